Source: an optimization exercise on an open RTL-to-GDS flow (aim: a short achievable clock period and few clock cycles). Production flows keep margins and buffers that such runs may drop. In this exercise RTL edits were held to simulation tests only and were not proved equivalent to the original. Runs are listed by start time; runs that overlapped did not see each other's results, and the first one shown may already differ from the original design. Some runs may be left out. An edit can pass the tests and still lose a function that they never use. Power figures rest on the tool's default switching activity, not on a simulated workload.

File: design.v
package dcachePkg;
	localparam int WORD_W = 32;
	localparam int SETS = 8;
	localparam int IDX_W = 3;
	localparam int TAG_W = 26;
	localparam int WORD_BYTES = 4;
	localparam logic [WORD_W-1:0] STATS_ADDR = 32'h00003100;
	typedef logic [WORD_W-1:0] word_t;
	typedef struct packed {
		logic [TAG_W-1:0] tag;
		logic [IDX_W-1:0] idx;
		logic             blkOff;
		logic [1:0]       bytOff;
	} dAddr_t;
	typedef struct packed {
		word_t wordA;
		word_t wordB;
	} block_t;
	typedef struct packed {
		logic [TAG_W-1:0] tag;
		block_t           data;
		logic             valid;
		logic             dirty;
	} frame_t;
	typedef struct packed {
		logic   ren;
		logic   wen;
		dAddr_t addr;
		word_t  store;
	} cpuReq_t;
	typedef struct packed {
		logic  ren;
		logic  wen;
		word_t addr;
		word_t store;
	} memReq_t;
	typedef struct packed {
		logic             fillA;
		logic             fillB;
		logic             store;
		logic             clean;
		logic             touchTag;
		logic [IDX_W-1:0] idx;
		logic [TAG_W-1:0] tag;
		logic             wordSel;
		word_t            data;
	} wayCmd_t;
	typedef enum logic [3:0] {
		IDLE      = 4'h0,
		READHIT   = 4'h1,
		OVERWRITE = 4'h2,
		WRITEHIT  = 4'h3,
		WBA       = 4'h4,
		WBB       = 4'h5,
		FILLA     = 4'h6,
		FILLB     = 4'h7,
		FLUSH     = 4'h8,
		STATS     = 4'h9,
		STOP      = 4'hA
	} cacheState_t;
endpackage
`timescale 1ns/1ps
module cacheWay (
	input  logic                             CLK,
	input  logic                             nRST,
	input  dcachePkg::wayCmd_t               cmd,
	input  logic [dcachePkg::IDX_W-1:0]      rdIdx,
	input  logic [dcachePkg::TAG_W-1:0]      tag,
	output dcachePkg::frame_t                frame,
	output logic                             hit,
	output logic [dcachePkg::SETS-1:0]       dirtyVec
);
	logic [dcachePkg::TAG_W-1:0] tagMem [dcachePkg::SETS];
	dcachePkg::word_t dataA [dcachePkg::SETS];
	dcachePkg::word_t dataB [dcachePkg::SETS];
	logic [dcachePkg::SETS-1:0] validVec;
	always_ff @(posedge CLK, negedge nRST) begin
		if (!nRST) begin
			validVec <= '0;
			dirtyVec <= '0;
		end else begin
			if (cmd.touchTag) begin
				validVec[cmd.idx] <= 1'b0;
			end
			if (cmd.fillB) begin
				validVec[cmd.idx] <= 1'b1;
				dirtyVec[cmd.idx] <= 1'b0;
			end
			if (cmd.clean) begin
				dirtyVec[cmd.idx] <= 1'b0;
			end
			if (cmd.store) begin
				dirtyVec[cmd.idx] <= 1'b1;
			end
		end
	end
	always_ff @(posedge CLK) begin
		if (cmd.touchTag) begin
			tagMem[cmd.idx] <= cmd.tag;
		end
		if (cmd.fillA) begin
			dataA[cmd.idx] <= cmd.data;
		end
		if (cmd.fillB) begin
			dataB[cmd.idx] <= cmd.data;
		end
		if (cmd.store) begin
			if (cmd.wordSel) begin
				dataB[cmd.idx] <= cmd.data;
			end else begin
				dataA[cmd.idx] <= cmd.data;
			end
		end
	end
	assign frame.tag = tagMem[rdIdx];
	assign frame.data.wordA = dataA[rdIdx];
	assign frame.data.wordB = dataB[rdIdx];
	assign frame.valid = validVec[rdIdx];
	assign frame.dirty = dirtyVec[rdIdx];
	assign hit = frame.valid && (frame.tag == tag);
endmodule
`timescale 1ns/1ps
module victimSelect (
	input  logic                        CLK,
	input  logic                        nRST,
	input  logic [dcachePkg::IDX_W-1:0] idx,
	input  logic                        validZero,
	input  logic                        validOne,
	input  logic                        touch,
	input  logic                        touchWay,
	output logic                        fillWay
);
	logic [dcachePkg::SETS-1:0] recUsed;
	always_ff @(posedge CLK, negedge nRST) begin
		if (!nRST) begin
			recUsed <= '0;
		end else if (touch) begin
			recUsed[idx] <= touchWay;
		end
	end
	always_comb begin
		if (!validZero) begin
			fillWay = 1'b0;
		end else if (!validOne) begin
			fillWay = 1'b1;
		end else begin
			fillWay = !recUsed[idx];
		end
	end
endmodule
`timescale 1ns/1ps
module flushScan (
	input  logic [dcachePkg::SETS-1:0]  dirtyZero,
	input  logic [dcachePkg::SETS-1:0]  dirtyOne,
	output logic                        found,
	output logic                        flushWay,
	output logic [dcachePkg::IDX_W-1:0] flushIdx
);
	always_comb begin
		flushWay = 1'b0;
		flushIdx = '0;
		for (int i = dcachePkg::SETS - 1; i >= 0; i--) begin
			if (dirtyOne[i]) begin
				flushWay = 1'b1;
				flushIdx = dcachePkg::IDX_W'(i);
			end
		end
		for (int i = dcachePkg::SETS - 1; i >= 0; i--) begin
			if (dirtyZero[i]) begin
				flushWay = 1'b0;
				flushIdx = dcachePkg::IDX_W'(i);
			end
		end
	end
	assign found = (|dirtyZero) || (|dirtyOne);
endmodule
`timescale 1ns/1ps
module dcacheController (
	input  logic                  CLK,
	input  logic                  nRST,
	input  dcachePkg::cpuReq_t    cpuReq,
	input  logic                  halt,
	input  logic                  hitZero,
	input  logic                  hitOne,
	input  dcachePkg::frame_t     frameZero,
	input  dcachePkg::frame_t     frameOne,
	input  logic                  fillWay,
	input  logic                  found,
	input  logic                  flushWay,
	input  dcachePkg::word_t      memLoad,
	input  logic                  memWait,
	output dcachePkg::wayCmd_t    cmdZero,
	output dcachePkg::wayCmd_t    cmdOne,
	output logic                  touch,
	output logic                  touchWay,
	output logic                  dHit,
	output dcachePkg::word_t      loadData,
	output logic                  flushed,
	output dcachePkg::memReq_t    memReq
);
	dcachePkg::cacheState_t state;
	dcachePkg::cacheState_t nextState;
	dcachePkg::word_t hitCount;
	dcachePkg::word_t missCount;
	dcachePkg::frame_t hitFrame;
	dcachePkg::frame_t victim;
	dcachePkg::word_t wbAddr;
	dcachePkg::word_t fillAddr;
	dcachePkg::wayCmd_t cmd;
	logic hitWay;
	logic victimWay;
	logic cmdWay;
	logic anyReq;
	function automatic dcachePkg::wayCmd_t gateCmd(
		input dcachePkg::wayCmd_t c,
		input logic en
	);
		dcachePkg::wayCmd_t g;
		g = c;
		if (!en) begin
			g.fillA = 1'b0;
			g.fillB = 1'b0;
			g.store = 1'b0;
			g.clean = 1'b0;
			g.touchTag = 1'b0;
		end
		gateCmd = g;
	endfunction
	assign anyReq = cpuReq.ren || cpuReq.wen;
	assign hitWay = !hitZero && hitOne;
	assign hitFrame = hitWay ? frameOne : frameZero;
	assign victimWay = halt ? flushWay : fillWay;
	assign victim = victimWay ? frameOne : frameZero;
	assign wbAddr = {victim.tag, cpuReq.addr.idx, 3'b000};
	assign fillAddr = {cpuReq.addr.tag, cpuReq.addr.idx, 3'b000};
	always_ff @(posedge CLK, negedge nRST) begin
		if (!nRST) begin
			state <= dcachePkg::IDLE;
		end else begin
			state <= nextState;
		end
	end
	always_ff @(posedge CLK, negedge nRST) begin
		if (!nRST) begin
			hitCount <= '0;
			missCount <= '0;
		end else begin
			if (state == dcachePkg::READHIT || state == dcachePkg::WRITEHIT) begin
				hitCount <= hitCount + 1'b1;
			end
			if (state == dcachePkg::FILLA && !memWait) begin
				missCount <= missCount + 1'b1;
			end
		end
	end
	always_comb begin
		nextState = state;
		case (state)
			dcachePkg::IDLE: begin
				if (halt) begin
					nextState = dcachePkg::FLUSH;
				end else if (anyReq && (hitZero || hitOne)) begin
					nextState = cpuReq.ren ? dcachePkg::READHIT : dcachePkg::OVERWRITE;
				end else if (anyReq) begin
					nextState = victim.dirty ? dcachePkg::WBA : dcachePkg::FILLA;
				end
			end
			dcachePkg::READHIT:   nextState = dcachePkg::IDLE;
			dcachePkg::OVERWRITE: nextState = dcachePkg::WRITEHIT;
			dcachePkg::WRITEHIT:  nextState = dcachePkg::IDLE;
			dcachePkg::WBA: begin
				if (!memWait) begin
					nextState = dcachePkg::WBB;
				end
			end
			dcachePkg::WBB: begin
				if (!memWait) begin
					nextState = halt ? dcachePkg::FLUSH : dcachePkg::FILLA;
				end
			end
			dcachePkg::FILLA: begin
				if (!memWait) begin
					nextState = dcachePkg::FILLB;
				end
			end
			dcachePkg::FILLB: begin
				if (!memWait) begin
					nextState = cpuReq.wen ? dcachePkg::OVERWRITE : dcachePkg::IDLE;
				end
			end
			dcachePkg::FLUSH: nextState = found ? dcachePkg::WBA : dcachePkg::STATS;
			dcachePkg::STATS: begin
				if (!memWait) begin
					nextState = dcachePkg::STOP;
				end
			end
			default: nextState = dcachePkg::STOP;
		endcase
	end
	always_comb begin
		memReq = '0;
		case (state)
			dcachePkg::WBA: begin
				memReq.wen = 1'b1;
				memReq.addr = wbAddr;
				memReq.store = victim.data.wordA;
			end
			dcachePkg::WBB: begin
				memReq.wen = 1'b1;
				memReq.addr = wbAddr + dcachePkg::WORD_BYTES;
				memReq.store = victim.data.wordB;
			end
			dcachePkg::FILLA: begin
				memReq.ren = 1'b1;
				memReq.addr = fillAddr;
			end
			dcachePkg::FILLB: begin
				memReq.ren = 1'b1;
				memReq.addr = fillAddr + dcachePkg::WORD_BYTES;
			end
			dcachePkg::STATS: begin
				memReq.wen = 1'b1;
				memReq.addr = dcachePkg::STATS_ADDR;
				memReq.store = hitCount - missCount;
			end
			default: memReq = '0;
		endcase
	end
	always_comb begin
		cmd = '0;
		cmd.idx = cpuReq.addr.idx;
		cmd.tag = cpuReq.addr.tag;
		cmd.wordSel = cpuReq.addr.blkOff;
		cmd.data = memLoad;
		cmdWay = victimWay;
		case (state)
			dcachePkg::WBB: cmd.clean = !memWait;
			dcachePkg::FILLA: begin
				cmd.fillA = !memWait;
				cmd.touchTag = !memWait;
			end
			dcachePkg::FILLB: cmd.fillB = !memWait;
			dcachePkg::OVERWRITE: begin
				cmd.store = 1'b1;
				cmd.data = cpuReq.store;
				cmdWay = hitWay;
			end
			default: cmdWay = victimWay;
		endcase
	end
	assign cmdZero = gateCmd(cmd, !cmdWay);
	assign cmdOne = gateCmd(cmd, cmdWay);
	assign dHit = (state == dcachePkg::READHIT) || (state == dcachePkg::WRITEHIT);
	assign touch = dHit;
	assign touchWay = hitWay;
	assign loadData = cpuReq.addr.blkOff ? hitFrame.data.wordB : hitFrame.data.wordA;
	assign flushed = (state == dcachePkg::STOP);
endmodule
`timescale 1ns/1ps
module dcache (
	input  logic               CLK,
	input  logic               nRST,
	input  dcachePkg::cpuReq_t cpuReq,
	input  logic               halt,
	output logic               dHit,
	output dcachePkg::word_t   loadData,
	output logic               flushed,
	output dcachePkg::memReq_t memReq,
	input  dcachePkg::word_t   memLoad,
	input  logic               memWait
);
	dcachePkg::cpuReq_t reqSel;
	logic [dcachePkg::IDX_W-1:0] rdIdx;
	logic [dcachePkg::IDX_W-1:0] flushIdx;
	dcachePkg::wayCmd_t cmdZero;
	dcachePkg::wayCmd_t cmdOne;
	dcachePkg::frame_t frameZero;
	dcachePkg::frame_t frameOne;
	logic [dcachePkg::SETS-1:0] dirtyZero;
	logic [dcachePkg::SETS-1:0] dirtyOne;
	logic hitZero;
	logic hitOne;
	logic fillWay;
	logic touch;
	logic touchWay;
	logic found;
	logic flushWay;
	assign rdIdx = halt ? flushIdx : cpuReq.addr.idx;
	assign reqSel = dcachePkg::cpuReq_t'({
		cpuReq.ren,
		cpuReq.wen,
		cpuReq.addr.tag,
		rdIdx,
		cpuReq.addr.blkOff,
		cpuReq.addr.bytOff,
		cpuReq.store
	});
	cacheWay wayZero (
		.CLK(CLK), .nRST(nRST), .cmd(cmdZero), .rdIdx(rdIdx), .tag(reqSel.addr.tag),
		.frame(frameZero), .hit(hitZero), .dirtyVec(dirtyZero)
	);
	cacheWay wayOne (
		.CLK(CLK), .nRST(nRST), .cmd(cmdOne), .rdIdx(rdIdx), .tag(reqSel.addr.tag),
		.frame(frameOne), .hit(hitOne), .dirtyVec(dirtyOne)
	);
	victimSelect victimSel (
		.CLK(CLK), .nRST(nRST), .idx(rdIdx),
		.validZero(frameZero.valid), .validOne(frameOne.valid),
		.touch(touch), .touchWay(touchWay), .fillWay(fillWay)
	);
	flushScan scan (
		.dirtyZero(dirtyZero), .dirtyOne(dirtyOne),
		.found(found), .flushWay(flushWay), .flushIdx(flushIdx)
	);
	dcacheController ctrl (
		.CLK(CLK), .nRST(nRST), .cpuReq(reqSel), .halt(halt),
		.hitZero(hitZero), .hitOne(hitOne), .frameZero(frameZero), .frameOne(frameOne),
		.fillWay(fillWay), .found(found), .flushWay(flushWay),
		.memLoad(memLoad), .memWait(memWait),
		.cmdZero(cmdZero), .cmdOne(cmdOne), .touch(touch), .touchWay(touchWay),
		.dHit(dHit), .loadData(loadData), .flushed(flushed), .memReq(memReq)
	);
endmodule
`timescale 1ns/1ps
module dcacheTop (
	input  logic        CLK,
	input  logic        nRST,
	input  logic        cpuRen,
	input  logic        cpuWen,
	input  logic [31:0] cpuAddr,
	input  logic [31:0] cpuStore,
	input  logic        halt,
	output logic        dHit,
	output logic [31:0] loadData,
	output logic        flushed,
	output logic        memRen,
	output logic        memWen,
	output logic [31:0] memAddr,
	output logic [31:0] memStore,
	input  logic [31:0] memLoad,
	input  logic        memWait
);
	dcachePkg::cpuReq_t cpuReq;
	dcachePkg::memReq_t memReq;
	assign cpuReq.ren = cpuRen;
	assign cpuReq.wen = cpuWen;
	assign cpuReq.addr = dcachePkg::dAddr_t'(cpuAddr);
	assign cpuReq.store = cpuStore;
	dcache cache (
		.CLK(CLK), .nRST(nRST), .cpuReq(cpuReq), .halt(halt), .dHit(dHit),
		.loadData(loadData), .flushed(flushed), .memReq(memReq),
		.memLoad(memLoad), .memWait(memWait)
	);
	assign memRen = memReq.ren;
	assign memWen = memReq.wen;
	assign memAddr = memReq.addr;
	assign memStore = memReq.store;
endmodule
File: run.sh
#!/bin/bash
# synth_recipe.tcl (not shown) runs the flow's synth.tcl, then flattens the netlist and writes it again
# the make line also repeats each setting of config.mk as NAME=value (left out here)
make -C /OpenROAD-flow-scripts/flow DESIGN_CONFIG=/design/flow/config.mk WORK_HOME=/design/flow/orfs CLKGATE_MAP_FILE= SYNTH_SCRIPT=/design/flow/synth_recipe.tcl finish
File: config.mk
export PLATFORM = sky130hd
export DESIGN_NAME = dcacheTop
export DESIGN_NICKNAME = dcacheTop
export VERILOG_FILES = /design/flow/design.v
export SDC_FILE = /design/flow/constraint.sdc
export NUM_CORES = 4
export LEC_CHECK = 0
export CAP_MARGIN = 20
export CORE_MARGIN = 2
export CORE_UTILIZATION = 40
export SETUP_SLACK_MARGIN = 0.2
export SLEW_MARGIN = 20
File: constraint.sdc
create_clock -name core_clock -period 10.0 [get_ports {CLK}]
set_input_delay 2.0000 -clock core_clock [delete_from_list [all_inputs] [get_ports {CLK}]]
set_output_delay 2.0000 -clock core_clock [all_outputs]
set_load 0.01 [all_outputs]
==> flow_summary.yaml, run 1 <==
yosys:
  ys_warn_count: 4
  synth-adder-area-share_pct: 0.719
  synth-simple-area-share_pct: 11.0
  synth_cell_types: 115
  ys.flop_type: "edfxtp_1"
  synth_xor_area_share_pct: 1.56
  synth_area_mm2: 0.0672
  ys_seq_area_share_pct: 68.4
  synthArstFlopShare_pct: 6.98
  synth_comb_area_leader: "compound AO/OA/AOI/OAI gates"
  synth_edf_count: 1440
  synth_area_per_cell_um2: 13.0
  synth-seq-cells: 1548
  synthCells: 5159
  synth_mux_area_share_pct: 3.82
  synth_compound_area_share_pct: 12.0
cts:
  cts.clk_slew.worst_paths_ns: 0.06
  h-tree-depth: 4
  clk_latency_ns: 0.82
  postCtsHoldBufs: 0
  clkSinkCount: 1548
  clockRootBuffer: "clkbuf_16"
  tritoncts: "built"
  numCtsBuffers: 163
  ctsLongestPathBuffers: 3
setup_path:
  end_kind: "output pin"
  worstPathArrival_ns: 7.69
  cp_slowest_stage_delay_ns: 0.66
  cp-start-kind: "primary input"
  critPathKind: "primary input to output pin"
  reg2reg_depth: 17
  path_max_fanout: 37
  crit_top_cell: "buf_4"
  crit_slowest_cell: "mux4_2"
  crit_path_cell_trace: "clkdlybuf4s50_1 > buf_4 > or4b_1 > nor3_4 > nor2_2 > nand2_8 > inv_8 > buf_4 > o221ai_1 > a22oi_1 > xnor2_1 > nand4_1 > or3_1 > nor3_4 > buf_4 > and2_2 > buf_12 > mux4_2 > clkdlybuf4s50_1"
  cp.required_ns: 8.00
floorplan:
  die_area_mm2: 0.171
  die_x_um: 414
  core_area_mm2: 0.167
  die_h_um: 414
  rows: 150
  start_util_pct: 40.2
  ios: 202
route:
  drc: 0
  vias_per_cell: 6.16
  routedWlPerCell_um: 30.1
  drtIter0Drc: 6553
  highest_layer: "met5"
  met1_length_um: 92200
  met3_length_um: 25300
  vias: 47900
  detail-route-antenna-nets: 0
  dr.pass1.iters: 6
  drt-total-wl_um: 234000
  met2WireLength_um: 106000
cells_and_area:
  mostFrequentLayoutCell: "edfxtp_1"
  final_cell_mix: "edfxtp_1, nand2_1, a21oi_1"
  utilization_pct: 47.2
  final_area_mm2: 0.0788
  fillers: 14700
  drive_gt1_share_pct: 12.8
  area_growth_pct: 17.2
  nets: 5593
sta:
  finalCriticalPeriod_ns: 9.69
  worst_pin_slew_ns: 1.22
  hold_viol: 0
  finalMaxSlewViolations: 0
  setup_viol: 0
  fmax_ghz: 0.103
  finalClockSkew_ns: 0.0571
  rsz0062_at_grt: "no"
  tns_ns: 0
  slew_headroom_pct: 18.3
  finalCritPeriodShare_pct: 96.9
outcome:
  outcome: "complete, no violations"
global_route:
  overflow: 0
  grt_antenna_before_repair: 22
  grt_pass1_wl_um: 330000
  grt_start_max_net_pins: 129
  grt.total_usage_pct: 26.9
  grt_pass1_vias: 44800
pwr:
  leakagePower_nw: 26.6
  power_density_mw_per_mm2: 250
  ir_worst_vdd_uv: 232
placed_design:
  dpl_cell_area_mm2: 0.0735
  hpwl_um: 139000
  portBuffers: 197
  place.gp.congestion: 0.928
flow_run:
  cap_viol_max_count: 0
min_path:
  hold_path_depth: 1
  worst_hold_path_type: "register to register"
worst paths after layout:
kind | startpoint | to | slack, ns
hold reg to reg | cache.ctrl.missCount[4] | cache.ctrl.missCount[4] | 0.47
setup reg to reg | register | cache.wayOne.dataB[7][24] | 2.62
hold / removal | cache.ctrl.missCount[4] | cache.ctrl.missCount[4] | 0.47
max in group asynchronous | nRST | cache.ctrl.hitCount[30] | 7.58
setup / recovery | halt | loadData[2] | 0.31
min in group asynchronous | nRST | cache.ctrl.state[0] | 1.17
repair_timing:
| action | CTS | global route |
|---|---|---|
| resized for setup | 5 | 17 |
| setup endpoints to repair | 31 | 28 |
| setup buffers | 4 | 1 |
| cloned | 0 | 0 |
| pin swaps | 1 | 1 |
critical path, delay by kind of cell:
kind,cells,cell delay [ns]
buf+inv,7,2.12
simple gates,8,2.13
xor+xnor,1,0.26
mux,1,0.66
compound gates,2,0.45
cells by family after synthesis:
family | count (synthesis)
muxes | 201
AOI/OAI and AO/OA | 1178
DFF | 1548
adders and majority gates | 38
and+or+nand+nor | 1671
xor gates and xnor gates | 120
buffers and inverters | 402
other | 1
report_power, final:
| part | leakage (nW) | internal, mW | switching (mW) |
|---|---|---|---|
| Clock | 2.43 | 3.24 | 2.57 |
| Sequential | 14.4 | 7.74 | 0.111 |
| Combinational | 9.81 | 1.85 | 4.18 |
cell type report:
type / count / area (um2) / share of cell area [%]
Sequential cell: 1548 / 45900 / 58.3
Antenna cell: 2 / 5.00 / 0.00635
Timing Repair Buffer: 464 / 4500 / 5.71
Tap cell: 2204 / 2760 / 3.50
Inverter: 66 / 263 / 0.334
Multi-Input combinational cell: 3210 / 20300 / 25.8
Clock buffer: 201 / 4300 / 5.45
Clock inverter: 84 / 722 / 0.916
stage by stage:
step | hold WS (ns) | instances | power [mW] | setup WS, ns
finish | 0.474 | 7779 | 19.7 | 0.311
global route | 0.497 | 7778 | 20.3 | 0.201
CTS | 0.478 | 7773 | 19.6 | 0.247
detailed placement | 0.466 | 7484 | 13.8 | -0.139
global placement | 0.463 | 7484 | 13.8 | -0.211
floorplan | 0.443 | 5160 | 11.0 | 2.12
routing by layer:
metal / vias to the layer above / track usage (%)
met5: - / 0
met4: 16 / 10.8
met3: 566 / 6.10
met2: 2839 / 41.6
met1: 24200 / 36.8
li1: 20300 / -
flip-flops by register name (all words and copies together), names as in the netlist, named ones only:
signal	count
cache.wayZero.tagMem	208
cache.wayOne.dataB	256
cache.wayZero.dataA	256
cache.wayOne.validVec	1
cache.wayZero.dirtyVec	8
cache.wayOne.dirtyVec	1
cache.wayZero.validVec	8
cache.ctrl.hitCount	32
cache.ctrl.state	4
cache.ctrl.missCount	32
cache.wayZero.dataB	256
cache.wayOne.tagMem	208
cache.wayOne.dataA	256
cache.victimSel.recUsed	8
cells in the mapped netlist (52+ instances only):
cell type  count  area share (%)
a211oi_1     133             1.5
a21oi_1      390             2.9
buf_1         55            0.31
buf_2         52            0.39
clkbuf_1     204             1.1
dfrtp_1      108             4.0
edfxtp_1    1440              64
inv_1         63            0.35
mux2i_1      132             2.0
nand2_1      879             4.9
nand3_1      234             1.7
nor2_1       250             1.4
nor3_1        81            0.60
o21ai_0      156             1.2
o221ai_1      61            0.79
xnor2_1       91             1.2
Testbench counts, summed over its fixed seeds: cycles 81,990.
==> inputs of run 2 (changes only) <==
==> design.v (replaced) <==
package dcachePkg;
	localparam int WORD_W = 32;
	localparam int SETS = 8;
	localparam int IDX_W = 3;
	localparam int TAG_W = 26;
	localparam int WORD_BYTES = 4;
	localparam logic [WORD_W-1:0] STATS_ADDR = 32'h00003100;
	typedef logic [WORD_W-1:0] word_t;
	typedef struct packed {
		logic [TAG_W-1:0] tag;
		logic [IDX_W-1:0] idx;
		logic             blkOff;
		logic [1:0]       bytOff;
	} dAddr_t;
	typedef struct packed {
		word_t wordA;
		word_t wordB;
	} block_t;
	typedef struct packed {
		logic [TAG_W-1:0] tag;
		block_t           data;
		logic             valid;
		logic             dirty;
	} frame_t;
	typedef struct packed {
		logic   ren;
		logic   wen;
		dAddr_t addr;
		word_t  store;
	} cpuReq_t;
	typedef struct packed {
		logic  ren;
		logic  wen;
		word_t addr;
		word_t store;
	} memReq_t;
	typedef struct packed {
		logic             fillA;
		logic             fillB;
		logic             store;
		logic             clean;
		logic             touchTag;
		logic [IDX_W-1:0] idx;
		logic [TAG_W-1:0] tag;
		logic             wordSel;
		word_t            data;
	} wayCmd_t;
	typedef enum logic [3:0] {
		IDLE      = 4'h0,
		READHIT   = 4'h1,
		OVERWRITE = 4'h2,
		WRITEHIT  = 4'h3,
		WBA       = 4'h4,
		WBB       = 4'h5,
		FILLA     = 4'h6,
		FILLB     = 4'h7,
		FLUSH     = 4'h8,
		STATS     = 4'h9,
		STOP      = 4'hA
	} cacheState_t;
endpackage
`timescale 1ns/1ps
module dcacheTop (
	input  logic        CLK,
	input  logic        nRST,
	input  logic        cpuRen,
	input  logic        cpuWen,
	input  logic [31:0] cpuAddr,
	input  logic [31:0] cpuStore,
	input  logic        halt,
	output logic        dHit,
	output logic [31:0] loadData,
	output logic        flushed,
	output logic        memRen,
	output logic        memWen,
	output logic [31:0] memAddr,
	output logic [31:0] memStore,
	input  logic [31:0] memLoad,
	input  logic        memWait
);
	localparam logic [3:0] S_LOOK  = 4'd0;   
	localparam logic [3:0] S_RESP  = 4'd1;   
	localparam logic [3:0] S_RESPM = 4'd2;   
	localparam logic [3:0] S_WBA   = 4'd3;   
	localparam logic [3:0] S_WBB   = 4'd4;
	localparam logic [3:0] S_FA    = 4'd5;   
	localparam logic [3:0] S_FB    = 4'd6;
	localparam logic [3:0] S_FWA   = 4'd7;   
	localparam logic [3:0] S_FWB   = 4'd8;
	localparam logic [3:0] S_FST   = 4'd9;   
	localparam logic [3:0] S_DONE  = 4'd10;
	logic [25:0] tag0 [8];
	logic [25:0] tag1 [8];
	logic [31:0] a0 [8];
	logic [31:0] b0 [8];
	logic [31:0] a1 [8];
	logic [31:0] b1 [8];
	logic [7:0]  valid0, valid1;
	logic [7:0]  dirty0, dirty1;
	logic [7:0]  lru;        
	logic [31:0] hitCount;
	logic [3:0]  state;
	logic        vWay;       
	logic        hWay;       
	logic        fWay;       
	logic [2:0]  fIdx;
	logic [31:0] holdA;      
	logic [31:0] loadQ;      
	logic        dHitQ, flushedQ, memRenQ, memWenQ;
	logic [31:0] loadDataQ, memAddrQ, memStoreQ;
	assign dHit = dHitQ;
	assign loadData = loadDataQ;
	assign flushed = flushedQ;
	assign memRen = memRenQ;
	assign memWen = memWenQ;
	assign memAddr = memAddrQ;
	assign memStore = memStoreQ;
	logic        rqWen;
	logic [29:0] rqAddr;
	logic [31:0] rqStore;
	always_ff @(posedge CLK) begin
		rqWen <= cpuWen;
		rqAddr <= cpuAddr[31:2];
		rqStore <= cpuStore;
		loadQ <= memLoad;
	end
	logic        lkReq, lkHalt;
	logic [29:0] lkAddr;
	assign lkReq   = cpuRen || cpuWen;
	assign lkHalt  = halt;
	assign lkAddr  = cpuAddr[31:2];
	logic [25:0] cTag;
	logic [2:0]  idx;
	logic        off;
	assign cTag = lkAddr[29:4];
	assign idx  = lkAddr[3:1];
	assign off  = lkAddr[0];
	logic [7:0] eq0, eq1;
	always_comb begin
		for (int s = 0; s < 8; s++) begin
			eq0[s] = valid0[s] && (tag0[s] == cTag);
			eq1[s] = valid1[s] && (tag1[s] == cTag);
		end
	end
	logic hit0, hit1, hit;
	assign hit0 = eq0[idx];
	assign hit1 = eq1[idx];
	assign hit = hit0 || hit1;
	logic [31:0] w0, w1;
	assign w0 = off ? b0[idx] : a0[idx];
	assign w1 = off ? b1[idx] : a1[idx];
	logic vw;
	assign vw = !valid0[idx] ? 1'b0 : !valid1[idx] ? 1'b1 : !lru[idx];
	logic vDirty;
	assign vDirty = vw ? dirty1[idx] : dirty0[idx];
	logic [25:0] vTag;
	assign vTag = vw ? tag1[idx] : tag0[idx];
	logic [31:0] vA;
	assign vA = vw ? a1[idx] : a0[idx];
	logic [25:0] mTag;
	logic [2:0]  mIdx;
	logic        mOff;
	assign mTag = rqAddr[29:4];
	assign mIdx = rqAddr[3:1];
	assign mOff = rqAddr[0];
	logic [25:0] mvTag;
	logic [31:0] mvB;
	assign mvTag = vWay ? tag1[mIdx] : tag0[mIdx];
	assign mvB = vWay ? b1[mIdx] : b0[mIdx];
	logic found;
	logic fw;
	logic [2:0] fi;
	always_comb begin
		fw = 1'b0;
		fi = '0;
		for (int s = 7; s >= 0; s--) begin
			if (dirty1[s]) begin
				fw = 1'b1;
				fi = 3'(s);
			end
		end
		for (int s = 7; s >= 0; s--) begin
			if (dirty0[s]) begin
				fw = 1'b0;
				fi = 3'(s);
			end
		end
	end
	assign found = (|dirty0) || (|dirty1);
	logic [25:0] sTag;
	logic [31:0] sA;
	assign sTag = fw ? tag1[fi] : tag0[fi];
	assign sA = fw ? a1[fi] : a0[fi];
	logic [31:0] fB;
	assign fB = fWay ? b1[fIdx] : b0[fIdx];
	logic [31:0] scanAddr, scanStore;
	assign scanAddr = found ? {sTag, fi, 3'b000} : 32'h00003100;
	assign scanStore = found ? sA : hitCount;
	logic look, resp, respWrite;
	assign look = (state == S_LOOK);
	assign resp = (state == S_RESP);
	assign respWrite = resp && rqWen;
	logic startFlush;    
	assign startFlush = (look && !lkReq && lkHalt) || (state == S_FWB && !memWait);
	always_ff @(posedge CLK, negedge nRST) begin
		if (!nRST) begin
			state <= S_LOOK;
			dHitQ <= 1'b0;
			flushedQ <= 1'b0;
			memRenQ <= 1'b0;
			memWenQ <= 1'b0;
		end else begin
			dHitQ <= 1'b0;
			case (state)
				S_LOOK: begin
					if (lkReq) begin
						if (hit) begin
							dHitQ <= 1'b1;
							state <= S_RESP;
						end else if (vDirty) begin
							memWenQ <= 1'b1;
							state <= S_WBA;
						end else begin
							memRenQ <= 1'b1;
							state <= S_FA;
						end
					end else if (lkHalt) begin
						memWenQ <= 1'b1;
						state <= found ? S_FWA : S_FST;
					end
				end
				S_RESP, S_RESPM: state <= S_LOOK;
				S_WBA: if (!memWait) state <= S_WBB;
				S_WBB: if (!memWait) begin
					memWenQ <= 1'b0;
					memRenQ <= 1'b1;
					state <= S_FA;
				end
				S_FA: if (!memWait) state <= S_FB;
				S_FB: if (!memWait) begin
					memRenQ <= 1'b0;
					dHitQ <= 1'b1;
					state <= S_RESPM;
				end
				S_FWA: if (!memWait) state <= S_FWB;
				S_FWB: if (!memWait) state <= found ? S_FWA : S_FST;
				S_FST: if (!memWait) begin
					memWenQ <= 1'b0;
					flushedQ <= 1'b1;
					state <= S_DONE;
				end
				S_DONE: state <= S_DONE;
				default: state <= S_LOOK;
			endcase
		end
	end
	always_ff @(posedge CLK) begin
		case (state)
			S_LOOK: begin
				vWay <= vw;
				hWay <= hit1;
				if (lkHalt && !lkReq) begin
					memAddrQ <= scanAddr;
					memStoreQ <= scanStore;
				end else begin
					memAddrQ <= {(vDirty ? vTag : cTag), idx, 3'b000};
					memStoreQ <= vA;
				end
			end
			S_WBA: if (!memWait) begin
				memAddrQ <= {mvTag, mIdx, 3'b100};
				memStoreQ <= mvB;
			end
			S_WBB: if (!memWait) memAddrQ <= {mTag, mIdx, 3'b000};
			S_FA: if (!memWait) memAddrQ <= {mTag, mIdx, 3'b100};
			S_FWA: if (!memWait) begin
				memAddrQ <= {memAddrQ[31:3], 3'b100};
				memStoreQ <= fB;
			end
			S_FWB: if (!memWait) begin
				memAddrQ <= scanAddr;
				memStoreQ <= scanStore;
			end
			S_FST: ;
			default: ;
		endcase
		loadDataQ <= (state == S_FB) ? (mOff ? memLoad : holdA) : (hit0 ? w0 : w1);
		if (state == S_FA) begin
			holdA <= memLoad;
		end
		if (startFlush) begin
			fWay <= fw;
			fIdx <= fi;
		end
	end
	logic fill;
	assign fill = (state == S_RESPM);
	always_ff @(posedge CLK, negedge nRST) begin
		if (!nRST) begin
			valid0 <= '0;
			valid1 <= '0;
			dirty0 <= '0;
			dirty1 <= '0;
			lru <= '0;
			hitCount <= '0;
		end else begin
			if (resp) begin
				hitCount <= hitCount + 32'd1;
				lru[mIdx] <= hWay;
			end
			if (respWrite) begin
				if (hWay) dirty1[mIdx] <= 1'b1;
				else dirty0[mIdx] <= 1'b1;
			end
			if (fill) begin
				lru[mIdx] <= vWay;
				if (vWay) begin
					valid1[mIdx] <= 1'b1;
					dirty1[mIdx] <= rqWen;
				end else begin
					valid0[mIdx] <= 1'b1;
					dirty0[mIdx] <= rqWen;
				end
			end
			if (startFlush && found) begin
				if (fw) dirty1[fi] <= 1'b0;
				else dirty0[fi] <= 1'b0;
			end
		end
	end
	always_ff @(posedge CLK) begin
		if (respWrite) begin
			if (hWay) begin
				if (mOff) b1[mIdx] <= rqStore;
				else a1[mIdx] <= rqStore;
			end else begin
				if (mOff) b0[mIdx] <= rqStore;
				else a0[mIdx] <= rqStore;
			end
		end
		if (fill) begin
			if (vWay) begin
				tag1[mIdx] <= mTag;
				a1[mIdx] <= (rqWen && !mOff) ? rqStore : holdA;
				b1[mIdx] <= (rqWen && mOff) ? rqStore : loadQ;
			end else begin
				tag0[mIdx] <= mTag;
				a0[mIdx] <= (rqWen && !mOff) ? rqStore : holdA;
				b0[mIdx] <= (rqWen && mOff) ? rqStore : loadQ;
			end
		end
	end
endmodule
==> run 2 against run 1 <==
Net effect:
- via count increased by 47%
- critical path type is now primary input to register
- synthesized cell count increased by 34%
- worst hold slack got worse by 0.022 ns
==> flow_summary.yaml, run 2 <==
sta:
  setup_viol: 0
  hold_viol: 0
  finalCriticalPeriod_ns: 6.43
  fmax_ghz: 0.156
  finalMaxSlewViolations: 0
  slew_headroom_pct: 7.34
  worst_pin_slew_ns: 1.39
  finalClockSkew_ns: 0.0731
  rsz0062_at_grt: "no"
  tns_ns: 0
  finalCritPeriodShare_pct: 64.3
cts:
  postCtsHoldBufs: 0
  cts.clk_slew.worst_paths_ns: 0.06
  clk_latency_ns: 0.88
  clkSinkCount: 1750
  h-tree-depth: 4
  clockRootBuffer: "clkbuf_16"
  cts.repair.resized: 0
  ctsLongestPathBuffers: 3
  tritoncts: "built"
  numCtsBuffers: 191
  post-cts-setup-buffers: 0
global_route:
  grt_pass1_vias: 67400
  overflow: 0
  grt_antenna_before_repair: 39
  grt.total_usage_pct: 33.7
  grt_start_max_net_pins: 125
  grt_pass1_wl_um: 553000
setup_path:
  crit_top_cell: "o22ai_1"
  cp_slowest_stage_delay_ns: 1.11
  end_kind: "register"
  crit_path_cell_trace: "clkdlybuf4s50_1 > xor2_1 > nor4_1 > nand4_1 > o22ai_1 > o22ai_1 > nor2_4 > buf_4 > mux4_2 > a21oi_1"
  path_max_fanout: 13
  critPathKind: "primary input to register"
  cp.required_ns: 10.78
  crit_slowest_cell: "clkdlybuf4s50_1"
  worstPathArrival_ns: 7.20
  cp-start-kind: "primary input"
pwr:
  leakagePower_nw: 35.0
  finalPower_mw: 24.9
  switching_share_pct: 36.1
  p_clk_share_pct: 30.2
  power_density_mw_per_mm2: 236
  p_int_mw: 15.9
  p_sw_mw: 8.98
  ir_worst_vdd_uv: 222
  power_frac_comb_pct: 32.6
  seqPwrFrac_pct: 37.2
route:
  dr.pass1.iters: 9
  vias: 70600
  detail-route-antenna-nets: 0
  drt-total-wl_um: 408000
  drc: 0
  drtIter0Drc: 12000
  routedWlPerCell_um: 40.1
  vias_per_cell: 6.94
yosys:
  synth_cell_types: 79
  synth_area_leaders: "edfxtp_1, mux4_2, mux2i_1, nand2_1, dfxtp_1"
  synth_top_area_cell: "edfxtp_1"
  synth_area_mm2: 0.0932
  yosysMostFrequentCell: "edfxtp_1"
  yosysTopAreaCellShare_pct: 49.6
  synth_edf_count: 1540
  ys_warn_count: 1
  ys_top_cells_by_count: "edfxtp_1, nand2_1, mux4_2, nand3_1, mux2i_1"
  ys_seq_area_share_pct: 54.6
  synth_area_per_cell_um2: 13.5
  synthCells: 6905
  synthArstFlopShare_pct: 4.57
  synth-seq-cells: 1750
  ys.flop_type: "edfxtp_1"
floorplan:
  die_area_mm2: 0.237
  ios: 202
  die_h_um: 487
  start_util_pct: 40.1
  core_area_mm2: 0.232
  rows: 177
  die_x_um: 487
outcome:
  outcome: "complete, no violations"
cells_and_area:
  fillers: 20300
  utilization_pct: 45.5
  final_cell_mix: "edfxtp_1, nand2_1, mux4_2"
  mostFrequentLayoutCell: "edfxtp_1"
  area_growth_pct: 13.4
  nets: 7059
  drive_gt1_share_pct: 20.6
flow_run:
  cap_viol_max_count: 0
placed_design:
  portBuffers: 197
  hpwl_um: 255000
  place.gp.congestion: 1.05
min_path:
  worst_hold_path_type: "register to register"
-- run 2: cell count changes after synthesis, sizes merged, moves of 123 or more --
cell    change
mux4      +639
xor2      +229
mux2i     +211
nand3     +199
dfxtp     +130
clkbuf    +123
-- run 2: worst paths after layout --
kind / from / to / slack, ns / depth (start not counted)
min: valid0[4] / valid0[4] / 0.45 / 1
max reg2reg: dirty0[2] / memAddrQ[18] / 4.56 / 10
max in group asynchronous: nRST / valid0[0] / 7.73 / 2
min reg2reg: valid0[4] / valid0[4] / 0.45 / 1
max: cpuAddr[11] / loadDataQ[20] / 3.57 / 10
min in group asynchronous: nRST / hitCount[23] / 1.06 / 1
-- run 2: through the flow --
step	setup WS, ns	hold slack (ns)	cells	cell area (um2)
5_1_grt	3.62	0.470	10200	106000
3_3_place_gp	3.04	0.433	9797	99000
6_report	3.57	0.452	10200	106000
3_5_place_dp	3.02	0.437	9797	99000
4_1_cts	3.95	0.451	10200	106000
2_1_floorplan	4.93	0.420	6906	93200
-- run 2: area by class of cell --
type	count	area, um2	share of cell area [%]
flip-flops and latches	1750	50900	48.1
multi-input cells	4567	40500	38.3
clock buffers	258	5300	5.02
well taps	3043	3810	3.60
repair buffers	416	3720	3.52
clock inverters	101	1340	1.27
inverters	23	104	0.0983
diodes	13	32.5	0.0308
-- run 2: power by group through the flow --
stage / Sequential [mW] / Clock, mW / Combinational [mW]
final: 9.27 / 7.52 / 8.11
after global routing: 9.30 / 7.83 / 8.39
after CTS: 9.25 / 7.55 / 7.90
after detailed placement: 9.39 / 0 / 7.86
after global placement: 9.39 / 0 / 7.79
after floorplan: 9.15 / 0 / 4.77
-- run 2: cell families after synthesis --
| family | share of synthesized area (%) |
|---|---|
| AOI/OAI and AO/OA | 7.49 |
| xor gates and xnor gates | 4.24 |
| adders and majority gates | 0.107 |
| buffers and inverters | 2.63 |
| DFF | 54.6 |
| muxes | 21.9 |
| other | 0.00402 |
| and+or+nand+nor | 9.05 |
-- run 2: worst max-delay path: cells and delay by family --
kind                      cells  cell delay, ns
buffers and inverters         2            1.63
and+or+nand+nor               3            1.92
muxes                         1            0.57
AOI/OAI and AO/OA             3            0.75
xor gates and xnor gates      1            0.26
-- run 2: routing by layer --
metal / track usage, % / routed length (um) / vias up / part of all wire [%]
met5: 0 / 270 / - / 0.066
met2: 49.9 / 177000 / 6268 / 43
met1: 42.3 / 140000 / 35600 / 34
met4: 24.4 / 36000 / 38 / 8.8
li1: - / - / 27300 / -
met3: 9.67 / 54500 / 1408 / 13
Testbench counts for the RTL of run 2, summed over its fixed seeds: cycles 73,532.
==> inputs of run 3 (changes only) <==
--- a/design.v
+++ b/design.v
@@ -89,6 +89,7 @@
 	localparam logic [3:0] S_FWB   = 4'd8;
 	localparam logic [3:0] S_FST   = 4'd9;   
 	localparam logic [3:0] S_DONE  = 4'd10;
+	localparam logic [3:0] S_FLUSH = 4'd11;  
 	logic [25:0] tag0 [8];
 	logic [25:0] tag1 [8];
 	logic [31:0] a0 [8];
@@ -142,9 +143,15 @@
 			eq1[s] = valid1[s] && (tag1[s] == cTag);
 		end
 	end
+	logic [7:0] dec;
+	always_comb begin
+		for (int s = 0; s < 8; s++) begin
+			dec[s] = (idx == 3'(s));
+		end
+	end
 	logic hit0, hit1, hit;
-	assign hit0 = eq0[idx];
-	assign hit1 = eq1[idx];
+	assign hit0 = |(eq0 & dec);
+	assign hit1 = |(eq1 & dec);
 	assign hit = hit0 || hit1;
 	logic [31:0] w0, w1;
 	assign w0 = off ? b0[idx] : a0[idx];
@@ -187,21 +194,32 @@
 		end
 	end
 	assign found = (|dirty0) || (|dirty1);
+	logic foundQ, fwQ;
+	logic [2:0] fiQ;
+	always_ff @(posedge CLK) begin
+		foundQ <= found;
+		fwQ <= fw;
+		fiQ <= fi;
+	end
 	logic [25:0] sTag;
 	logic [31:0] sA;
-	assign sTag = fw ? tag1[fi] : tag0[fi];
-	assign sA = fw ? a1[fi] : a0[fi];
+	assign sTag = fwQ ? tag1[fiQ] : tag0[fiQ];
+	assign sA = fwQ ? a1[fiQ] : a0[fiQ];
 	logic [31:0] fB;
 	assign fB = fWay ? b1[fIdx] : b0[fIdx];
 	logic [31:0] scanAddr, scanStore;
-	assign scanAddr = found ? {sTag, fi, 3'b000} : 32'h00003100;
-	assign scanStore = found ? sA : hitCount;
+	assign scanAddr = foundQ ? {sTag, fiQ, 3'b000} : 32'h00003100;
+	assign scanStore = foundQ ? sA : hitCount;
+	logic [31:0] fillWord, ld0, ld1;
+	assign fillWord = mOff ? memLoad : holdA;
+	assign ld0 = (state == S_FB) ? fillWord : w0;
+	assign ld1 = (state == S_FB) ? fillWord : w1;
 	logic look, resp, respWrite;
 	assign look = (state == S_LOOK);
 	assign resp = (state == S_RESP);
 	assign respWrite = resp && rqWen;
 	logic startFlush;    
-	assign startFlush = (look && !lkReq && lkHalt) || (state == S_FWB && !memWait);
+	assign startFlush = (state == S_FLUSH) || (state == S_FWB && !memWait);
 	always_ff @(posedge CLK, negedge nRST) begin
 		if (!nRST) begin
 			state <= S_LOOK;
@@ -225,8 +243,7 @@
 							state <= S_FA;
 						end
 					end else if (lkHalt) begin
-						memWenQ <= 1'b1;
-						state <= found ? S_FWA : S_FST;
+						state <= S_FLUSH;
 					end
 				end
 				S_RESP, S_RESPM: state <= S_LOOK;
@@ -242,8 +259,12 @@
 					dHitQ <= 1'b1;
 					state <= S_RESPM;
 				end
+				S_FLUSH: begin
+					memWenQ <= 1'b1;
+					state <= foundQ ? S_FWA : S_FST;
+				end
 				S_FWA: if (!memWait) state <= S_FWB;
-				S_FWB: if (!memWait) state <= found ? S_FWA : S_FST;
+				S_FWB: if (!memWait) state <= foundQ ? S_FWA : S_FST;
 				S_FST: if (!memWait) begin
 					memWenQ <= 1'b0;
 					flushedQ <= 1'b1;
@@ -259,13 +280,12 @@
 			S_LOOK: begin
 				vWay <= vw;
 				hWay <= hit1;
-				if (lkHalt && !lkReq) begin
-					memAddrQ <= scanAddr;
-					memStoreQ <= scanStore;
-				end else begin
-					memAddrQ <= {(vDirty ? vTag : cTag), idx, 3'b000};
-					memStoreQ <= vA;
-				end
+				memAddrQ <= {(vDirty ? vTag : cTag), idx, 3'b000};
+				memStoreQ <= vA;
+			end
+			S_FLUSH: begin
+				memAddrQ <= scanAddr;
+				memStoreQ <= scanStore;
 			end
 			S_WBA: if (!memWait) begin
 				memAddrQ <= {mvTag, mIdx, 3'b100};
@@ -284,13 +304,13 @@
 			S_FST: ;
 			default: ;
 		endcase
-		loadDataQ <= (state == S_FB) ? (mOff ? memLoad : holdA) : (hit0 ? w0 : w1);
+		loadDataQ <= hit0 ? ld0 : ld1;
 		if (state == S_FA) begin
 			holdA <= memLoad;
 		end
 		if (startFlush) begin
-			fWay <= fw;
-			fIdx <= fi;
+			fWay <= fwQ;
+			fIdx <= fiQ;
 		end
 	end
 	logic fill;
@@ -322,9 +342,9 @@
 					dirty0[mIdx] <= rqWen;
 				end
 			end
-			if (startFlush && found) begin
-				if (fw) dirty1[fi] <= 1'b0;
-				else dirty0[fi] <= 1'b0;
+			if (startFlush && foundQ) begin
+				if (fwQ) dirty1[fiQ] <= 1'b0;
+				else dirty0[fiQ] <= 1'b0;
 			end
 		end
 	end
==> flow/run.sh (new file) <==
#!/bin/bash
# The standard layout, with timing repair aimed well below the clock period
set -euo pipefail
bash standard.sh SETUP_SLACK_MARGIN=6.5 finish > standard.log 2>&1
==> standard.sh (new file) <==
#!/bin/bash
# synth_recipe.tcl (not shown) runs the flow's synth.tcl, then flattens the netlist and writes it again
# the make line also repeats each setting of config.mk as NAME=value (left out here)
make -C /OpenROAD-flow-scripts/flow DESIGN_CONFIG=/design/flow/config.mk WORK_HOME=/design/flow/orfs CLKGATE_MAP_FILE= SYNTH_SCRIPT=/design/flow/synth_recipe.tcl "${@:-finish}"
--- a/config.mk
+++ b/config.mk
@@ -5,8 +5,8 @@
 export SDC_FILE = /design/flow/constraint.sdc
 export NUM_CORES = 4
 export LEC_CHECK = 0
+export ABC_CLOCK_PERIOD_IN_PS = 1500
 export CAP_MARGIN = 20
 export CORE_MARGIN = 2
 export CORE_UTILIZATION = 40
-export SETUP_SLACK_MARGIN = 0.2
 export SLEW_MARGIN = 20
removed: run.sh
==> run 3 against run 2 <==
Net effect:
- still clean on timing, DRC and antenna
- register-to-register slack better by 1.8 ns
- non-clock buffer count is 272 higher
- sequential cell count is 5 higher
- combinational power is 9.7% lower
==> flow_summary.yaml, run 3 <==
cells_and_area:
  fillers: 18900
  nets: 6466
  final_cell_mix: "edfxtp_1, mux4_2, nand2_1"
  area_growth_pct: 22.6
  mostFrequentLayoutCell: "edfxtp_1"
  drive_gt1_share_pct: 36.7
yosys:
  yosysTopAreaCellShare_pct: 50.4
  synth_edf_count: 1540
  ys_top_cells_by_count: "edfxtp_1, mux4_2, xnor2_1, nand2_1, mux2i_1"
  ys_seq_area_share_pct: 55.5
  synth_top_area_cell: "edfxtp_1"
  synth-seq-cells: 1755
  synth_area_leaders: "edfxtp_1, mux4_2, xnor2_1, mux2i_1, dfxtp_1"
  synth_area_per_cell_um2: 15.4
  synth_cell_types: 73
  ys_warn_count: 1
  synthCells: 5965
  ys.flop_type: "edfxtp_1"
  synthArstFlopShare_pct: 4.56
  synth_area_mm2: 0.0918
  yosysMostFrequentCell: "edfxtp_1"
sta:
  finalCritPeriodShare_pct: 39.8
  rsz0062_at_grt: "yes"
  hold_viol: 0
  finalClockSkew_ns: 0.0601
  tns_ns: 0
  slew_headroom_pct: 19.7
  setup_viol: 0
  fmax_ghz: 0.252
  finalMaxSlewViolations: 0
  worst_pin_slew_ns: 1.20
  finalCriticalPeriod_ns: 3.98
setup_path:
  cp-start-kind: "primary input"
  worstPathArrival_ns: 4.69
  cp.required_ns: 10.72
  path_max_fanout: 18
  end_kind: "register"
  critPathKind: "primary input to register"
cts:
  clk_latency_ns: 0.88
  numCtsBuffers: 192
  h-tree-depth: 4
  cts.clk_slew.worst_paths_ns: 0.06
  postCtsHoldBufs: 0
  clockRootBuffer: "clkbuf_16"
  tritoncts: "built"
  ctsLongestPathBuffers: 3
  clkSinkCount: 1755
floorplan:
  die_h_um: 483
  die_area_mm2: 0.233
  start_util_pct: 40.3
  core_area_mm2: 0.228
  rows: 175
  ios: 202
  die_x_um: 483
route:
  vias: 68300
  dr.pass1.iters: 8
  routedWlPerCell_um: 43.2
  detail-route-antenna-nets: 0
  drc: 0
  drt-total-wl_um: 413000
  vias_per_cell: 7.15
  drtIter0Drc: 12300
global_route:
  grt_start_max_net_pins: 56
  grt_antenna_before_repair: 41
  grt_pass1_wl_um: 555000
  grt.total_usage_pct: 34.5
  overflow: 0
  grt_pass1_vias: 64600
pwr:
  switching_share_pct: 33.1
  finalPower_mw: 24.1
  p_int_mw: 16.1
  leakagePower_nw: 36.9
  seqPwrFrac_pct: 38.2
  p_sw_mw: 7.97
  ir_worst_vdd_uv: 190
  p_clk_share_pct: 31.4
  power_density_mw_per_mm2: 214
  power_frac_comb_pct: 30.4
min_path:
  worst_hold_path_type: "register to register"
placed_design:
  hpwl_um: 234000
  place.gp.congestion: 1.05
  portBuffers: 197
flow_run:
  cap_viol_max_count: 0
outcome:
  outcome: "complete, no violations"
==> run 3: changes by cell type after synthesis, moves of 61 or more <==
cell	delta
nand3_1	-362
xnor2_1	+242
nand4_1	+66
nand2_1	-538
a21oi_1	-61
mux4_2	+132
xor2_1	-242
clkbuf_1	-95
==> run 3: worst max-delay path: stages <==
cell and delay, ns:
buf_4 0.23, xnor2_4 0.33, nand4_1 0.37, nor4_1 0.28
a22oi_1 0.14, nand4_1 0.12, buf_6 0.18, buf_16 0.21
buf_4 0.16, buf_16 0.16, a21oi_2 0.04, o21ai_1 0.29
a31oi_1 0.13
==> run 3: timing repair <==
action / in CTS / in global routing
gates cloned: 61 / 4
gates resized for setup: 1054 / 201
endpoints found under the hold margin: 0 / 0
pin swaps: 111 / 99
setup endpoints to repair: 2558 / 964
setup buffers: 187 / 51
==> run 3: final cells by class <==
cell class              instances  area (um2)  area share (%)
flip-flops and latches       1755       51000            45.4
clock inverters               102        1240            1.10
repair buffers                688        8570            7.61
multi-input cells            3696       42300            37.6
inverters                      23         115           0.102
well taps                    3009        3760            3.35
diodes                         24        60.1          0.0534
repair inverters                1        8.76         0.00778
clock buffers                 261        5440            4.84
==> run 3: power by group through the flow <==
stage | combinational [mW] | clock [mW] | sequential, mW
finish | 7.32 | 7.56 | 9.22
global route | 7.45 | 7.86 | 9.24
CTS | 6.85 | 7.58 | 9.18
detailed placement | 6.23 | 0 | 9.35
global placement | 6.20 | 0 | 9.34
floorplan | 3.84 | 0 | 9.09
==> run 3: cells by family (layout without fill, tap and decap cells) <==
group	Yosys count	after routing	synth area share (%)
AOI/OAI and AO/OA	994	994	7.20
muxes	1285	1285	25.3
and+or+nand+nor	956	957	5.00
other	1	26	0.00408
buffers and inverters	516	1075	2.58
xor gates and xnor gates	451	451	4.30
DFF	1755	1755	55.5
adders and majority gates	7	7	0.0954
==> run 3: routing by layer <==
layer | wire [um] | track usage, % | vias to the layer above
li1 | - | - | 25300
met1 | 141000 | 43.7 | 34900
met2 | 173000 | 49.2 | 6552
met3 | 67100 | 14.5 | 1585
met4 | 30700 | 20.5 | 46
met5 | 440 | 0.592 | -
==> run 3: worst paths after layout <==
check / slack [ns] / start / endpoint / depth (start not counted)
worst max-delay path: 6.02 / cpuAddr[11] / loadDataQ[13] / 13
worst min-delay path: 0.45 / fIdx[0] / register / 2
worst max register to register: 6.35 / rqAddr[3] / memStoreQ[30] / 9
worst min register to register: 0.45 / fIdx[0] / register / 2
max in group asynchronous: 7.45 / nRST / dirty1[2] / 2
min in group asynchronous: 1.13 / nRST / memWenQ / 1
==> run 3: metrics by stage <==
stage / cells / hold WS (ns) / instance area, um2 / setup WS (ns) / utilization [%]
after global placement: 8868 / 0.434 / 97500 / 3.06 / 42.8
after detailed placement: 8869 / 0.440 / 97500 / 3.00 / 42.8
after CTS: 9480 / 0.452 / 111000 / 6.11 / 48.7
final: 9559 / 0.455 / 113000 / 6.02 / 49.4
after floorplan: 5966 / 0.415 / 92300 / 5.95 / -
after global routing: 9542 / 0.502 / 112000 / 6.06 / 49.4
Testbench counts for the RTL of run 3, summed over its fixed seeds: cycles 73,540.
==> inputs of run 4 (changes only) <==
--- a/design.v
+++ b/design.v
@@ -156,14 +156,16 @@
 	logic [31:0] w0, w1;
 	assign w0 = off ? b0[idx] : a0[idx];
 	assign w1 = off ? b1[idx] : a1[idx];
-	logic vw;
-	assign vw = !valid0[idx] ? 1'b0 : !valid1[idx] ? 1'b1 : !lru[idx];
-	logic vDirty;
-	assign vDirty = vw ? dirty1[idx] : dirty0[idx];
+	logic [7:0] vwS, wb0S, wb1S;
+	logic vw, wb0, wb1, vDirty;
+	assign vw = vwS[idx];
+	assign wb0 = wb0S[idx];
+	assign wb1 = wb1S[idx];
+	assign vDirty = wb0 || wb1;
 	logic [25:0] vTag;
-	assign vTag = vw ? tag1[idx] : tag0[idx];
+	assign vTag = wb1 ? tag1[idx] : tag0[idx];
 	logic [31:0] vA;
-	assign vA = vw ? a1[idx] : a0[idx];
+	assign vA = wb1 ? a1[idx] : a0[idx];
 	logic [25:0] mTag;
 	logic [2:0]  mIdx;
 	logic        mOff;
@@ -304,7 +306,8 @@
 			S_FST: ;
 			default: ;
 		endcase
-		loadDataQ <= hit0 ? ld0 : ld1;
+		loadDataQ[15:0] <= hit0 ? ld0[15:0] : ld1[15:0];
+		loadDataQ[31:16] <= hit1 ? ld1[31:16] : ld0[31:16];
 		if (state == S_FA) begin
 			holdA <= memLoad;
 		end
@@ -315,6 +318,35 @@
 	end
 	logic fill;
 	assign fill = (state == S_RESPM);
+	logic [7:0] valid0N, valid1N, dirty0N, dirty1N, lruN;
+	always_comb begin
+		valid0N = valid0;
+		valid1N = valid1;
+		dirty0N = dirty0;
+		dirty1N = dirty1;
+		lruN = lru;
+		if (resp) begin
+			lruN[mIdx] = hWay;
+		end
+		if (respWrite) begin
+			if (hWay) dirty1N[mIdx] = 1'b1;
+			else dirty0N[mIdx] = 1'b1;
+		end
+		if (fill) begin
+			lruN[mIdx] = vWay;
+			if (vWay) begin
+				valid1N[mIdx] = 1'b1;
+				dirty1N[mIdx] = rqWen;
+			end else begin
+				valid0N[mIdx] = 1'b1;
+				dirty0N[mIdx] = rqWen;
+			end
+		end
+		if (startFlush && foundQ) begin
+			if (fwQ) dirty1N[fiQ] = 1'b0;
+			else dirty0N[fiQ] = 1'b0;
+		end
+	end
 	always_ff @(posedge CLK, negedge nRST) begin
 		if (!nRST) begin
 			valid0 <= '0;
@@ -322,29 +354,23 @@
 			dirty0 <= '0;
 			dirty1 <= '0;
 			lru <= '0;
+			vwS <= '0;
+			wb0S <= '0;
+			wb1S <= '0;
 			hitCount <= '0;
 		end else begin
+			valid0 <= valid0N;
+			valid1 <= valid1N;
+			dirty0 <= dirty0N;
+			dirty1 <= dirty1N;
+			lru <= lruN;
+			for (int i = 0; i < 8; i++) begin
+				vwS[i] <= !valid0N[i] ? 1'b0 : !valid1N[i] ? 1'b1 : !lruN[i];
+				wb0S[i] <= valid0N[i] && valid1N[i] && lruN[i] && dirty0N[i];
+				wb1S[i] <= valid0N[i] && !(valid1N[i] && lruN[i]) && dirty1N[i];
+			end
 			if (resp) begin
 				hitCount <= hitCount + 32'd1;
-				lru[mIdx] <= hWay;
-			end
-			if (respWrite) begin
-				if (hWay) dirty1[mIdx] <= 1'b1;
-				else dirty0[mIdx] <= 1'b1;
-			end
-			if (fill) begin
-				lru[mIdx] <= vWay;
-				if (vWay) begin
-					valid1[mIdx] <= 1'b1;
-					dirty1[mIdx] <= rqWen;
-				end else begin
-					valid0[mIdx] <= 1'b1;
-					dirty0[mIdx] <= rqWen;
-				end
-			end
-			if (startFlush && foundQ) begin
-				if (fwQ) dirty1[fiQ] <= 1'b0;
-				else dirty0[fiQ] <= 1'b0;
 			end
 		end
 	end
==> run 4 against run 3 <==
Net effect:
- utilization rose by 0.75 points
- design area rose by 3.7%
- critical path type unchanged
- still clean
- cell count rose by 2.2%
- largest power group unchanged
==> flow_summary.yaml, run 4 <==
min_path:
  worst_hold_path_type: "register to register"
cts:
  h-tree-depth: 4
  tritoncts: "built"
  ctsLongestPathBuffers: 3
  clockRootBuffer: "clkbuf_16"
  numCtsBuffers: 195
  cts.clk_slew.worst_paths_ns: 0.06
  clk_latency_ns: 0.91
  postCtsHoldBufs: 0
  clkSinkCount: 1779
yosys:
  synth-seq-cells: 1779
  synth_edf_count: 1540
  ys.flop_type: "edfxtp_1"
  synth_area_leaders: "edfxtp_1, mux4_2, xnor2_1, mux2i_1, dfxtp_1"
  ys_warn_count: 1
  yosysMostFrequentCell: "edfxtp_1"
  synth_top_area_cell: "edfxtp_1"
  synthArstFlopShare_pct: 5.85
  synth_cell_types: 80
  synth_area_per_cell_um2: 15.2
  ys_top_cells_by_count: "edfxtp_1, mux4_2, xnor2_1, nand2_1, mux2i_1"
  yosysTopAreaCellShare_pct: 49.5
  synthCells: 6143
  ys_seq_area_share_pct: 55.2
  synth_area_mm2: 0.0935
placed_design:
  place.gp.congestion: 1.06
  dpl_cell_area_mm2: 0.0995
  place_worst_setup_slack_ns: 3.35
  dp_cells: 9067
  portBuffers: 197
  hpwl_um: 241000
setup_path:
  crit_path_cell_trace: "buf_12 > buf_12 > xnor2_4 > nand4_1 > nor4_4 > a22oi_2 > and4_4 > buf_12 > buf_16 > mux2i_2 > nor4_4 > a221oi_2"
  critPathKind: "primary input to register"
  cp.required_ns: 10.74
  worstPathArrival_ns: 4.90
  crit_top_cell: "buf_12"
  crit_slowest_cell: "nor4_4"
  end_kind: "register"
  cp-start-kind: "primary input"
  cp_slowest_stage_delay_ns: 0.53
  path_max_fanout: 8
route:
  dr.pass1.iters: 6
  drc: 0
  drt-total-wl_um: 414000
  vias_per_cell: 7.03
  routedWlPerCell_um: 42.3
  detail-route-antenna-nets: 0
  drtIter0Drc: 11300
  vias: 68700
floorplan:
  ios: 202
  core_area_mm2: 0.233
  start_util_pct: 40.2
  rows: 177
  die_area_mm2: 0.238
  die_h_um: 487
  die_x_um: 487
cells_and_area:
  area_growth_pct: 24.8
  nets: 6650
  drive_gt1_share_pct: 37.8
  utilization_pct: 50.2
  fillers: 19000
  final_cell_mix: "edfxtp_1, mux4_2, nand2_1"
  final_cells: 9772
  mostFrequentLayoutCell: "edfxtp_1"
  final_area_mm2: 0.117
sta:
  hold_viol: 0
  finalClockSkew_ns: 0.0821
  setup_viol: 0
  slew_headroom_pct: 19.3
  finalCriticalPeriod_ns: 4.16
  worst_pin_slew_ns: 1.21
  finalMaxSlewViolations: 0
  finalCritPeriodShare_pct: 41.6
  rsz0062_at_grt: "yes"
  tns_ns: 0
  layout_setup_ws_ns: 5.84
  hold_ws_ns: 0.462
  fmax_ghz: 0.241
pwr:
  finalPower_mw: 24.3
  leakagePower_nw: 39.1
  ir_worst_vdd_uv: 160
  power_density_mw_per_mm2: 209
global_route:
  grt_pass1_vias: 65400
  grt_pass1_wl_um: 555000
  grt_antenna_before_repair: 18
  grt.total_usage_pct: 34.1
  grt_start_max_net_pins: 135
  overflow: 0
flow_run:
  cap_viol_max_count: 0
outcome:
  outcome: "complete, no violations"
[run 4: cell count changes after synthesis, moves of 29 or more]
| cell | previous run | this run |
|---|---|---|
| nand4_1 | 146 | 218 |
| and3_1 | 9 | 60 |
| o21ai_0 | 123 | 166 |
| a31oi_1 | 60 | 25 |
| nor2_1 | 176 | 210 |
| nor2b_1 | 40 | 6 |
| a211oi_1 | 45 | 14 |
| nand2_1 | 350 | 320 |
| nor3_1 | 52 | 81 |
[run 4: cell type report]
cell class	instances	area, um2	share of cell area (%)
clock inverter	93	1210	1.04
timing repair buffer	702	9130	7.83
clock buffer	278	5630	4.83
tap	3043	3810	3.26
multi-input combinational	3843	45100	38.6
sequential	1779	51600	44.3
antenna	14	35.0	0.0300
inverter	20	97.6	0.0837
[run 4: kinds of logic (layout without fill, tap and decap cells)]
| family | count (synthesis) | count (layout) | share of synthesized area (%) |
|---|---|---|---|
| buffers and inverters | 523 | 1093 | 2.55 |
| muxes | 1310 | 1310 | 25.1 |
| adders and majority gates | 7 | 7 | 0.0937 |
| xor gates and xnor gates | 452 | 452 | 4.24 |
| and+or+nand+nor | 1141 | 1142 | 6.26 |
| AOI/OAI and AO/OA | 930 | 930 | 6.57 |
| DFF | 1779 | 1779 | 55.2 |
| other | 1 | 16 | 0.00401 |
[run 4: repair_timing]
item                                    in CTS  in global routing
resized for setup                         1390                135
pin swaps                                  158                 48
gates cloned                                69                 11
endpoints found under the setup margin    2059                678
setup buffers                              185                 55
[run 4: final timing paths]
kind | start | to | slack [ns] | cells past startpoint
max in group asynchronous | nRST | valid1[1] | 7.45 | 2
worst min-delay path | fIdx[2] | register | 0.46 | 2
worst max register to register | fiQ[2] | memStoreQ[25] | 6.40 | 6
worst max-delay path | cpuAddr[12] | loadDataQ[14] | 5.84 | 12
min in group asynchronous | nRST | dHitQ | 1.18 | 1
worst min register to register | fIdx[2] | register | 0.46 | 2
[run 4: where the power goes]
group	switching (mW)	leakage, nW	internal, mW
logic	4.37	19.4	3.01
clock network	3.22	3.31	4.43
registers	0.538	16.4	8.77
[run 4: critical path: cells and delay by family]
| kind | cells | cell delay [ns] |
|---|---|---|
| buf+inv | 4 | 0.57 |
| xor+xnor | 1 | 0.30 |
| mux | 1 | 0.17 |
| simple gates | 4 | 1.61 |
| compound gates | 2 | 0.20 |
[run 4: metal layers]
metal | routed length (um) | global-route usage, %
met1 | 148000 | 44.8
met2 | 177000 | 49.7
met3 | 58400 | 11.1
met4 | 29400 | 19.3
met5 | 295 | 0
Testbench counts for the RTL of run 4, summed over its fixed seeds: cycles 73,540.
==> inputs of run 5 (changes only) <==
--- a/design.v
+++ b/design.v
@@ -90,6 +90,7 @@
 	localparam logic [3:0] S_FST   = 4'd9;   
 	localparam logic [3:0] S_DONE  = 4'd10;
 	localparam logic [3:0] S_FLUSH = 4'd11;  
+	localparam logic [3:0] S_FIX   = 4'd12;  
 	logic [25:0] tag0 [8];
 	logic [25:0] tag1 [8];
 	logic [31:0] a0 [8];
@@ -153,6 +154,15 @@
 	assign hit0 = |(eq0 & dec);
 	assign hit1 = |(eq1 & dec);
 	assign hit = hit0 || hit1;
+	logic [7:0] pm1;
+	always_comb begin
+		for (int s = 0; s < 8; s++) begin
+			pm1[s] = valid1[s] && (tag1[s][3:0] == cTag[3:0]);
+		end
+	end
+	logic pred, mispred;
+	assign pred = |(pm1 & dec);
+	assign mispred = cpuRen && ((hit0 && pred) || (hit1 && !pred));
 	logic [31:0] w0, w1;
 	assign w0 = off ? b0[idx] : a0[idx];
 	assign w1 = off ? b1[idx] : a1[idx];
@@ -212,10 +222,14 @@
 	logic [31:0] scanAddr, scanStore;
 	assign scanAddr = foundQ ? {sTag, fiQ, 3'b000} : 32'h00003100;
 	assign scanStore = foundQ ? sA : hitCount;
-	logic [31:0] fillWord, ld0, ld1;
+	logic [31:0] fillWord;
 	assign fillWord = mOff ? memLoad : holdA;
-	assign ld0 = (state == S_FB) ? fillWord : w0;
-	assign ld1 = (state == S_FB) ? fillWord : w1;
+	logic [31:0] fixWord;
+	assign fixWord = hWay ? (mOff ? b1[mIdx] : a1[mIdx]) : (mOff ? b0[mIdx] : a0[mIdx]);
+	logic altLd;
+	logic [31:0] altWord;
+	assign altLd = (state == S_FB) || (state == S_FIX);
+	assign altWord = (state == S_FB) ? fillWord : fixWord;
 	logic look, resp, respWrite;
 	assign look = (state == S_LOOK);
 	assign resp = (state == S_RESP);
@@ -235,8 +249,12 @@
 				S_LOOK: begin
 					if (lkReq) begin
 						if (hit) begin
-							dHitQ <= 1'b1;
-							state <= S_RESP;
+							if (mispred) begin
+								state <= S_FIX;
+							end else begin
+								dHitQ <= 1'b1;
+								state <= S_RESP;
+							end
 						end else if (vDirty) begin
 							memWenQ <= 1'b1;
 							state <= S_WBA;
@@ -249,6 +267,10 @@
 					end
 				end
 				S_RESP, S_RESPM: state <= S_LOOK;
+				S_FIX: begin
+					dHitQ <= 1'b1;
+					state <= S_RESP;
+				end
 				S_WBA: if (!memWait) state <= S_WBB;
 				S_WBB: if (!memWait) begin
 					memWenQ <= 1'b0;
@@ -306,8 +328,7 @@
 			S_FST: ;
 			default: ;
 		endcase
-		loadDataQ[15:0] <= hit0 ? ld0[15:0] : ld1[15:0];
-		loadDataQ[31:16] <= hit1 ? ld1[31:16] : ld0[31:16];
+		loadDataQ <= altLd ? altWord : (pred ? w1 : w0);
 		if (state == S_FA) begin
 			holdA <= memLoad;
 		end
==> run 5 against run 4 <==
Net effect:
- sequential power is 0.9% higher
- sequential cell count stayed put
- area after synthesis is 2.2% higher
- via count is 7.4% higher
- combinational power is 11% lower
- design area is 1.6% lower
- wire length is 4.9% higher
- utilization is 1.9 points lower
- critical path depth is 11 lower
- cell count is 3.8% higher
- still clean
- critical path type is now register to output pin
- non-clock buffer count is 49 lower
==> flow_summary.yaml, run 5 <==
pwr:
  power_frac_comb_pct: 27.9
  ir_worst_vdd_uv: 206
  leakagePower_nw: 37.1
  p_clk_share_pct: 32.4
  p_int_mw: 15.7
  switching_share_pct: 33.5
  power_density_mw_per_mm2: 206
  p_sw_mw: 7.91
  finalPower_mw: 23.6
  seqPwrFrac_pct: 39.7
route:
  drc: 0
  vias_per_cell: 7.28
  dr.pass1.iters: 12
  drtIter0Drc: 13600
  detail-route-antenna-nets: 0
  vias: 73800
  routedWlPerCell_um: 42.8
  drt-total-wl_um: 434000
cells_and_area:
  final_cell_mix: "edfxtp_1, mux4_2, a22oi_1"
  nets: 6896
  mostFrequentLayoutCell: "edfxtp_1"
  area_growth_pct: 20.1
  drive_gt1_share_pct: 32.6
global_route:
  grt_pass1_wl_um: 583000
  grt_pass1_vias: 69900
  overflow: 0
  grt_antenna_before_repair: 33
  grt.total_usage_pct: 34.7
  grt_start_max_net_pins: 135
cts:
  postCtsHoldBufs: 0
  h-tree-depth: 4
  cts.clk_slew.worst_paths_ns: 0.06
  clkSinkCount: 1779
  numCtsBuffers: 193
  clockRootBuffer: "clkbuf_16"
  clk_latency_ns: 0.91
  tritoncts: "built"
  ctsLongestPathBuffers: 3
yosys:
  ys_top_cells_by_count: "edfxtp_1, mux4_2, a22oi_1, xnor2_1, mux2i_1"
  synth-simple-area-share_pct: 5.34
  synth-adder-area-share_pct: 0.105
  synth_mux_area_share_pct: 24.1
  synth_comb_area_leader: "multiplexers"
  synth_area_per_cell_um2: 14.7
  synth_area_leaders: "edfxtp_1, mux4_2, a22oi_1, mux2i_1, xnor2_1"
  ys_warn_count: 1
  synth_cell_types: 71
  synth_compound_area_share_pct: 9.70
  synth_edf_count: 1540
  synthCells: 6501
  ys.flop_type: "edfxtp_1"
  synthArstFlopShare_pct: 5.85
  synth_xor_area_share_pct: 4.13
  synth_area_mm2: 0.0955
  yosysTopAreaCellShare_pct: 48.4
  ys_seq_area_share_pct: 54.0
  synth_top_area_cell: "edfxtp_1"
  yosysMostFrequentCell: "edfxtp_1"
  synth-seq-cells: 1779
setup_path:
  critPathKind: "register to output pin"
  critPathBufInv: 1
  cp_top_family: "flip-flops"
  cp_slowest_stage_delay_ns: 0.71
  crit_path_cell_trace: "buf_2"
  path_max_fanout: 1
  cp-start-kind: "register"
  cp.required_ns: 8.00
  crit_slowest_cell: "edfxtp_1"
  end_kind: "output pin"
  worstPathArrival_ns: 1.89
floorplan:
  ios: 202
  start_util_pct: 40.2
  rows: 179
  core_area_mm2: 0.238
  die_area_mm2: 0.243
  die_h_um: 493
  die_x_um: 493
sta:
  hold_viol: 0
  rsz0062_at_grt: "yes"
  tns_ns: 0
  fmax_ghz: 0.257
  setup_viol: 0
  finalCritPeriodShare_pct: 38.9
  worst_pin_slew_ns: 1.23
  finalClockSkew_ns: 0.0713
  finalCriticalPeriod_ns: 3.89
  slew_headroom_pct: 18.1
  finalMaxSlewViolations: 0
  hold_ws_ns: 0.487
placed_design:
  place.gp.congestion: 1.03
  portBuffers: 197
  hpwl_um: 237000
min_path:
  worst_hold_path_type: "register to register"
flow_run:
  cap_viol_max_count: 0
outcome:
  outcome: "complete, no violations"
run 5: power groups by stage:
stage | clock network [mW] | registers (mW) | logic (mW)
finish | 7.65 | 9.39 | 6.59
global route | 7.94 | 9.40 | 6.69
CTS | 7.67 | 9.38 | 6.15
detailed placement | 0 | 9.54 | 5.72
global placement | 0 | 9.53 | 5.69
floorplan | 0 | 9.15 | 3.46
run 5: metal layers:
layer	global-route usage [%]	routed length [um]
met3	12.4	69500
met2	49.4	182000
met5	0.176	167
met4	21.0	32700
met1	45.2	149000
run 5: kinds of logic (layout without fill, tap and decap cells):
group	after synthesis	in the layout
buffers and inverters	597	1046
and+or+nand+nor	1012	1017
muxes	1295	1295
xor gates and xnor gates	451	451
other	1	21
DFF	1779	1779
adders and majority gates	8	8
AOI/OAI and AO/OA	1358	1358
run 5: path summary, 6_finish.rpt:
path / slack [ns] / depth (start not counted) / endpoint / from
min: 0.49 / 1 / register / fIdx[1]
min reg2reg: 0.49 / 1 / register / fIdx[1]
max reg2reg: 6.30 / 10 / loadDataQ[5] / rqAddr[2]
min in group asynchronous: 1.13 / 1 / state[3] / nRST
max in group asynchronous: 7.44 / 2 / hitCount[29] / nRST
max: 6.11 / 1 / memStore[11] / memStoreQ[11]
run 5: layout make-up:
class | count | area [um2]
Timing Repair inverter | 2 | 17.5
Clock inverter | 94 | 1370
Tap cell | 3167 | 3960
Inverter | 26 | 114
Clock buffer | 271 | 5410
Sequential cell | 1779 | 51700
Antenna cell | 19 | 47.5
Timing Repair Buffer | 653 | 7690
Multi-Input combinational cell | 4131 | 44500
Fill cell | 20000 | 123000
run 5: per-stage QoR:
stage	cells	instance area [um2]	util [%]	worst slack [ns]
after floorplan	6502	96400	-	5.96
after global placement	9480	101000	42.6	3.62
after detailed placement	9480	101000	42.6	3.57
after CTS	10100	113000	47.7	6.07
after global routing	10100	115000	48.3	6.15
final	10100	115000	48.3	6.11
run 5: what timing repair did:
item,4_1_cts,5_1_grt
cloned,48,10
resized for setup,1009,184
endpoints found under the setup margin,1716,499
pin swaps,97,59
setup buffers,174,46
Testbench counts for the RTL of run 5, summed over its fixed seeds: cycles 73,635.
==> inputs of run 6 (changes only) <==
--- a/design.v
+++ b/design.v
@@ -299,35 +299,60 @@
 			endcase
 		end
 	end
-	always_ff @(posedge CLK) begin
+	logic [25:0] fTag;
+	logic [31:0] fA;
+	assign fTag = fWay ? tag1[fIdx] : tag0[fIdx];
+	assign fA = fWay ? a1[fIdx] : a0[fIdx];
+	logic [31:0] mvA;
+	assign mvA = vWay ? a1[mIdx] : a0[mIdx];
+	logic [31:0] addrN, storeN;
+	always_comb begin
+		addrN = {mTag, mIdx, 3'b100};
+		storeN = mvB;
 		case (state)
 			S_LOOK: begin
-				vWay <= vw;
-				hWay <= hit1;
-				memAddrQ <= {(vDirty ? vTag : cTag), idx, 3'b000};
-				memStoreQ <= vA;
+				addrN = {(vDirty ? vTag : cTag), idx, 3'b000};
+				storeN = vA;
 			end
 			S_FLUSH: begin
-				memAddrQ <= scanAddr;
-				memStoreQ <= scanStore;
+				addrN = scanAddr;
+				storeN = scanStore;
+			end
+			S_WBA: begin
+				addrN = {mvTag, mIdx, !memWait, 2'b00};
+				storeN = memWait ? mvA : mvB;
+			end
+			S_WBB: begin
+				addrN = memWait ? {mvTag, mIdx, 3'b100} : {mTag, mIdx, 3'b000};
+				storeN = mvB;
+			end
+			S_FA: addrN = {mTag, mIdx, !memWait, 2'b00};
+			S_FB: addrN = {mTag, mIdx, 3'b100};
+			S_FWA: begin
+				addrN = {fTag, fIdx, !memWait, 2'b00};
+				storeN = memWait ? fA : fB;
+			end
+			S_FWB: begin
+				addrN = memWait ? {fTag, fIdx, 3'b100} : scanAddr;
+				storeN = memWait ? fB : scanStore;
+			end
+			S_FST: begin
+				addrN = 32'h00003100;
+				storeN = hitCount;
 			end
-			S_WBA: if (!memWait) begin
-				memAddrQ <= {mvTag, mIdx, 3'b100};
-				memStoreQ <= mvB;
-			end
-			S_WBB: if (!memWait) memAddrQ <= {mTag, mIdx, 3'b000};
-			S_FA: if (!memWait) memAddrQ <= {mTag, mIdx, 3'b100};
-			S_FWA: if (!memWait) begin
-				memAddrQ <= {memAddrQ[31:3], 3'b100};
-				memStoreQ <= fB;
-			end
-			S_FWB: if (!memWait) begin
-				memAddrQ <= scanAddr;
-				memStoreQ <= scanStore;
+			default: ;
+		endcase
+	end
+	always_ff @(posedge CLK) begin
+		case (state)
+			S_LOOK: begin
+				vWay <= vw;
+				hWay <= hit1;
 			end
-			S_FST: ;
 			default: ;
 		endcase
+		memAddrQ <= addrN;
+		memStoreQ <= storeN;
 		loadDataQ <= altLd ? altWord : (pred ? w1 : w0);
 		if (state == S_FA) begin
 			holdA <= memLoad;
==> run 6 against run 5 <==
Net effect:
- sequential cell count stayed put
- utilization shrank 0.54 points
- wire length grew 19%
- clock power grew 1%
- sequential power about the same
- count of clock-buffer cells in the layout rose by 13
- combinational power up 23%
==> flow_summary.yaml, run 6 <==
yosys:
  synthArstFlopShare_pct: 5.85
  synth_area_per_cell_um2: 14.6
  ys_warn_count: 1
  ys.flop_type: "edfxtp_1"
  synth_area_leaders: "edfxtp_1, mux4_2, dfxtp_1, mux2i_1, mux2_2"
  yosysMostFrequentCell: "edfxtp_1"
  synth_edf_count: 1478
  synth_area_mm2: 0.105
  synth_cell_types: 82
  ys_seq_area_share_pct: 48.4
  synthCells: 7178
  synth_top_area_cell: "edfxtp_1"
  yosysTopAreaCellShare_pct: 42.2
  ys_top_cells_by_count: "edfxtp_1, mux4_2, xnor2_1, mux2i_1, nand2_1"
  synth-seq-cells: 1779
cts:
  ctsLongestPathBuffers: 4
  h-tree-depth: 4
  postCtsHoldBufs: 0
  numCtsBuffers: 203
  clockRootBuffer: "clkbuf_16"
  cts.clk_slew.worst_paths_ns: 0.06
  clkSinkCount: 1779
  clk_latency_ns: 0.96
  tritoncts: "built"
floorplan:
  die_x_um: 517
  die_area_mm2: 0.267
  die_h_um: 517
  start_util_pct: 40.2
  ios: 202
  rows: 188
  core_area_mm2: 0.262
route:
  drtIter0Drc: 16800
  dr.pass1.iters: 12
  met2WireLength_um: 209000
  drt-total-wl_um: 518000
  detail-route-antenna-nets: 0
  drc: 0
  vias_per_cell: 7.65
  met3_length_um: 94600
  met1_length_um: 170000
  routedWlPerCell_um: 46.6
  highest_layer: "met5"
  vias: 85000
global_route:
  grt_antenna_before_repair: 47
  grt.total_usage_pct: 37.9
  grt_start_max_net_pins: 134
  grt_pass1_vias: 79300
  grt_pass1_wl_um: 689000
  overflow: 0
pwr:
  p_clk_share_pct: 30.7
  p_sw_mw: 8.80
  ir_worst_vdd_uv: 224
  p_int_mw: 16.4
  leakagePower_nw: 40.7
  seqPwrFrac_pct: 37.2
  power_density_mw_per_mm2: 202
  switching_share_pct: 34.9
  power_frac_comb_pct: 32.1
outcome:
  outcome: "complete, no violations"
cells_and_area:
  fillers: 22100
  nets: 7516
  final_cell_mix: "edfxtp_1, mux4_2, mux2i_1"
  area_growth_pct: 18.9
  mostFrequentLayoutCell: "edfxtp_1"
  drive_gt1_share_pct: 36.5
sta:
  finalCriticalPeriod_ns: 3.83
  setup_viol: 0
  finalClockSkew_ns: 0.146
  worst_pin_slew_ns: 1.22
  fmax_ghz: 0.261
  slew_headroom_pct: 18.8
  tns_ns: 0
  hold_ws_ns: 0.480
  rsz0062_at_grt: "yes"
  hold_viol: 0
  finalMaxSlewViolations: 0
  finalCritPeriodShare_pct: 38.3
setup_path:
  end_kind: "register"
  worstPathArrival_ns: 4.63
  critPathKind: "primary input to register"
  path_max_fanout: 20
  cp.required_ns: 10.80
  cp-start-kind: "primary input"
placed_design:
  portBuffers: 197
  hpwl_um: 289000
  place.gp.congestion: 1.01
flow_run:
  cap_viol_max_count: 0
min_path:
  worst_hold_path_type: "register to register"
## run 6: cell count changes after synthesis, sizes merged, moves of 108 or more
cell	delta
a221oi	+200
mux2	+145
buf	+108
mux4	+309
a22oi	-297
## run 6: cells by family (layout without fill, tap and decap cells)
logic type	Yosys count	in the layout	share of synthesized area, %
compound gates	1367	1367	9.33
xor+xnor	452	452	3.76
fa+ha+maj	7	7	0.0833
flops	1779	1779	48.4
other cells	1	34	0.00357
buf+inv	688	1075	2.97
simple gates	1102	1107	5.04
mux	1782	1782	30.4
## run 6: critical path, stage by stage
cell and delay [ns]:
buf_16 0.20, and3b_2 0.27, nand4_1 0.17, nor3_4 0.34, nor4_4 0.08, buf_12 0.16, nand2_8 0.13, buf_12 0.16
buf_16 0.15, mux4_2 0.51, a221o_1 0.38
## run 6: routing by layer
| layer | GRT usage [%] | up-vias |
|---|---|---|
| met5 | 0 | - |
| met4 | 25.4 | 42 |
| met3 | 17.8 | 2431 |
| met2 | 52.1 | 9402 |
| met1 | 47.2 | 42600 |
| li1 | - | 30500 |
## run 6: through the flow
step,area [um2],worst slack [ns],total power [mW],std cells,util (%)
finish,125000,6.17,25.2,11100,47.8
global route,125000,6.15,25.5,11100,47.7
CTS,123000,6.21,24.5,11000,47.2
detailed placement,111000,2.93,16.2,10400,42.5
global placement,111000,2.97,16.2,10400,42.4
floorplan,106000,5.93,13.2,7179,-
## run 6: path summary, 6_finish.rpt
check	cells past startpoint	from	slack, ns	end
min in group asynchronous	1	nRST	1.18	lru[2]
max reg2reg	5	rqAddr[2]	6.32	a1[3][6]
min	2	fIdx[0]	0.48	register
min reg2reg	2	fIdx[0]	0.48	register
max in group asynchronous	2	nRST	7.49	dHitQ
max	11	cpuAddr[4]	6.17	loadDataQ[1]
## run 6: power by group through the flow
stage | Sequential (mW) | Combinational, mW | Clock [mW]
3_3_place_gp | 9.45 | 6.74 | 0
6_report | 9.38 | 8.10 | 7.76
3_5_place_dp | 9.45 | 6.78 | 0
5_1_grt | 9.40 | 8.12 | 8.03
4_1_cts | 9.35 | 7.42 | 7.75
2_1_floorplan | 9.09 | 4.11 | 0
## run 6: final cells by class
cell class / count / area [um2] / area share [%]
Antenna cell: 32 / 80.1 / 0.0640
Clock buffer: 284 / 5780 / 4.62
Clock inverter: 85 / 1050 / 0.841
Inverter: 24 / 121 / 0.0971
Multi-Input combinational cell: 4717 / 54000 / 43.2
Sequential cell: 1779 / 51100 / 40.9
Tap cell: 3515 / 4400 / 3.52
Timing Repair Buffer: 682 / 8510 / 6.80
## run 6: repair_timing
item / 4_1_cts / 5_1_grt
pin swaps: 93 / 56
endpoints found under the setup margin: 2646 / 334
resized for setup: 996 / 183
cloned: 52 / 7
setup buffers: 188 / 34
Testbench counts for the RTL of run 6, summed over its fixed seeds: cycles 73,635.
==> inputs of run 7 (changes only) <==
--- a/design.v
+++ b/design.v
@@ -154,15 +154,17 @@
 	assign hit0 = |(eq0 & dec);
 	assign hit1 = |(eq1 & dec);
 	assign hit = hit0 || hit1;
-	logic [7:0] pm1;
+	logic [7:0] pm0, pm1;
 	always_comb begin
 		for (int s = 0; s < 8; s++) begin
+			pm0[s] = valid0[s] && (tag0[s][3:0] == cTag[3:0]);
 			pm1[s] = valid1[s] && (tag1[s][3:0] == cTag[3:0]);
 		end
 	end
-	logic pred, mispred;
+	logic pred, predB, mispred;
 	assign pred = |(pm1 & dec);
-	assign mispred = cpuRen && ((hit0 && pred) || (hit1 && !pred));
+	assign predB = |(pm0 & dec);
+	assign mispred = cpuRen && ((hit0 && pred) || (hit1 && predB));
 	logic [31:0] w0, w1;
 	assign w0 = off ? b0[idx] : a0[idx];
 	assign w1 = off ? b1[idx] : a1[idx];
@@ -353,7 +355,8 @@
 		endcase
 		memAddrQ <= addrN;
 		memStoreQ <= storeN;
-		loadDataQ <= altLd ? altWord : (pred ? w1 : w0);
+		loadDataQ[15:0] <= altLd ? altWord[15:0] : (pred ? w1[15:0] : w0[15:0]);
+		loadDataQ[31:16] <= altLd ? altWord[31:16] : (predB ? w0[31:16] : w1[31:16]);
 		if (state == S_FA) begin
 			holdA <= memLoad;
 		end
==> run 7 against run 6 <==
Net effect:
- still clean on timing, DRC and antenna
- maximum frequency fell by 2.2%
- global-route usage fell by 2.1 points
- total power fell by 5.5%
- register-to-register slack got worse by 0.08 ns
- sequential cell count did not move
- die area down 0.81%
- utilization grew 0.48 points
- cell count shrank 0.83%
- sequential share of layout area is 0.082 points lower
==> flow_summary.yaml, run 7 <==
pwr:
  leakagePower_nw: 40.4
  ir_worst_vdd_uv: 199
  power_density_mw_per_mm2: 191
yosys:
  synthCells: 7207
  synth_cell_types: 84
  synth_edf_count: 1478
  yosysMostFrequentCell: "edfxtp_1"
  synthArstFlopShare_pct: 5.85
  synth_area_leaders: "edfxtp_1, mux4_2, a22oi_1, mux2i_1, dfxtp_1"
  ys_seq_area_share_pct: 48.8
  ys.flop_type: "edfxtp_1"
  synth_area_per_cell_um2: 14.5
  ys_top_cells_by_count: "edfxtp_1, mux4_2, a22oi_1, mux2i_1, xor2_1"
  synth_area_mm2: 0.104
  yosysTopAreaCellShare_pct: 42.6
  synth-seq-cells: 1779
  synth_top_area_cell: "edfxtp_1"
  ys_warn_count: 1
cells_and_area:
  final_area_mm2: 0.125
  fillers: 21500
  area_growth_pct: 20.0
  drive_gt1_share_pct: 34.2
  final_cells: 11000
  nets: 7548
  mostFrequentLayoutCell: "edfxtp_1"
  final_cell_mix: "edfxtp_1, mux4_2, a22oi_1"
floorplan:
  rows: 187
  core_area_mm2: 0.259
  ios: 202
  die_x_um: 515
  start_util_pct: 40.2
  die_h_um: 515
  die_area_mm2: 0.265
cts:
  cts.clk_slew.worst_paths_ns: 0.07
  tritoncts: "built"
  clockRootBuffer: "clkbuf_16"
  clkSinkCount: 1779
  numCtsBuffers: 193
  postCtsHoldBufs: 0
  clk_latency_ns: 0.92
  ctsLongestPathBuffers: 3
  h-tree-depth: 4
setup_path:
  crit_slowest_cell: "nor4_4"
  cp_top_family: "simple AND/OR/NAND/NOR gates"
  path_max_fanout: 7
  worstPathArrival_ns: 4.67
  cp_slowest_stage_delay_ns: 0.51
  critPathKind: "primary input to register"
  critPathBufInv: 4
  r2r_setup_slack_ns: 6.24
  end_kind: "register"
  crit_path_cell_trace: "buf_12 > buf_16 > xor2_4 > nor4_4 > nand3_4 > nand4_1 > or4_4 > buf_12 > buf_16 > mux4_2 > nor2_2 > a211oi_1"
  cp-start-kind: "primary input"
  cp.required_ns: 10.75
sta:
  finalCriticalPeriod_ns: 3.92
  finalClockSkew_ns: 0.0862
  rsz0062_at_grt: "yes"
  fmax_ghz: 0.255
  hold_ws_ns: 0.473
  worst_pin_slew_ns: 1.18
  finalCritPeriodShare_pct: 39.2
  slew_headroom_pct: 20.8
  setup_viol: 0
  layout_setup_ws_ns: 6.08
  finalMaxSlewViolations: 0
  tns_ns: 0
  hold_viol: 0
global_route:
  grt_pass1_wl_um: 655000
  grt_start_max_net_pins: 95
  grt_antenna_before_repair: 35
  grt.total_usage_pct: 35.7
  overflow: 0
  grt_pass1_vias: 78600
route:
  detail-route-antenna-nets: 0
  drt-total-wl_um: 488000
  routedWlPerCell_um: 44.3
  dr.pass1.iters: 9
  drc: 0
  vias: 82800
  drtIter0Drc: 15800
  vias_per_cell: 7.51
placed_design:
  portBuffers: 197
  place.gp.congestion: 1.10
  hpwl_um: 275000
  place_worst_setup_slack_ns: 3.25
  dpl_cell_area_mm2: 0.110
  dp_cells: 10400
flow_run:
  cap_viol_max_count: 0
outcome:
  outcome: "complete, no violations"
min_path:
  worst_hold_path_type: "register to register"
run 7: logic make-up after synthesis:
kind of cell / after synthesis / share of synthesized area [%]
DFF: 1779 / 48.8
muxes: 1672 / 28.3
AOI/OAI and AO/OA: 1438 / 9.90
and+or+nand+nor: 1170 / 5.96
buffers and inverters: 690 / 3.11
xor gates and xnor gates: 450 / 3.80
adders and majority gates: 7 / 0.0840
other: 1 / 0.00360
run 7: final timing paths:
kind / from / to / cells after the start
max in group asynchronous: nRST / hitCount[11] / 2
min reg2reg: fIdx[1] / register / 2
min in group asynchronous: nRST / vwS[1] / 1
max: cpuAddr[8] / loadDataQ[14] / 12
min: fIdx[1] / register / 2
max reg2reg: state[0] / memAddrQ[13] / 7
run 7: tightest hold or removal path, delay by kind of cell, from the launching register on:
kind | cells | cell delay, ns
simple gates | 1 | 0.05
compound gates | 1 | 0.06
flops | 1 | 0.35
run 7: layer usage:
metal / GRT usage [%] / wire length, um
met1: 46.4 / 168000
met2: 49.8 / 201000
met3: 15.2 / 84000
met4: 20.7 / 34900
met5: 0 / 223
run 7: stage by stage:
| stage | util, % | power [mW] |
|---|---|---|
| after CTS | 47.4 | 23.3 |
| final | 48.2 | 23.8 |
| after detailed placement | 42.3 | 15.3 |
| after floorplan | - | 12.7 |
| after global routing | 48.2 | 24.3 |
| after global placement | 42.3 | 15.2 |
run 7: area by class of cell:
cell class / count / area (um2) / area share, %
multi-input combinational: 4740 / 54100 / 43.2
tap: 3402 / 4260 / 3.40
inverter: 26 / 106 / 0.0850
antenna: 12 / 30.0 / 0.0240
sequential: 1779 / 51100 / 40.8
timing repair buffer: 699 / 8610 / 6.88
clock buffer: 261 / 5450 / 4.35
clock inverter: 107 / 1500 / 1.20
run 7: report_power, final:
group | switching (mW) | internal [mW] | total (mW) | leakage, nW
clock network | 3.27 | 4.49 | 7.76 | 3.32
logic | 4.34 | 2.64 | 6.98 | 20.8
registers | 0.494 | 8.61 | 9.10 | 16.3
total | 8.11 | 15.7 | 23.8 | 40.4
run 7: what timing repair did:
| item | CTS | global route |
|---|---|---|
| cloned | 42 | 15 |
| hold endpoints to repair | 0 | 0 |
| pin swaps | 76 | 54 |
| gates resized for setup | 1095 | 231 |
| setup buffers | 173 | 66 |
| setup endpoints to repair | 2330 | 1127 |
Testbench counts for the RTL of run 7, summed over its fixed seeds: cycles 73,735.
==> inputs of run 8 (changes only) <==
--- a/design.v
+++ b/design.v
@@ -184,10 +184,18 @@
 	assign mTag = rqAddr[29:4];
 	assign mIdx = rqAddr[3:1];
 	assign mOff = rqAddr[0];
+	logic [2:0]  rIdx;
+	logic        rOff;
+	always_ff @(posedge CLK) begin
+		if (state == S_LOOK) begin
+			rIdx <= cpuAddr[5:3];
+			rOff <= cpuAddr[2];
+		end
+	end
 	logic [25:0] mvTag;
 	logic [31:0] mvB;
-	assign mvTag = vWay ? tag1[mIdx] : tag0[mIdx];
-	assign mvB = vWay ? b1[mIdx] : b0[mIdx];
+	assign mvTag = vWay ? tag1[rIdx] : tag0[rIdx];
+	assign mvB = vWay ? b1[rIdx] : b0[rIdx];
 	logic found;
 	logic fw;
 	logic [2:0] fi;
@@ -225,9 +233,9 @@
 	assign scanAddr = foundQ ? {sTag, fiQ, 3'b000} : 32'h00003100;
 	assign scanStore = foundQ ? sA : hitCount;
 	logic [31:0] fillWord;
-	assign fillWord = mOff ? memLoad : holdA;
+	assign fillWord = rOff ? memLoad : holdA;
 	logic [31:0] fixWord;
-	assign fixWord = hWay ? (mOff ? b1[mIdx] : a1[mIdx]) : (mOff ? b0[mIdx] : a0[mIdx]);
+	assign fixWord = hWay ? (rOff ? b1[rIdx] : a1[rIdx]) : (rOff ? b0[rIdx] : a0[rIdx]);
 	logic altLd;
 	logic [31:0] altWord;
 	assign altLd = (state == S_FB) || (state == S_FIX);
@@ -306,7 +314,7 @@
 	assign fTag = fWay ? tag1[fIdx] : tag0[fIdx];
 	assign fA = fWay ? a1[fIdx] : a0[fIdx];
 	logic [31:0] mvA;
-	assign mvA = vWay ? a1[mIdx] : a0[mIdx];
+	assign mvA = vWay ? a1[rIdx] : a0[rIdx];
 	logic [31:0] addrN, storeN;
 	always_comb begin
 		addrN = {mTag, mIdx, 3'b100};
==> run 8 against run 7 <==
Net effect:
- worst hold slack got worse by 0.018 ns
- critical path depth unchanged
- sequential cell count increased by 7
- non-clock buffer count decreased by 58
- sequential share of layout area decreased by 0.29 points
- maximum frequency increased by 1.6%
- worst setup slack improved by 0.061 ns
- combinational power increased by 53%
==> flow_summary.yaml, run 8 <==
outcome:
  outcome: "complete, no violations"
yosys:
  synth_area_per_cell_um2: 16.3
  synth_top_area_cell: "edfxtp_1"
  synth_xor_area_share_pct: 3.75
  synth_area_leaders: "edfxtp_1, mux4_2, dfxtp_1, xor2_1, mux2i_1"
  synth-seq-cells: 1786
  ys_top_cells_by_count: "edfxtp_1, mux4_2, xor2_1, mux2i_1, clkbuf_1"
  ys_warn_count: 1
  yosysTopAreaCellShare_pct: 42.3
  synth_comb_area_leader: "multiplexers"
  yosysMostFrequentCell: "edfxtp_1"
  synth-simple-area-share_pct: 4.24
  synthCells: 6452
  ys.flop_type: "edfxtp_1"
  synth_edf_count: 1482
  synth_compound_area_share_pct: 4.57
  synth-adder-area-share_pct: 0.0832
  synth_area_mm2: 0.105
  synth_mux_area_share_pct: 36.4
  synth_cell_types: 70
  ys_seq_area_share_pct: 48.5
  synthArstFlopShare_pct: 5.82
global_route:
  grt_start_max_net_pins: 98
  overflow: 0
  grt_antenna_before_repair: 24
  grt_pass1_vias: 72000
  grt.total_usage_pct: 33.3
  grt_pass1_wl_um: 610000
cts:
  tritoncts: "built"
  clkSinkCount: 1786
  numCtsBuffers: 210
  ctsLongestPathBuffers: 4
  h-tree-depth: 4
  cts.clk_slew.worst_paths_ns: 0.06
  clockRootBuffer: "clkbuf_16"
  clk_latency_ns: 0.92
pwr:
  finalPower_mw: 27.9
  ir_worst_vdd_uv: 240
  leakagePower_nw: 40.9
  power_density_mw_per_mm2: 221
sta:
  finalCriticalPeriod_ns: 3.86
  slew_headroom_pct: 24.5
  setup_viol: 0
  tns_ns: 0
  hold_viol: 0
  rsz0062_at_grt: "yes"
  finalClockSkew_ns: 0.0978
  worst_pin_slew_ns: 1.13
  finalCritPeriodShare_pct: 38.6
  fmax_ghz: 0.259
  finalMaxSlewViolations: 0
placed_design:
  place.gp.congestion: 0.977
  dpl_cell_area_mm2: 0.111
  hpwl_um: 257000
  portBuffers: 197
floorplan:
  die_x_um: 517
  start_util_pct: 40.2
  rows: 188
  ios: 202
  die_area_mm2: 0.267
  die_h_um: 517
  core_area_mm2: 0.262
setup_path:
  critPathKind: "primary input to register"
  cp.required_ns: 10.76
  worstPathArrival_ns: 4.62
  cp-start-kind: "primary input"
  end_kind: "register"
  reg2reg_depth: 8
  path_max_fanout: 8
cells_and_area:
  mostFrequentLayoutCell: "edfxtp_1"
  nets: 6837
  register_area_mm2: 0.0513
  multi_input_area_mm2: 0.0557
  final_area_mm2: 0.126
  drive_gt1_share_pct: 44.1
  final_cell_mix: "edfxtp_1, mux4_2, mux2i_1"
  fillers: 21800
  utilization_pct: 48.3
  area_growth_pct: 20.1
route:
  dr.pass1.iters: 8
  vias_per_cell: 7.21
  drc: 0
  routedWlPerCell_um: 43.6
  drtIter0Drc: 12200
  detail-route-antenna-nets: 0
  vias: 75100
  drt-total-wl_um: 455000
min_path:
  worst_hold_path_type: "register to register"
  hold_path_depth: 2
flow_run:
  cap_viol_max_count: 0
==> run 8: cell types whose count changed after synthesis, moves of 63 or more <==
cell and change:
nand4_1 -73, mux2i_1 -153, mux4_2 +454, buf_2 -89, a21oi_1 -70, and4_1 -86
nor2_1 -63, a22oi_1 -560
==> run 8: layout make-up <==
cell class / count / area share, %
diodes: 11 / 0.0218
clock buffers: 284 / 4.69
clock inverters: 101 / 0.908
inverters: 24 / 0.0772
multi-input cells: 4065 / 44.0
flip-flops and latches: 1786 / 40.5
well taps: 3515 / 3.48
repair buffers: 641 / 6.27
==> run 8: kinds of logic after synthesis <==
group | count (synthesis)
xor gates and xnor gates | 451
DFF | 1786
AOI/OAI and AO/OA | 687
other | 1
and+or+nand+nor | 926
buffers and inverters | 603
adders and majority gates | 7
muxes | 1991
==> run 8: metrics by stage <==
stage | cells | hold WS [ns] | setup WS, ns
floorplan | 6453 | 0.406 | 5.98
global placement | 9765 | 0.425 | 3.13
detailed placement | 9765 | 0.432 | 3.21
CTS | 10300 | 0.453 | 6.24
global route | 10400 | 0.468 | 6.10
finish | 10400 | 0.456 | 6.14
==> run 8: critical path, stage by stage <==
cell and delay (ns):
buf_12 0.12, buf_16 0.14, buf_12 0.12, xor2_4 0.20
nor4_4 0.05, buf_4 0.16, and2_4 0.15, or4_4 0.67
buf_12 0.25, mux4_2 0.47, a21oi_4 0.17, nand2_1 0.07
==> run 8: what timing repair did <==
action,in CTS,in global routing
setup endpoints to repair,1837,1050
hold buffers,0,0
gates resized for setup,1049,208
cloned,42,17
setup buffers,142,65
pin swaps,74,60
==> run 8: where the power goes <==
| group | switching (mW) | leakage (nW) | internal (mW) | total (mW) |
|---|---|---|---|---|
| Combinational | 6.11 | 21.1 | 4.59 | 10.7 |
| Clock | 3.25 | 3.46 | 4.72 | 7.97 |
| Sequential | 0.564 | 16.4 | 8.66 | 9.23 |
| Total | 9.93 | 40.9 | 18.0 | 27.9 |
==> run 8: worst paths after layout <==
check	startpoint	to	slack (ns)
worst max-delay path	cpuAddr[7]	loadDataQ[15]	6.14
worst min-delay path	rIdx[0]	register	0.46
worst max register to register	register	memStoreQ[28]	6.41
worst min register to register	rIdx[0]	register	0.46
max in group asynchronous	nRST	valid1[1]	7.52
min in group asynchronous	nRST	hitCount[2]	1.21
==> run 8: per-layer routing <==
metal	global-route usage, %	wire (um)
met4	18.4	29300
met2	49.4	201000
met1	43.7	160000
met5	0.379	210
met3	10.3	64100
Testbench counts for the RTL of run 8, summed over its fixed seeds: cycles 73,735.
==> inputs of run 9 (changes only) <==
--- a/config.mk
+++ b/config.mk
@@ -10,3 +10,4 @@
 export CORE_MARGIN = 2
 export CORE_UTILIZATION = 40
 export SLEW_MARGIN = 20
+export TNS_END_PERCENT = 5
==> run 9 against run 8 <==
Net effect:
- worst setup slack worse by 0.0046 ns
- first-iteration DRC count is 6.1% lower
- global-route usage is 0.076 points higher
- sequential share of layout area up 0.34 points
- non-clock buffer count decreased by 96
- area after synthesis did not move
- design area fell by 0.93%
- sequential cell count is the same
- largest power group unchanged
- wire length fell by 1.1%
- via count down 1.0%
==> flow_summary.yaml, run 9 <==
yosys:
  synth_edf_count: 1482
  synth_area_mm2: 0.105
  synth_area_leaders: "edfxtp_1, mux4_2, dfxtp_1, xor2_1, mux2i_1"
  synth_mux_area_share_pct: 36.4
  yosysMostFrequentCell: "edfxtp_1"
  synth_compound_area_share_pct: 4.57
  synth-simple-area-share_pct: 4.24
  synth-adder-area-share_pct: 0.0832
  synthArstFlopShare_pct: 5.82
  ys_top_cells_by_count: "edfxtp_1, mux4_2, xor2_1, mux2i_1, clkbuf_1"
  synth_comb_area_leader: "multiplexers"
  synthCells: 6452
  synth-seq-cells: 1786
  synth_area_per_cell_um2: 16.3
  yosysTopAreaCellShare_pct: 42.3
  synth_top_area_cell: "edfxtp_1"
  ys_seq_area_share_pct: 48.5
  synth_xor_area_share_pct: 3.75
  synth_cell_types: 70
  ys.flop_type: "edfxtp_1"
  ys_warn_count: 1
cells_and_area:
  nets: 6733
  final_area_mm2: 0.125
  area_growth_pct: 18.9
  multi_input_area_mm2: 0.0552
  register_area_mm2: 0.0512
  fillers: 21900
  final_cell_mix: "edfxtp_1, mux4_2, mux2i_1"
  mostFrequentLayoutCell: "edfxtp_1"
  drive_gt1_share_pct: 41.5
setup_path:
  critPathKind: "primary input to register"
  cp.required_ns: 10.74
  worstPathArrival_ns: 4.61
  cp-start-kind: "primary input"
  path_max_fanout: 12
  r2r_start: "state[0]"
  end_kind: "register"
  startpoint: "cpuAddr[5]"
floorplan:
  start_util_pct: 40.2
  die_area_mm2: 0.267
  die_x_um: 517
  core_area_mm2: 0.262
  die_h_um: 517
  ios: 202
  rows: 188
sta:
  slew_headroom_pct: 19.2
  tns_ns: 0
  rsz0062_at_grt: "yes"
  hold_viol: 0
  setup_viol: 0
  finalCriticalPeriod_ns: 3.86
  worst_pin_slew_ns: 1.21
  finalClockSkew_ns: 0.0681
  finalCritPeriodShare_pct: 38.6
  finalMaxSlewViolations: 0
  fmax_ghz: 0.259
route:
  vias: 74400
  drc: 0
  dr.pass1.iters: 8
  drtIter0Drc: 11500
  routedWlPerCell_um: 43.5
  detail-route-antenna-nets: 0
  drt-total-wl_um: 450000
  vias_per_cell: 7.20
cts:
  tritoncts: "built"
  clockRootBuffer: "clkbuf_16"
  cts.clk_slew.worst_paths_ns: 0.06
  ctsLongestPathBuffers: 3
  numCtsBuffers: 202
  clkSinkCount: 1786
  h-tree-depth: 4
  postCtsHoldBufs: 0
  clk_latency_ns: 0.90
placed_design:
  hpwl_um: 250000
  place.gp.congestion: 0.973
  dpl_cell_area_mm2: 0.111
  portBuffers: 197
min_path:
  min-delay-start: "rIdx[2]"
  worst_hold_path_type: "register to register"
pwr:
  power_density_mw_per_mm2: 221
  leakagePower_nw: 40.5
  finalPower_mw: 27.7
  ir_worst_vdd_uv: 209
global_route:
  grt_pass1_wl_um: 611000
  grt_start_max_net_pins: 118
  grt_pass1_vias: 72500
  grt.total_usage_pct: 33.4
  grt_antenna_before_repair: 23
  overflow: 0
outcome:
  outcome: "complete, no violations"
flow_run:
  cap_viol_max_count: 0
-- run 9: cell counts after synthesis --
Identical to the previous run, type by type.
-- run 9: area by class of cell --
class | instances | share of cell area (%)
multi-input cells | 4065 | 44.0
repair buffers | 545 | 5.71
flip-flops and latches | 1786 | 40.9
clock inverters | 124 | 1.23
well taps | 3515 | 3.51
clock buffers | 260 | 4.56
inverters | 24 | 0.0779
diodes | 15 | 0.0300
-- run 9: kinds of logic (layout without fill, tap and decap cells) --
group / after synthesis / in the layout
other: 1 / 17
AOI/OAI and AO/OA: 687 / 687
buffers and inverters: 603 / 953
adders and majority gates: 7 / 7
xor gates and xnor gates: 451 / 451
muxes: 1991 / 1991
DFF: 1786 / 1786
and+or+nand+nor: 926 / 927
-- run 9: routing by layer --
layer	global-route usage, %	wire length, um
met5	0.162	181
met4	18.6	30100
met3	11.1	63700
met2	49.7	199000
met1	43.0	157000
-- run 9: worst paths after layout --
path	to	slack [ns]	cells past startpoint
max	loadDataQ[21]	6.14	15
min	register	0.45	2
max reg2reg	b1[1][26]	6.26	6
min reg2reg	register	0.45	2
max in group asynchronous	lru[7]	7.53	2
min in group asynchronous	state[2]	1.24	1
-- run 9: report_power, final --
group,leakage (nW),internal [mW],switching [mW]
sequential,16.4,8.65,0.544
combinational,20.7,4.51,5.98
clock,3.52,4.71,3.33
total,40.5,17.9,9.86
-- run 9: what timing repair did --
item / in CTS / in global routing
pin swaps: 99 / 22
endpoints found under the setup margin: 1769 / 1056
setup buffers: 119 / 7
cloned: 55 / 0
resized for setup: 721 / 113
-- run 9: critical path: stages --
cell      delay, ns
buf_16         0.14
buf_16         0.16
buf_12         0.14
buf_8          0.12
and3_4         0.14
and2_4         0.17
nand2_1        0.07
nand4_1        0.13
or2_4          0.29
buf_12         0.17
buf_8          0.15
buf_4          0.16
buf_16         0.18
o211ai_1       0.44
nand2_1        0.09
-- run 9: stage by stage --
step                hold slack [ns]  cells  setup WS [ns]  util [%]
finish                        0.448  10300           6.14      47.8
global route                  0.462  10300           6.15      47.8
CTS                           0.443  10300           6.03      47.7
detailed placement            0.428   9754           3.36      42.5
global placement              0.430   9754           3.38      42.5
floorplan                     0.406   6453           5.98         -
==> inputs of run 10 (changes only) <==
==> flow/run.sh (replaced) <==
#!/bin/bash
# The standard layout, with timing repair aimed well below the clock period
set -euo pipefail
bash standard.sh SETUP_SLACK_MARGIN=6.0 finish > standard.log 2>&1
--- a/config.mk
+++ b/config.mk
@@ -10,4 +10,3 @@
 export CORE_MARGIN = 2
 export CORE_UTILIZATION = 40
 export SLEW_MARGIN = 20
-export TNS_END_PERCENT = 5
==> run 10 against run 9 <==
Net effect:
- synthesized cell count unchanged
- maximum frequency down 6.2%
- clock skew up 0.063 ns
- count of clock-buffer cells in the layout up 10
- first-iteration DRC count up 6.2%
- design area down 2.4%
- critical path depth down 8
- via count down 0.95%
- worst setup slack worse by 0.25 ns
- sequential power up 1%
- sequential share of layout area up 0.97 points
- largest cell class unchanged
==> flow_summary.yaml, run 10 <==
outcome:
  outcome: "complete, no violations"
min_path:
  worst_hold_path_type: "register to register"
cells_and_area:
  utilization_pct: 46.7
  nets: 6651
  final_area_mm2: 0.122
  fillers: 22100
  mostFrequentLayoutCell: "edfxtp_1"
  final_cells: 10200
  area_growth_pct: 16.1
  drive_gt1_share_pct: 38.7
  final_cell_mix: "edfxtp_1, mux4_2, mux2i_1"
yosys:
  synthArstFlopShare_pct: 5.82
  ys.flop_type: "edfxtp_1"
  ys_warn_count: 1
  synth-seq-cells: 1786
  synth_area_per_cell_um2: 16.3
  synth_cell_types: 70
  synth_area_mm2: 0.105
  synthCells: 6452
  yosysTopAreaCellShare_pct: 42.3
  synth_edf_count: 1482
  ys_seq_area_share_pct: 48.5
  yosysMostFrequentCell: "edfxtp_1"
  synth_area_leaders: "edfxtp_1, mux4_2, dfxtp_1, xor2_1, mux2i_1"
  synth_top_area_cell: "edfxtp_1"
  ys_top_cells_by_count: "edfxtp_1, mux4_2, xor2_1, mux2i_1, clkbuf_1"
setup_path:
  r2r_setup_slack_ns: 6.02
  critPathKind: "primary input to register"
  path_max_fanout: 19
  cp-start-kind: "primary input"
  worstPathArrival_ns: 4.84
  cp.required_ns: 10.72
  cp_slowest_stage_delay_ns: 0.82
  crit_slowest_cell: "o21ai_4"
  end_kind: "register"
  critPathBufInv: 2
  crit_path_cell_trace: "clkdlybuf4s15_2 > nor2b_1 > nor2_1 > o21ai_4 > buf_4 > a22oi_1 > nand3_1"
  cp_top_family: "compound AO/OA/AOI/OAI gates"
floorplan:
  ios: 202
  die_x_um: 517
  start_util_pct: 40.2
  rows: 188
  die_area_mm2: 0.267
  die_h_um: 517
  core_area_mm2: 0.262
sta:
  worst_pin_slew_ns: 1.22
  finalCriticalPeriod_ns: 4.11
  finalCritPeriodShare_pct: 41.1
  slew_headroom_pct: 18.9
  setup_viol: 0
  rsz0062_at_grt: "yes"
  tns_ns: 0
  hold_viol: 0
  finalClockSkew_ns: 0.131
  fmax_ghz: 0.243
  finalMaxSlewViolations: 0
flow_run:
  cap_viol_max_count: 0
placed_design:
  dpl_cell_area_mm2: 0.111
  place.gp.congestion: 1.07
  dp_cells: 9759
  hpwl_um: 252000
  portBuffers: 197
route:
  detail-route-antenna-nets: 0
  drt-total-wl_um: 436000
  dr.pass1.iters: 7
  routedWlPerCell_um: 42.6
  vias_per_cell: 7.19
  drtIter0Drc: 12200
  vias: 73700
  drc: 0
pwr:
  power_density_mw_per_mm2: 223
  leakagePower_nw: 39.1
  finalPower_mw: 27.2
  ir_worst_vdd_uv: 279
global_route:
  grt.total_usage_pct: 32.0
  busiest_layer: "met2"
  grt_util_met2_pct: 47.7
  grt_pass1_wl_um: 590000
  grt_start_max_net_pins: 110
  use_met3_pct: 10.3
  grt_antenna_before_repair: 31
  grt_pass1_vias: 71100
  overflow: 0
  met1_usage_pct: 41.6
cts:
  numCtsBuffers: 197
  clkSinkCount: 1786
  tritoncts: "built"
  clockRootBuffer: "clkbuf_16"
  clk_latency_ns: 0.93
  cts.clk_slew.worst_paths_ns: 0.06
  h-tree-depth: 4
  ctsLongestPathBuffers: 3
[run 10: cell count changes in the layout (fill, tap and decap cells not counted), moves of 19 or more]
cell             change
buf_16              -26
buf_12              -19
xor2_2              -32
xor2_4              -27
bufbuf_16           -31
dlymetal6s2s_1      -19
clkdlybuf4s50_1     +43
xor2_1              +59
[run 10: logic make-up after synthesis]
group / Yosys count / synth area share, %
and+or+nand+nor: 926 / 4.24
adders and majority gates: 7 / 0.0831
xor gates and xnor gates: 451 / 3.75
other: 1 / 0.00356
buffers and inverters: 603 / 2.44
AOI/OAI and AO/OA: 687 / 4.57
muxes: 1991 / 36.4
DFF: 1786 / 48.5
[run 10: metal layers]
metal  wire length, um  up-vias
li1                  -    27400
met1            153000    38300
met2            192000     6466
met3             61500     1410
met4             29400       28
met5               192        -
[run 10: layout make-up]
| class | instances | area [um2] | share of cell area (%) |
|---|---|---|---|
| antenna | 12 | 30.0 | 0.0246 |
| multi-input combinational | 4066 | 54200 | 44.3 |
| clock inverter | 104 | 1690 | 1.38 |
| timing repair buffer | 467 | 5190 | 4.25 |
| inverter | 24 | 97.6 | 0.0798 |
| clock buffer | 270 | 5570 | 4.55 |
| sequential | 1786 | 51200 | 41.8 |
| tap | 3515 | 4400 | 3.60 |
[run 10: power breakdown]
| part | leakage (nW) | switching, mW | internal (mW) |
|---|---|---|---|
| logic | 19.2 | 5.58 | 4.25 |
| clock network | 3.51 | 3.29 | 4.79 |
| registers | 16.3 | 0.679 | 8.64 |
[run 10: stage by stage]
stage               hold slack (ns)  setup WS, ns
finish                        0.442          5.89
CTS                           0.442          5.99
global route                  0.469          5.98
global placement              0.425          3.20
floorplan                     0.406          5.97
detailed placement            0.430          3.15
[run 10: worst register-to-register path, stage by stage (launching register included)]
cell	delay (ns)
dfxtp_4	0.81
buf_4	0.73
buf_4	0.79
mux4_2	0.50
mux4_2	0.48
a32oi_1	0.19
nand3_1	0.28
[run 10: final timing paths]
check,start,to,depth (start not counted)
worst min-delay path,rIdx[2],register,2
worst min register to register,rIdx[2],register,2
worst max register to register,fiQ[1],memAddrQ[30],6
min in group asynchronous,nRST,flushedQ,1
max in group asynchronous,nRST,state[2],2
worst max-delay path,memWait,memAddrQ[11],7
[run 10: repair_timing]
action | CTS | global route
pin swaps | 28 | 24
hold buffers | 0 | 0
gates resized for setup | 355 | 123
endpoints found under the setup margin | 527 | 197
cloned | 14 | 9
setup buffers | 44 | 31

-- static timing again, ports no longer ideal --
The flow's constraints put no driver on any port. The routed layouts listed below were extracted and timed again, unchanged, in two steps. Step 1: set_driving_cell puts a clkbuf_16 on CLK and a buf_2 on each other input, an assumption about the parent block. Step 2 adds t to the input delays and takes it off the output delays; t is the mean of the earliest and latest rising clock arrival at the registers after step 1. Input paths then give back, and output paths get back, about the clock's delay inside the block. a / b / c = ideal ports / drivers / drivers and shift; a / b = the first two.
run | t, ns | slack for setup (ns) | worst register clock-pin slew, ns | pins driven straight from the clock port
run 1 | 0.886 | 0.311 / 0.287 / 0.287 | 0.07 / 0.07 | 1
run 2 | 0.952 | 3.573 / 3.650 / 2.698 | 0.07 / 0.07 | 1
run 3 | 0.953 | 6.025 / 5.820 / 4.867 | 0.07 / 0.07 | 1
run 4 | 0.970 | 5.844 / 5.733 / 4.763 | 0.07 / 0.07 | 1
run 5 | 0.978 | 6.113 / 5.985 / 5.006 | 0.07 / 0.07 | 1
run 6 | 0.995 | 6.170 / 5.921 / 4.926 | 0.07 / 0.07 | 1
run 7 | 0.993 | 6.082 / 6.014 / 5.020 | 0.07 / 0.07 | 1
run 8 | 0.972 | 6.143 / 5.993 / 5.020 | 0.07 / 0.07 | 1
run 9 | 0.959 | 6.139 / 5.933 / 4.974 | 0.08 / 0.08 | 1
run 10 | 0.964 | 5.885 / 5.725 / 4.761 | 0.07 / 0.07 | 1
After both steps every run listed still meets setup and hold. The setup slack of run 6, which loses most, moves by -0.249 ns with the drivers and by -1.244 ns with both steps.
